What follows belongs to an exercise in optimizing a design on an open flow for small area; a production flow would make more cautious choices. Only simulation tests tie the RTL to the original design; equivalence was not proved. Runs are listed by start time; runs that overlapped did not see each other's results, and the first one shown may already differ from the original design. Some runs may be left out. An edit can pass the tests and still lose a function that they never use. Power is estimated from default activity; no workload was simulated.

==> flow/constraint.sdc <==
create_clock -name core_clock -period 8.0 [get_ports {clock}]
set_input_delay 1.6000 -clock core_clock [delete_from_list [all_inputs] [get_ports {clock}]]
set_output_delay 1.6000 -clock core_clock [all_outputs]
set_load 0.01 [all_outputs]
==> flow/run.sh <==
#!/bin/bash
# synth_recipe.tcl (not shown) runs the flow's synth.tcl, then flattens the netlist and writes it again
# the make line also repeats each setting of config.mk as NAME=value (left out here)
make -C /OpenROAD-flow-scripts/flow DESIGN_CONFIG=/design/flow/config.mk WORK_HOME=/design/flow/orfs CLKGATE_MAP_FILE= SYNTH_SCRIPT=/design/flow/synth_recipe.tcl finish
==> flow/config.mk <==
export PLATFORM = sky130hd
export DESIGN_NAME = register_file
export DESIGN_NICKNAME = register_file
export VERILOG_FILES = /design/flow/design.v
export SDC_FILE = /design/flow/constraint.sdc
export NUM_CORES = 4
export LEC_CHECK = 0
export CAP_MARGIN = 20
export CORE_MARGIN = 2
export CORE_UTILIZATION = 40
export SLEW_MARGIN = 20
==> flow/design.v <==
module register_file #(
   parameter int XLEN   = 32,
   parameter int PEND_W = 2
) (
   input  logic            clock,
   input  logic            reset,
   input  logic            wb_enable,
   input  logic [4:0]      rs_d,
   input  logic [XLEN-1:0] reg_d,
   input  logic [4:0]      addr_rs1,
   input  logic [4:0]      addr_rs2,
   output logic [XLEN-1:0] data_rs1,
   output logic [XLEN-1:0] data_rs2,
   input  logic            issue_valid,
   input  logic            issue_wb,
   input  logic [4:0]      issue_rd,
   input  logic            flush,
   output logic            rs1_busy,
   output logic            rs2_busy,
   output logic            rd_full
);
   localparam logic [PEND_W-1:0] CNT_MAX = {PEND_W{1'b1}};
   logic [XLEN-1:0]   regs [32];
   logic [PEND_W-1:0] cnt  [32];
   logic              wb_hit;
   logic              full_raw;
   logic              inc;
   logic              dec;
   logic [PEND_W-1:0] thr1;
   logic [PEND_W-1:0] thr2;
   assign wb_hit   = wb_enable && (rs_d != 5'd0);
   assign full_raw = issue_wb && (issue_rd != 5'd0) && (cnt[issue_rd] == CNT_MAX);
   assign inc      = issue_valid && issue_wb && (issue_rd != 5'd0) && !full_raw;
   assign dec      = wb_hit && (cnt[rs_d] != '0);
   always_ff @(posedge clock) begin
      if (reset) begin
         for (int r = 0; r < 32; r++) begin
            regs[r] <= '0;
            cnt[r]  <= '0;
         end
      end else begin
         if (wb_hit)
            regs[rs_d] <= reg_d;
         if (flush) begin
            for (int r = 0; r < 32; r++)
               cnt[r] <= '0;
         end else begin
            for (int r = 1; r < 32; r++) begin
               if (inc && issue_rd == 5'(r) && !(dec && rs_d == 5'(r)))
                  cnt[r] <= cnt[r] + PEND_W'(1);
               else if (dec && rs_d == 5'(r) && !(inc && issue_rd == 5'(r)))
                  cnt[r] <= cnt[r] - PEND_W'(1);
            end
         end
      end
   end
   assign thr1 = (wb_hit && rs_d == addr_rs1) ? PEND_W'(1) : '0;
   assign thr2 = (wb_hit && rs_d == addr_rs2) ? PEND_W'(1) : '0;
   always_comb begin
      data_rs1 = '0;
      if (!reset && addr_rs1 != 5'd0)
         data_rs1 = (wb_hit && rs_d == addr_rs1) ? reg_d : regs[addr_rs1];
   end
   always_comb begin
      data_rs2 = '0;
      if (!reset && addr_rs2 != 5'd0)
         data_rs2 = (wb_hit && rs_d == addr_rs2) ? reg_d : regs[addr_rs2];
   end
   assign rs1_busy = !reset && (addr_rs1 != 5'd0) && (cnt[addr_rs1] > thr1);
   assign rs2_busy = !reset && (addr_rs2 != 5'd0) && (cnt[addr_rs2] > thr2);
   assign rd_full  = !reset && full_raw;
endmodule
==> results of run 1 <==
==> routing by layer <==
layer / up-vias / track usage
met5: - / 0
met4: 6 / 0.129
met3: 603 / 0.0833
met2: 3205 / 0.444
met1: 21600 / 0.410
li1: 16700 / -
==> layout make-up <==
cell class,instances,area (µm²)
fillers,13000,80700
inverters,13,48.8
diodes,13,32.5
well taps,1930,2410
clock buffers,147,3060
flip-flops and latches,1086,32000
clock inverters,65,547
repair buffers,321,2990
multi-input cells,2794,26400
==> kinds of logic after synthesis <==
| group | Yosys count | share of synthesized area |
|---|---|---|
| fa+ha+maj | 33 | 0.00690 |
| mux | 582 | 0.205 |
| simple gates | 1526 | 0.150 |
| compound gates | 549 | 0.0617 |
| xor+xnor | 72 | 0.0105 |
| flops | 1086 | 0.534 |
| buf+inv | 473 | 0.0319 |
| other cells | 1 | 0.0000626 |
==> report_power, final <==
group          switching, mW  internal (mW)
sequential             0.144           6.51
combinational           1.07          0.726
clock                   2.40           2.90
total                   3.62           10.1
==> worst max path at each step <==
| stage | from | to | slack [ns] | cells past startpoint |
|---|---|---|---|---|
| CTS | rs_d[3] | data_rs2[21] | 0.87 | 11 |
| global placement | addr_rs1[2] | data_rs1[4] | 0.58 | 8 |
| detailed placement | rs_d[3] | data_rs2[21] | 0.90 | 11 |
| floorplan | addr_rs1[0] | rs1_busy | 2.43 | 14 |
| global route | rs_d[3] | data_rs2[21] | 0.80 | 11 |
| finish | rs_d[3] | data_rs2[21] | 0.81 | 11 |
==> state kept, by name, summed over array words and instances (netlist names) <==
| name | flops |
|---|---|
| cnt | 62 |
| regs | 1024 |
==> through the flow <==
stage	utilization	total power, mW	hold slack [ns]	instance area, µm²	std cells
2_1_floorplan	-	7.72	0.468	60000	4353
3_3_place_gp	0.431	8.50	0.512	63900	6144
3_5_place_dp	0.431	8.52	0.527	63900	6144
4_1_cts	0.455	13.7	0.535	67500	6356
5_1_grt	0.455	14.1	0.573	67400	6358
6_report	0.455	13.7	0.536	67500	6369
==> cell usage in the layout (no fill, tap or decap), drive strengths merged, types with 10 or more instances in the layout <==
cell type,synthesis,final
a21oi,79,79
a22o,51,51
a22oi,11,11
a31oi,19,19
a32o,22,22
a32oi,10,10
and2,1001,1001
and3,12,12
buf,142,219
clkbuf,318,147
clkdlybuf4s50,0,102
clkinv,2,54
conb,1,32
dfxtp,62,62
diode,0,13
edfxtp,1024,1024
ha,33,33
inv,11,16
mux2,19,19
mux2i,50,50
mux4,513,513
nand2,102,102
nand2b,12,12
nand3,31,31
nand4,18,18
nor2,144,144
nor2b,31,31
nor3,17,17
nor3b,11,11
nor4,54,54
o2111ai,18,18
o211ai,15,15
o21ai,61,61
o22ai,222,222
or2,33,33
or3,34,34
xor2,66,66
==> critical path, delay by kind of cell <==
family          cells  cell delay (ns)
compound gates      2             0.55
buf+inv             6             2.38
simple gates        3             1.02
==> results.toml, run 1 <==
[clock_network]
cts_root_buf = "clkbuf_16"
ctsResizeCount = 0
cts_tree = "done"
cts_setup_buffers = 0
cts.clk_slew.worst_paths_ns = 0.06
numCtsBuffers = 117
clk_path_buf_depth = 3
cts_sinks = 1086
htreeDepth = 3
clkLatencyLatePin_ns = 0.75
holdBufCountCts = 0

[critical_path]
crit_top_cell = "buf_4"
cp_slowest_cell = "clkdlybuf4s50_1"
rr_endpoint = "cnt[25][1]$_SDFFE_PP0P_"
path_cells = "clkdlybuf4s50_1 -> or3_1 -> buf_4 -> o31ai_4 -> buf_4 -> nor4_1 -> buf_4 -> and2_2 -> buf_4 -> a32o_1 -> clkdlybuf4s50_1"
slowest_delay_ns = 0.66
cp_data_required_time_ns = 6.40
worstReg2RegStart = "cnt[22][1]$_SDFFE_PP0P_"
worst_setup_path_start_kind = "input pin"
cp_max_fo = 21
path_class = "input pin to output port"
crit_path_end_kind = "output port"
critical_path_arrival_ns = 5.59
r2r_cells = 10
r2r_slack_ns = 4.52

[finish]
drive_above_1_share = 0.225
finalNetCount = 4424
area_growth_pct = 12.7

[synthesis]
synth.ff_latch_count = 1086
synth_top_area_frac = 0.514
yosys.area.top_type = "edfxtp_1"
syn_inst = 4322
seq_area_frac_synth = 0.534
synth_most_common_cell = "edfxtp_1"
synth.distinct_cells = 71
ys_async_sr_fraction = 0
yosys_most_used_dff = "edfxtp_1"
yosys-top-cells-area = "edfxtp_1 (51%), mux4_2 (19%), and2_1 (10%)"
yosys-top-cells-count = "edfxtp_1 (1024), and2_1 (1000), mux4_2 (513), clkbuf_1 (318), o22ai_1 (222)"
syn-mean-instance-area_um2 = 13.9
yosys_warnings = 2
synth_edf_count = 1024
netlist_area_um2 = 59900

[worst_hold_path]
hold_class = "flop to flop"
worstHoldEndpoint = "cnt[23][1]$_SDFFE_PP0P_"
min_from = "cnt[23][1]$_SDFFE_PP0P_"
hold_depth = 2

[die]
die_h_um = 391
die_w_um = 391
io_pins = 125
rows = 141
coreArea_um2 = 148000
die_area_um2 = 153000
start_util = 0.404

[power]
ir_drop_mv = 0.229
power_density_nw_per_um2 = 204
leakagePower_nw = 22.7

[placement]
gp_congestion = 0.937
dp.final_hpwl_mm = 140
io_buffer_count = 124
pre_cts_slack_ns = 0.897

[timing]
slew_viol_final = 0
grt_setup_unrepaired = "no"
finalHoldViolCount = 0
fin_skew_ns = 0.0100
setup_viol = 0
setup_tns_ns = 0
final.setup.worst_slack_ns = 0.813
tightestPinTransition_ns = 1.21
min_period_ns = 7.19
slew-limit-headroom = 0.191
fmax_mhz = 139
fin_crit_sh = 0.898

[grt]
track_usage = 0.298
grt_max_degree = 85
grt-ovfl-total = 0
grt_pass1_vias = 40500
antenna_found_initial = 27
grt_pass1_wl_mm = 319

[outcome]
status = "complete, no violations"

[routing]
routed_via_density = 6.61
wl_met3_mm = 30.6
ant_nets = 0
wl_met2_mm = 101
finalWirelength_mm = 230
post_drt_wl_per_cell_um = 36.0
drcViolationCount = 0
wl_met1_mm = 86.5
drt-initial-drc-count = 6789
first_pass_iters = 6
via_count = 42100
top_layer = "met5"

[run]
maxCapViolations = 0
==> run 2, diff against run 1 <==
==> flow/design.v (replaced) <==
module register_file #(
   parameter int XLEN   = 32,
   parameter int PEND_W = 2
) (
   input  logic            clock,
   input  logic            reset,
   input  logic            wb_enable,
   input  logic [4:0]      rs_d,
   input  logic [XLEN-1:0] reg_d,
   input  logic [4:0]      addr_rs1,
   input  logic [4:0]      addr_rs2,
   output logic [XLEN-1:0] data_rs1,
   output logic [XLEN-1:0] data_rs2,
   input  logic            issue_valid,
   input  logic            issue_wb,
   input  logic [4:0]      issue_rd,
   input  logic            flush,
   output logic            rs1_busy,
   output logic            rs2_busy,
   output logic            rd_full
);
   logic [XLEN-1:0]   regs [1:31];
   logic [PEND_W-1:0] cnt  [1:31];
   logic              byp1, byp2, c1_rsd, nz1, nz2, full_any;
   logic [XLEN-1:0]   wdata;
   logic [31:1]       wsel, isel, sel1, sel2, nz, gt1, full;
   logic [31:1]       col [XLEN];     
   assign wdata = reset ? '0 : reg_d;
   assign byp1 = !reset && wb_enable && (rs_d != 5'd0) && (rs_d == addr_rs1);
   assign byp2 = !reset && wb_enable && (rs_d != 5'd0) && (rs_d == addr_rs2);
   for (genvar r = 1; r < 32; r++) begin : g_reg
      assign wsel[r] = wb_enable && (rs_d == 5'(r));
      assign isel[r] = !reset && issue_wb && (issue_rd == 5'(r));
      assign sel1[r] = !reset && !byp1 && (addr_rs1 == 5'(r));
      assign sel2[r] = !reset && !byp2 && (addr_rs2 == 5'(r));
      assign gt1[r]  = cnt[r][1];
      assign nz[r]   = cnt[r][1] || cnt[r][0];
      assign full[r] = cnt[r][1] && !cnt[r][0];
      always_ff @(posedge clock)
         if (reset || wsel[r])
            regs[r] <= wdata;
      logic up, dn;
      assign up = issue_valid && isel[r] && !full[r];
      assign dn = wsel[r] && nz[r];
      always_ff @(posedge clock)
         if (reset || flush)
            cnt[r] <= '0;
         else if (up != dn)
            cnt[r] <= {cnt[r][0] ^ dn, cnt[r][1] ^ up};
      for (genvar j = 0; j < XLEN; j++) begin : g_col
         assign col[j][r] = regs[r][j];
      end
   end
   for (genvar j = 0; j < XLEN; j++) begin : g_rd
      rf_sel32 u_rs1 (.d({col[j], reg_d[j]}), .s({sel1, byp1}), .y(data_rs1[j]));
      rf_sel32 u_rs2 (.d({col[j], reg_d[j]}), .s({sel2, byp2}), .y(data_rs2[j]));
   end
   rf_sel31 u_nz1  (.d(nz),   .s(sel1), .y(nz1));
   rf_sel31 u_nz2  (.d(nz),   .s(sel2), .y(nz2));
   rf_sel31 u_gt1  (.d(gt1),  .s(wsel), .y(c1_rsd));
   rf_sel31 u_full (.d(full), .s(isel), .y(full_any));
   assign rs1_busy = nz1 || (byp1 && c1_rsd);
   assign rs2_busy = nz2 || (byp2 && c1_rsd);
   assign rd_full  = full_any;
endmodule
module rf_sel32 (
   input  logic [31:0] d,
   input  logic [31:0] s,
   output logic        y
);
   logic [10:0] g;
   for (genvar k = 0; k < 10; k++) begin : g_ao
      rf_aoi222 u (.a(d[3*k+2:3*k]), .s(s[3*k+2:3*k]), .y(g[k]));
   end
   rf_aoi22 u_last (.a(d[31:30]), .s(s[31:30]), .y(g[10]));
   assign y = !(&g);
endmodule
module rf_sel31 (
   input  logic [31:1] d,
   input  logic [31:1] s,
   output logic        y
);
   logic [10:0] g;
   for (genvar k = 0; k < 10; k++) begin : g_ao
      rf_aoi222 u (.a(d[3*k+3:3*k+1]), .s(s[3*k+3:3*k+1]), .y(g[k]));
   end
   assign g[10] = !(d[31] && s[31]);
   assign y = !(&g);
endmodule
module rf_aoi222 (
   input  logic [2:0] a,
   input  logic [2:0] s,
   output logic       y
);
   assign y = !((a[0] && s[0]) || (a[1] && s[1]) || (a[2] && s[2]));
endmodule
module rf_aoi22 (
   input  logic [1:0] a,
   input  logic [1:0] s,
   output logic       y
);
   assign y = !((a[0] && s[0]) || (a[1] && s[1]));
endmodule
--- a/flow/config.mk
+++ b/flow/config.mk
@@ -11 +11,2 @@
 export SLEW_MARGIN = 20
+export SYNTH_HIERARCHICAL = 1
==> results.toml, run 2 <==
[critical_path]
path_cells = "clkdlybuf4s50_1 -> xor2_1 -> nor4_4 -> buf_4 -> nor3_2 -> buf_4 -> a222oi_1 -> nand4_1 -> or3_1 -> clkdlybuf4s50_1"
path_buf_inv = 4
worst_setup_path_start_kind = "input pin"
slowest_delay_ns = 0.87
cpLargestDelayFamily = "buffers and inverters"
cp_max_fo = 22
crit_path_end_kind = "output port"
cp_data_required_time_ns = 6.40
path_class = "input pin to output port"
cp_slowest_cell = "clkdlybuf4s50_1"
critical_path_arrival_ns = 6.30

[synthesis]
synth.distinct_cells = 53
netlist_area_um2 = 44300
yosys_warnings = 10
synth_xor_area_frac = 0.00198
seq_area_frac_synth = 0.700
synth_top_area_frac = 0.672
syn-mean-instance-area_um2 = 15.9
synth_edf_count = 992
yosys_most_used_dff = "edfxtp_1"
syn_inst = 2794
synth_most_common_cell = "edfxtp_1"
synth_fa_ha_area_frac = 0
yosys-top-cells-area = "edfxtp_1 (67%), a222oi_1 (15%), dfxtp_1 (2.8%)"
synth_comb_area_leader = "compound AO/OA/AOI/OAI gates"
yosys.area.top_type = "edfxtp_1"
yosys.area_share.simple = 0.0958
synth-compound-area-share = 0.193
synthMuxAreaShare = 0
ys_async_sr_fraction = 0
synth.ff_latch_count = 1054
yosys-top-cells-count = "edfxtp_1 (992), a222oi_1 (680), nand4_1 (137), nor3_1 (114), nor2_1 (89)"

[clock_network]
holdBufCountCts = 0
cts_setup_buffers = 0
htreeDepth = 3
cts_tree = "done"
cts_sinks = 1054
cts_root_buf = "clkbuf_16"
numCtsBuffers = 105
clkLatencyLatePin_ns = 0.70
clk_path_buf_depth = 3
ctsResizeCount = 0
cts.clk_slew.worst_paths_ns = 0.06

[outcome]
status = "complete, no violations"

[grt]
grt-ovfl-total = 0
antenna_found_initial = 11
grt_pass1_vias = 34700
track_usage = 0.314
grt_max_degree = 54
grt_pass1_wl_mm = 253

[routing]
ant_nets = 0
drt-initial-drc-count = 9701
via_count = 36000
drcViolationCount = 0
post_drt_wl_per_cell_um = 38.9
finalWirelength_mm = 183
first_pass_iters = 17
routed_via_density = 7.65

[die]
rows = 122
die_area_um2 = 113000
die_w_um = 337
coreArea_um2 = 110000
start_util = 0.402
io_pins = 125
die_h_um = 337

[timing]
finalHoldViolCount = 0
slew_viol_final = 0
fin_skew_ns = 0.0174
setup_tns_ns = 0
grt_setup_unrepaired = "no"
fin_crit_sh = 0.987
slew-limit-headroom = 0.170
tightestPinTransition_ns = 1.24
min_period_ns = 7.90
fmax_mhz = 127
setup_viol = 0

[finish]
area_growth_pct = 17.9
largest_reg_flops = 992
final_cell_mix = "edfxtp_1 (992), a222oi_1 (680), buf_4 (164)"
finalNetCount = 3182
final_common_cell = "edfxtp_1"
fin_cells = 4702
top_register = "regs"
fin_util = 0.474
reg_top3 = "regs (992), cnt (62)"
drive_above_1_share = 0.165

[placement]
gp_congestion = 0.918
io_buffer_count = 124
dp.cells = 4505
dp.final_hpwl_mm = 107

[run]
maxCapViolations = 0

[power]
ir_drop_mv = 0.244
leakagePower_nw = 17.0
power_density_nw_per_um2 = 240

[worst_hold_path]
hold_class = "flop to flop"
run 2: cell count changes after synthesis, moves of 64 or more:
cell      delta
and2_1     -999
a222oi_1   +680
mux4_2     -513
clkbuf_1   -279
o22ai_1    -222
nand4_1    +119
nor3_1      +98
buf_2       -86
a22oi_2     +64
xor2_1      -64
run 2: final timing paths:
check	start	slack [ns]	to	cells after the start
hold reg to reg	cnt[18][0]$_SDFFE_PP0P_	0.52	cnt[18][0]$_SDFFE_PP0P_	2
hold / removal	cnt[18][0]$_SDFFE_PP0P_	0.52	cnt[18][0]$_SDFFE_PP0P_	2
setup reg to reg	cnt[23][1]$_SDFFE_PP0P_	6.80	cnt[23][0]$_SDFFE_PP0P_	3
setup / recovery	rs_d[4]	0.10	data_rs1[13]	10
run 2: kinds of logic after synthesis:
group                  Yosys count
AO/OA/AOI/OAI                  886
flip-flops                    1054
AND/OR/NAND/NOR                748
XOR/XNOR                        10
buffers and inverters           96
run 2: final cells by class:
type,count,area (µm²)
antenna,8,20.0
clock buffer,132,2750
clock inverter,57,583
fill,9482,58000
inverter,29,109
multi-input combinational,1644,13400
sequential,1054,31000
tap,1488,1860
timing repair buffer,290,2520
run 2: report_power, final:
group          total [mW]  leakage (nW)  switching, mW  internal (mW)
Clock                4.89          1.61           2.14           2.75
Sequential           6.78          10.1          0.240           6.54
Combinational       0.849          5.33          0.605          0.243
Total                12.5          17.0           2.98           9.53
run 2: routing by layer:
| layer | GRT usage | share of wire | vias up |
|---|---|---|---|
| met5 | 0.00638 | 0.00021 | - |
| met4 | 0.150 | 0.051 | 6 |
| met3 | 0.123 | 0.18 | 648 |
| met2 | 0.447 | 0.42 | 3677 |
| met1 | 0.418 | 0.36 | 17800 |
| li1 | - | - | 13800 |
run 2: modules after synthesis (local to each module, per instance):
module	copies in the design	cells inside	flops+latches
register_file	1	1778	1054
rf_aoi22	64	1	0
rf_aoi222	680	1	0
rf_sel31	4	4	0
rf_sel32	64	4	0
run 2: stage by stage:
stage          setup slack [ns]  cell area, µm²  power [mW]  hold WS [ns]
3_3_place_gp              0.469           48800        7.64         0.490
5_1_grt                  0.0971           52200        12.8         0.542
6_report                  0.102           52200        12.5         0.523
2_1_floorplan            0.0612           44300        7.16         0.480
4_1_cts                   0.375           52200        12.5         0.520
3_5_place_dp              0.393           48800        7.69         0.509
run 2: worst min-delay path, cell delays in order (launching register included):
cell      delay, ns
dfxtp_1        0.33
o221ai_1       0.07
a21oi_1        0.07
==> run 3, diff against run 2 <==
==> flow/flow/run.sh (new file) <==
#!/bin/bash
set -euo pipefail
export BUFFER_PORTS_ARGS="-buffer_cell sky130_fd_sc_hd__buf_1"
export CTS_ARGS="-sink_clustering_enable -repair_clock_nets -buf_list sky130_fd_sc_hd__clkbuf_16 -sink_clustering_size 24 -sink_clustering_max_diameter 80 -dont_use_dummy_load"
bash standard.sh > standard_flow.log 2>&1
==> flow/standard.sh (new file) <==
#!/bin/bash
# synth_recipe.tcl (not shown) runs the flow's synth.tcl, then flattens the netlist and writes it again
# the make line also repeats each setting of config.mk as NAME=value (left out here)
make -C /OpenROAD-flow-scripts/flow DESIGN_CONFIG=/design/flow/config.mk WORK_HOME=/design/flow/orfs CLKGATE_MAP_FILE= SYNTH_SCRIPT=/design/flow/synth_recipe.tcl "${@:-finish}"
removed: flow/run.sh
==> results.toml, run 3 <==
[timing]
fin_skew_ns = 0.0225
fin_crit_sh = 0.910
tightestPinTransition_ns = 1.14
grt_setup_unrepaired = "no"
slew-limit-headroom = 0.241
setup_viol = 0
min_period_ns = 7.28
fmax_mhz = 137
finalHoldViolCount = 0
setup_tns_ns = 0
slew_viol_final = 0

[critical_path]
worst_setup_path_start_kind = "input pin"
critical_path_arrival_ns = 5.68
cp_max_fo = 32
worstSetupStartpoint = "rs_d[3]"
cp_data_required_time_ns = 6.40
worstReg2RegStart = "cnt[23][1]$_SDFFE_PP0P_"
crit_path_end_kind = "output port"
path_class = "input pin to output port"

[grt]
grt_pass1_wl_mm = 243
grt_max_degree = 50
antenna_found_initial = 3
track_usage = 0.300
grt_pass1_vias = 33300
grt-ovfl-total = 0

[clock_network]
numCtsBuffers = 53
clkLatencyLatePin_ns = 0.61
ctsResizeCount = 0
htreeDepth = 2
cts_sinks = 1054
cts_root_buf = "clkbuf_16"
cts_tree = "done"
cts.clk_slew.worst_paths_ns = 0.06
clk_path_buf_depth = 3
cts_setup_buffers = 0
holdBufCountCts = 0

[finish]
top_register = "regs"
reg_top3 = "regs (992), cnt (62)"
n_fill_cell = 9726
final_cell_mix = "edfxtp_1 (992), a222oi_1 (680), nand4_1 (137)"
final_common_cell = "edfxtp_1"
multiInputGateArea_um2 = 13300
finalNetCount = 3098
regArea_um2 = 31000
area_growth_pct = 10.9
drive_above_1_share = 0.134
largest_reg_flops = 992

[die]
io_pins = 125
rows = 122
die_h_um = 337
coreArea_um2 = 110000
start_util = 0.402
die_w_um = 337
die_area_um2 = 113000

[routing]
routed_via_density = 7.68
first_pass_iters = 13
ant_nets = 0
drt-initial-drc-count = 9052
via_count = 34800
post_drt_wl_per_cell_um = 39.0
drcViolationCount = 0
finalWirelength_mm = 177

[power]
power_density_nw_per_um2 = 211
total_power_mw = 10.4
leakagePower_nw = 15.5
intPower_mw = 7.86
seq_power_share = 0.651
ir_drop_mv = 0.178
clockPowerShare = 0.274
p_sw_mw = 2.52
comb_power_share = 0.075
p_sw_frac = 0.243

[synthesis]
yosys-top-cells-area = "edfxtp_1 (67%), a222oi_1 (15%), dfxtp_1 (2.8%)"
synth.distinct_cells = 53
ys_async_sr_fraction = 0
netlist_area_um2 = 44300
synth_edf_count = 992
yosys_most_used_dff = "edfxtp_1"
syn-mean-instance-area_um2 = 15.9
yosys.area.top_type = "edfxtp_1"
synth_most_common_cell = "edfxtp_1"
yosys-top-cells-count = "edfxtp_1 (992), a222oi_1 (680), nand4_1 (137), nor3_1 (114), nor2_1 (89)"
yosys_warnings = 10
syn_inst = 2794
synth_top_area_frac = 0.672
seq_area_frac_synth = 0.700
synth.ff_latch_count = 1054

[placement]
io_buffer_count = 124
dp.final_hpwl_mm = 101
gp_congestion = 0.948

[outcome]
status = "complete, no violations"

[worst_hold_path]
min_from = "cnt[1][0]$_SDFFE_PP0P_"
hold_class = "flop to flop"

[run]
maxCapViolations = 0
run 3: stage by stage:
| stage | cell area, µm² | cells | util | hold slack [ns] | setup slack, ns |
|---|---|---|---|---|---|
| floorplan | 44300 | 2794 | - | 0.480 | 0.0612 |
| global placement | 47800 | 4473 | 0.433 | 0.493 | 1.01 |
| detailed placement | 47800 | 4473 | 0.434 | 0.507 | 0.959 |
| CTS | 49100 | 4526 | 0.446 | 0.515 | 0.920 |
| global route | 49100 | 4526 | 0.446 | 0.548 | 0.779 |
| finish | 49100 | 4530 | 0.446 | 0.514 | 0.721 |
run 3: Yosys stat by module (local to each module, per instance):
module,cells inside,times used
rf_aoi22,1,64
register_file,1778,1
rf_sel32,4,64
rf_sel31,4,4
rf_aoi222,1,680
run 3: cells by family (layout without fill, tap and decap cells):
| family | after synthesis | after routing | synth area share |
|---|---|---|---|
| and+or+nand+nor | 748 | 748 | 0.0958 |
| buffers and inverters | 96 | 340 | 0.00909 |
| DFF | 1054 | 1054 | 0.700 |
| other | 0 | 4 | 0 |
| xor gates and xnor gates | 10 | 10 | 0.00198 |
| AOI/OAI and AO/OA | 886 | 886 | 0.193 |
run 3: final timing paths:
kind	slack, ns	cells past startpoint	endpoint
setup reg to reg	6.77	3	cnt[23][0]$_SDFFE_PP0P_
hold reg to reg	0.51	2	cnt[1][0]$_SDFFE_PP0P_
setup / recovery	0.72	12	rs1_busy
hold / removal	0.51	2	cnt[1][0]$_SDFFE_PP0P_
run 3: worst max-delay path, cell delays in order:
cell and delay (ns):
buf_1 0.55, xnor2_1 0.23, nand2_1 0.17, nor4_4 0.33
buf_4 0.48, nor3_2 0.16, buf_4 0.30, a222oi_1 0.69
nand4_1 0.32, a2111o_1 0.44, a31o_2 0.26, buf_1 0.13
run 3: layout make-up:
class,count,share of cell area
well taps,1488,0.0379
inverters,29,0.00222
diodes,4,0.000204
flip-flops and latches,1054,0.632
multi-input cells,1644,0.271
repair buffers,258,0.0300
clock buffers,53,0.0270
run 3: metal layers:
metal / up-vias / wire, µm / global-route usage
met5: - / 7 / 0.00170
met4: 2 / 11000 / 0.167
met3: 591 / 28000 / 0.0925
met2: 3413 / 77400 / 0.456
met1: 17200 / 60200 / 0.384
li1: 13500 / - / -
run 3: power groups by stage:
stage	sequential, mW	combinational, mW	clock [mW]
after floorplan	6.81	0.344	0
after global placement	6.84	0.733	0
after detailed placement	6.88	0.744	0
after CTS	6.75	0.746	2.86
after global routing	6.81	0.784	3.03
final	6.76	0.774	2.85
==> run 4, diff against run 3 <==
--- a/flow/design.v
+++ b/flow/design.v
@@ -30,7 +30,7 @@
    assign byp2 = !reset && wb_enable && (rs_d != 5'd0) && (rs_d == addr_rs2);
+   rf_dec u_decw (.a(rs_d),     .en(wb_enable),          .y(wsel));
+   rf_dec u_deci (.a(issue_rd), .en(!reset && issue_wb), .y(isel));
+   rf_dec u_dec1 (.a(addr_rs1), .en(!reset && !byp1),    .y(sel1));
+   rf_dec u_dec2 (.a(addr_rs2), .en(!reset && !byp2),    .y(sel2));
    for (genvar r = 1; r < 32; r++) begin : g_reg
-      assign wsel[r] = wb_enable && (rs_d == 5'(r));
-      assign isel[r] = !reset && issue_wb && (issue_rd == 5'(r));
-      assign sel1[r] = !reset && !byp1 && (addr_rs1 == 5'(r));
-      assign sel2[r] = !reset && !byp2 && (addr_rs2 == 5'(r));
       assign gt1[r]  = cnt[r][1];
@@ -103 +103,33 @@
 endmodule
+module rf_dec (
+   input  logic [4:0]  a,
+   input  logic        en,
+   output logic [31:1] y
+);
+   logic [3:0] hi_n;
+   logic [7:0] lo_n;
+   rf_predec u_pre (.a(a), .en(en), .hi_n(hi_n), .lo_n(lo_n));
+   rf_decfin u_fin (.hi_n(hi_n), .lo_n(lo_n), .y(y));
+endmodule
+module rf_predec (
+   input  logic [4:0] a,
+   input  logic       en,
+   output logic [3:0] hi_n,
+   output logic [7:0] lo_n
+);
+   for (genvar k = 0; k < 4; k++) begin : g_hi
+      assign hi_n[k] = !(en && a[4:3] == 2'(k));
+   end
+   for (genvar m = 0; m < 8; m++) begin : g_lo
+      assign lo_n[m] = !(a[2:0] == 3'(m));
+   end
+endmodule
+module rf_decfin (
+   input  logic [3:0]  hi_n,
+   input  logic [7:0]  lo_n,
+   output logic [31:1] y
+);
+   for (genvar i = 1; i < 32; i++) begin : g_y
+      assign y[i] = !(hi_n[i / 8] || lo_n[i % 8]);
+   end
+endmodule
==> results.toml, run 4 <==
[critical_path]
r2r_cells = 2
cp_slowest_cell = "nor2_4"
worstReg2RegStart = "cnt[23][0]$_SDFFE_PP0P_"
crit_top_cell = "buf_1"
slowest_delay_ns = 0.92
critical_path_arrival_ns = 6.02
path_cells = "buf_1 -> or4_4 -> nor2_1 -> o41a_1 -> nand3_1 -> nor2_4 -> buf_4 -> a222oi_1 -> nand4_1 -> a2111o_1 -> inv_1 -> o31ai_1 -> buf_1"
cp_max_fo = 20
cpLargestDelayFamily = "simple AND/OR/NAND/NOR gates"
worstSetupStartpoint = "rs_d[1]"
rr_endpoint = "cnt[23][0]$_SDFFE_PP0P_"
r2r_slack_ns = 6.93
path_class = "input pin to output port"
cp_data_required_time_ns = 6.40
path_buf_inv = 4
worst_setup_path_start_kind = "input pin"
crit_path_end_kind = "output port"

[timing]
min_period_ns = 7.62
fmax_mhz = 131
finalHoldViolCount = 0
final.setup.worst_slack_ns = 0.385
grt_setup_unrepaired = "no"
fin_crit_sh = 0.952
setup_tns_ns = 0
tightestPinTransition_ns = 1.15
slew-limit-headroom = 0.227
setup_viol = 0
fin_skew_ns = 0.0457
slew_viol_final = 0

[routing]
finalWirelength_mm = 178
first_pass_iters = 14
routed_via_density = 7.88
post_drt_wl_per_cell_um = 40.8
via_count = 34400
ant_nets = 0
drt-initial-drc-count = 9059
drcViolationCount = 0

[synthesis]
synth_fa_ha_area_frac = 0
yosys_most_used_dff = "edfxtp_1"
ys_async_sr_fraction = 0
synth.distinct_cells = 41
syn_inst = 2686
synth_comb_area_leader = "compound AO/OA/AOI/OAI gates"
synth_most_common_cell = "edfxtp_1"
synth-compound-area-share = 0.204
synth_xor_area_frac = 0.00159
yosys-top-cells-area = "edfxtp_1 (68%), a222oi_1 (15%), dfxtp_1 (2.8%)"
synthMuxAreaShare = 0
seq_area_frac_synth = 0.706
yosys_warnings = 10
synth_top_area_frac = 0.678
yosys-top-cells-count = "edfxtp_1 (992), a222oi_1 (680), nor2_1 (153), nand4_1 (136), nand3_1 (84)"
synth_edf_count = 992
yosys.area_share.simple = 0.0811
netlist_area_um2 = 43900
syn-mean-instance-area_um2 = 16.4
yosys.area.top_type = "edfxtp_1"
synth.ff_latch_count = 1054

[grt]
grt-ovfl-total = 0
antenna_found_initial = 3
grt_pass1_wl_mm = 245
grt_max_degree = 83
track_usage = 0.305
grt_pass1_vias = 33400

[clock_network]
cts_tree = "done"
cts_sinks = 1054
clkLatencyLatePin_ns = 0.65
numCtsBuffers = 56
htreeDepth = 2
cts_setup_buffers = 0
cts_root_buf = "clkbuf_16"
clk_path_buf_depth = 3
cts.clk_slew.worst_paths_ns = 0.04
ctsResizeCount = 0
holdBufCountCts = 0

[worst_hold_path]
hold_class = "flop to flop"
worstHoldEndpoint = "cnt[16][0]$_SDFFE_PP0P_"
hold_depth = 2
min_from = "cnt[16][0]$_SDFFE_PP0P_"

[finish]
final_cell_mix = "edfxtp_1 (992), a222oi_1 (680), nand4_1 (136)"
drive_above_1_share = 0.144
finalNetCount = 3009
reg_top3 = "regs (992), cnt (62)"
final_cell_area_um2 = 49100
top_register = "regs"
final_common_cell = "edfxtp_1"
area_growth_pct = 11.8
largest_reg_flops = 992

[power]
ir_drop_mv = 0.184
leakagePower_nw = 15.5
power_density_nw_per_um2 = 213
total_power_mw = 10.5

[die]
io_pins = 125
coreArea_um2 = 109000
start_util = 0.404
die_area_um2 = 113000
die_w_um = 335
rows = 121
die_h_um = 335

[placement]
io_buffer_count = 124
gp_congestion = 0.954
dpl_cell_area_um2 = 47600
pre_cts_slack_ns = 0.693
dp.final_hpwl_mm = 109

[outcome]
status = "complete, no violations"

[run]
maxCapViolations = 0
==> run 4: cell count changes in the layout (fill, tap and decap cells not counted), sizes merged, moves of 20 or more <==
cell / delta
nor3: -113
a21oi: -52
o21ai: -20
nor2: +68
o21a: +21
a21bo: +20
a31oi: +24
==> run 4: metrics by stage <==
stage          hold WS (ns)  std cells  utilization
2_1_floorplan         0.479       2686            -
3_3_place_gp          0.495       4302        0.436
3_5_place_dp          0.511       4306        0.437
4_1_cts               0.520       4362        0.450
5_1_grt               0.549       4363        0.451
6_report              0.515       4365        0.451
==> run 4: worst max path at each step <==
stage                    end  cells after the start
floorplan           rs1_busy                     11
global placement    rs2_busy                     13
detailed placement  rs2_busy                     13
CTS                 rs2_busy                     13
global route        rs2_busy                     13
finish              rs2_busy                     13
==> run 4: power breakdown <==
group	switching, mW	leakage [nW]	internal, mW
clock	1.70	0.690	1.24
sequential	0.237	10.1	6.53
combinational	0.603	4.75	0.156
==> run 4: per-module statistics from Yosys (local to each module, per instance), a selection <==
module / cells inside / copies in the design / cell area [µm²]
rf_decfin: 34 / 4 / 158
rf_sel31: 4 / 4 / 27.5
rf_sel32: 4 / 64 / 23.8
rf_aoi22: 1 / 64 / 12.5
rf_aoi222: 1 / 680 / 10.0
rf_predec: 12 / 4 / 88.8
register_file: 1486 / 1 / 33700
==> run 4: metal layers <==
layer	up-vias	GRT usage	share of wire
met1	17300	0.392	0.35
met5	-	0	0.000067
met3	608	0.0985	0.15
met4	2	0.172	0.062
li1	13200	-	-
met2	3280	0.457	0.44
==> run 4: area by class of cell <==
type / instances / area [µm²]
diodes: 2 / 5.00
clock buffers: 56 / 1400
fillers: 9416 / 59700
inverters: 26 / 97.6
multi-input cells: 1571 / 13300
flip-flops and latches: 1054 / 31000
well taps: 1414 / 1770
repair buffers: 242 / 1530
==> run 4: kinds of logic after synthesis <==
family / count (synthesis)
flops: 1054
compound gates: 912
simple gates: 651
buf+inv: 61
xor+xnor: 8
==> run 4: tightest hold or removal path: stages, from the launching register on <==
cell,delay (ns)
dfxtp_1,0.33
nand3_1,0.07
a21oi_1,0.06
==> run 5, diff against run 4 <==
--- a/flow/design.v
+++ b/flow/design.v
@@ -21,9 +21,9 @@
 );
-   logic [XLEN-1:0]   regs [1:31];
+   logic [XLEN-1:0]   regs_n [1:31];   
    logic [PEND_W-1:0] cnt  [1:31];
    logic              byp1, byp2, c1_rsd, nz1, nz2, full_any;
-   logic [XLEN-1:0]   wdata;
-   logic [31:1]       wsel, isel, sel1, sel2, nz, gt1, full;
-   logic [31:1]       col [XLEN];     
-   assign wdata = reset ? '0 : reg_d;
+   logic [XLEN-1:0]   wdata_n;
+   logic [31:1]       wsel, isel, sel1_n, sel2_n, nz_n, gt1, full;
+   logic [31:1]       col_n [XLEN];   
+   assign wdata_n = reset ? '1 : ~reg_d;
    assign byp1 = !reset && wb_enable && (rs_d != 5'd0) && (rs_d == addr_rs1);
@@ -32,7 +32,7 @@
    rf_dec u_deci (.a(issue_rd), .en(!reset && issue_wb), .y(isel));
-   rf_dec u_dec1 (.a(addr_rs1), .en(!reset && !byp1),    .y(sel1));
-   rf_dec u_dec2 (.a(addr_rs2), .en(!reset && !byp2),    .y(sel2));
+   rf_decn u_dec1 (.a(addr_rs1), .en(!reset && !byp1), .y_n(sel1_n));
+   rf_decn u_dec2 (.a(addr_rs2), .en(!reset && !byp2), .y_n(sel2_n));
    for (genvar r = 1; r < 32; r++) begin : g_reg
       assign gt1[r]  = cnt[r][1];
-      assign nz[r]   = cnt[r][1] || cnt[r][0];
+      assign nz_n[r] = !(cnt[r][1] || cnt[r][0]);
       assign full[r] = cnt[r][1] && !cnt[r][0];
@@ -40,6 +40,6 @@
          if (reset || wsel[r])
-            regs[r] <= wdata;
+            regs_n[r] <= wdata_n;
       logic up, dn;
       assign up = issue_valid && isel[r] && !full[r];
-      assign dn = wsel[r] && nz[r];
+      assign dn = wsel[r] && !nz_n[r];
       always_ff @(posedge clock)
@@ -50,3 +50,3 @@
       for (genvar j = 0; j < XLEN; j++) begin : g_col
-         assign col[j][r] = regs[r][j];
+         assign col_n[j][r] = regs_n[r][j];
       end
@@ -54,7 +54,7 @@
    for (genvar j = 0; j < XLEN; j++) begin : g_rd
-      rf_sel32 u_rs1 (.d({col[j], reg_d[j]}), .s({sel1, byp1}), .y(data_rs1[j]));
-      rf_sel32 u_rs2 (.d({col[j], reg_d[j]}), .s({sel2, byp2}), .y(data_rs2[j]));
+      rf_osel32 u_rs1 (.d_n({col_n[j], wdata_n[j]}), .s_n({sel1_n, !byp1}), .y(data_rs1[j]));
+      rf_osel32 u_rs2 (.d_n({col_n[j], wdata_n[j]}), .s_n({sel2_n, !byp2}), .y(data_rs2[j]));
    end
-   rf_sel31 u_nz1  (.d(nz),   .s(sel1), .y(nz1));
-   rf_sel31 u_nz2  (.d(nz),   .s(sel2), .y(nz2));
+   rf_osel31 u_nz1 (.d_n(nz_n), .s_n(sel1_n), .y(nz1));
+   rf_osel31 u_nz2 (.d_n(nz_n), .s_n(sel2_n), .y(nz2));
    rf_sel31 u_gt1  (.d(gt1),  .s(wsel), .y(c1_rsd));
@@ -64,2 +64,32 @@
    assign rd_full  = full_any;
+endmodule
+module rf_osel32 (
+   input  logic [31:0] d_n,
+   input  logic [31:0] s_n,
+   output logic        y
+);
+   logic [15:0] p;
+   for (genvar k = 0; k < 16; k++) begin : g_oa
+      rf_oai22 u (.a_n(d_n[2*k+1:2*k]), .s_n(s_n[2*k+1:2*k]), .y(p[k]));
+   end
+   assign y = |p;
+endmodule
+module rf_osel31 (
+   input  logic [31:1] d_n,
+   input  logic [31:1] s_n,
+   output logic        y
+);
+   logic [15:0] p;
+   for (genvar k = 0; k < 15; k++) begin : g_oa
+      rf_oai22 u (.a_n(d_n[2*k+2:2*k+1]), .s_n(s_n[2*k+2:2*k+1]), .y(p[k]));
+   end
+   assign p[15] = !(d_n[31] || s_n[31]);
+   assign y = |p;
+endmodule
+module rf_oai22 (
+   input  logic [1:0] a_n,
+   input  logic [1:0] s_n,
+   output logic       y
+);
+   assign y = !((a_n[0] || s_n[0]) && (a_n[1] || s_n[1]));
 endmodule
@@ -113,2 +143,26 @@
 endmodule
+module rf_decn (
+   input  logic [4:0]  a,
+   input  logic        en,
+   output logic [31:1] y_n
+);
+   logic [3:0] hi;
+   logic [7:0] lo;
+   for (genvar k = 0; k < 4; k++) begin : g_hi
+      assign hi[k] = en && a[4:3] == 2'(k);
+   end
+   for (genvar m = 0; m < 8; m++) begin : g_lo
+      assign lo[m] = a[2:0] == 3'(m);
+   end
+   rf_decfin_n u_fin (.hi(hi), .lo(lo), .y_n(y_n));
+endmodule
+module rf_decfin_n (
+   input  logic [3:0]  hi,
+   input  logic [7:0]  lo,
+   output logic [31:1] y_n
+);
+   for (genvar i = 1; i < 32; i++) begin : g_y
+      assign y_n[i] = !(hi[i / 8] && lo[i % 8]);
+   end
+endmodule
 module rf_predec (
==> results.toml, run 5 <==
[clock_network]
cts_root_buf = "clkbuf_16"
clkLatencyLatePin_ns = 0.66
cts_tree = "done"
cts_sinks = 1054
holdBufCountCts = 0
htreeDepth = 2
cts_setup_buffers = 0
clk_path_buf_depth = 3
numCtsBuffers = 54
ctsResizeCount = 0
cts.clk_slew.worst_paths_ns = 0.06

[grt]
busiest_layer = "met2"
use_met3 = 0.0836
track_usage = 0.304
grt_pass1_wl_mm = 241
grt-ovfl-total = 0
antenna_found_initial = 2
gr-usage-met1 = 0.399
grt_pass1_vias = 32900
grt_util_met2 = 0.466
grt_max_degree = 82

[finish]
area_growth_pct = 11.2
reg_top3 = "regs_n (992), cnt (62)"
n_fill_cell = 9579
finalNetCount = 3451
final_cell_mix = "o22ai_1 (1054), edfxtp_1 (992), nor4_1 (256)"
largest_reg_flops = 992
top_register = "regs_n"
drive_above_1_share = 0.106
final_common_cell = "o22ai_1"
final_cell_area_um2 = 48500

[critical_path]
path_class = "input pin to output port"
cp_max_fo = 19
slowest_delay_ns = 0.74
path_cells = "buf_1 -> xor2_1 -> nor4_2 -> a31oi_1 -> and3b_1 -> nand2_2 -> buf_4 -> o22ai_1 -> nor4_1 -> nand4_1 -> buf_1"
worst_setup_path_start_kind = "input pin"
crit_path_end_kind = "output port"
cp_slowest_cell = "nand2_2"
critical_path_arrival_ns = 5.81
r2r_slack_ns = 6.90
crit_top_cell = "buf_1"
cp_data_required_time_ns = 6.40

[timing]
setup_viol = 0
min_period_ns = 7.41
slew_viol_final = 0
setup_tns_ns = 0
fin_skew_ns = 0.0258
grt_setup_unrepaired = "no"
fin_crit_sh = 0.927
final.setup.worst_slack_ns = 0.587
fmax_mhz = 135
tightestPinTransition_ns = 1.16
finalHoldViolCount = 0
slew-limit-headroom = 0.228

[die]
start_util = 0.402
die_w_um = 334
coreArea_um2 = 109000
die_area_um2 = 112000
die_h_um = 334
io_pins = 125
rows = 121

[synthesis]
yosys-top-cells-area = "edfxtp_1 (68%), o22ai_1 (15%), nor4_1 (3.7%)"
yosys-top-cells-count = "o22ai_1 (1054), edfxtp_1 (992), nor4_1 (256), nor2_1 (125), nand2_1 (89)"
syn-mean-instance-area_um2 = 14.2
yosys_most_used_dff = "edfxtp_1"
seq_area_frac_synth = 0.711
synth.ff_latch_count = 1054
ys_async_sr_fraction = 0
netlist_area_um2 = 43600
synth_edf_count = 992
yosys.area.top_type = "edfxtp_1"
synth_most_common_cell = "o22ai_1"
syn_inst = 3080
synth_top_area_frac = 0.683
synth.distinct_cells = 47
yosys_warnings = 10

[routing]
via_count = 35300
post_drt_wl_per_cell_um = 36.7
ant_nets = 0
routed_via_density = 7.34
drt-initial-drc-count = 6244
first_pass_iters = 9
drcViolationCount = 0
finalWirelength_mm = 176

[run]
maxCapViolations = 0

[placement]
dp.final_hpwl_mm = 105
gp_congestion = 0.932
dpl_cell_area_um2 = 47100
pre_cts_slack_ns = 0.839
io_buffer_count = 124

[power]
ir_drop_mv = 0.183
leakagePower_nw = 15.6
power_density_nw_per_um2 = 214
total_power_mw = 10.4

[outcome]
status = "complete, no violations"

[worst_hold_path]
hold_class = "flop to flop"
==> run 5: changes by cell type after synthesis, sizes merged, moves of 34 or more <==
cell	before	now
nor2b	66	32
nand3	84	17
nand2	47	89
nand4	136	69
a22oi	64	0
o22ai	0	1054
or3	68	2
a222oi	680	20
nor4	1	264
==> run 5: area by class of cell <==
cell class,count,area (µm²),area share
flip-flops and latches,1054,31000,0.640
clock buffers,54,1350,0.0279
diodes,1,2.50,0.0000516
repair buffers,292,1800,0.0372
well taps,1414,1770,0.0365
inverters,21,78.8,0.00163
multi-input cells,1970,12500,0.257
==> run 5: worst paths after layout <==
kind / startpoint / endpoint / cells after the start
max: rs_d[2] / data_rs1[8] / 11
min: cnt[6][0]$_SDFFE_PP0P_ / cnt[6][0]$_SDFFE_PP0P_ / 2
max reg2reg: cnt[24][0]$_SDFFE_PP0P_ / cnt[24][0]$_SDFFE_PP0P_ / 2
min reg2reg: cnt[6][0]$_SDFFE_PP0P_ / cnt[6][0]$_SDFFE_PP0P_ / 2
==> run 5: cell families after synthesis <==
logic type,after synthesis,synth area share
xor gates and xnor gates,10,0.00201
and+or+nand+nor,720,0.0938
AOI/OAI and AO/OA,1240,0.186
DFF,1054,0.711
buffers and inverters,56,0.00703
==> run 5: metal layers <==
layer	vias to the layer above	share of wire	wire, µm
met1	17300	0.36	63300
met3	713	0.14	25200
li1	14200	-	-
met5	-	0.000062	11
met2	3086	0.44	77100
met4	2	0.060	10600
==> run 5: stage by stage <==
step,hold WS [ns],utilization,cells
floorplan,0.482,-,3080
global placement,0.510,0.434,4749
detailed placement,0.510,0.434,4750
CTS,0.519,0.447,4804
global route,0.545,0.447,4805
finish,0.521,0.447,4806
==> run 5: critical path, delay by kind of cell <==
| family | cells | cell delay [ns] |
|---|---|---|
| AND/OR/NAND/NOR | 5 | 2.53 |
| AO/OA/AOI/OAI | 2 | 0.51 |
| buffers and inverters | 3 | 1.02 |
| XOR/XNOR | 1 | 0.14 |
==> run 5: report_power, final <==
group / internal (mW) / switching (mW)
combinational: 0.178 / 0.579
clock: 1.20 / 1.69
sequential: 6.52 / 0.219
==> run 5: modules after synthesis (local to each module, per instance), excerpt <==
module | flops+latches | area (µm²) | copies in the design
register_file | 1054 | 33700 | 1
rf_aoi222 | 0 | 10.0 | 20
rf_decfin | 0 | 158 | 2
rf_decfin_n | 0 | 131 | 2
rf_decn | 0 | 96.3 | 2
rf_oai22 | 0 | 6.26 | 1054
rf_osel31 | 0 | 53.8 | 2
rf_osel32 | 0 | 31.3 | 64
rf_predec | 0 | 88.8 | 2
rf_sel31 | 0 | 27.5 | 2
==> run 6, diff against run 5 <==
==> flow/flow/run.sh (replaced) <==
#!/bin/bash
set -euo pipefail
export BUFFER_PORTS_ARGS="-buffer_cell sky130_fd_sc_hd__buf_1"
export CTS_ARGS="-sink_clustering_enable -repair_clock_nets -buf_list sky130_fd_sc_hd__clkbuf_16 -sink_clustering_size 28 -sink_clustering_max_diameter 90 -dont_use_dummy_load"
bash standard.sh > standard_flow.log 2>&1
==> results.toml, run 6 <==
[placement]
dpl_cell_area_um2 = 47100
pre_cts_slack_ns = 0.839
dp.final_hpwl_mm = 105
io_buffer_count = 124
gp_congestion = 0.932

[routing]
drcViolationCount = 0
finalWirelength_mm = 176
drt-initial-drc-count = 6059
via_count = 35400
wl_met3_mm = 24.7
routed_via_density = 7.38
ant_nets = 0
wl_met1_mm = 63.7
post_drt_wl_per_cell_um = 36.7
wl_met2_mm = 77.1
first_pass_iters = 8
top_layer = "met5"

[grt]
grt_max_degree = 82
grt_pass1_wl_mm = 241
track_usage = 0.304
grt_pass1_vias = 33000
grt-ovfl-total = 0
antenna_found_initial = 2

[synthesis]
yosys_warnings = 10
synth_top_area_frac = 0.683
yosys-top-cells-count = "o22ai_1 (1054), edfxtp_1 (992), nor4_1 (256), nor2_1 (125), nand2_1 (89)"
synth_most_common_cell = "o22ai_1"
synth_edf_count = 992
syn_inst = 3080
seq_area_frac_synth = 0.711
synth.distinct_cells = 47
yosys_most_used_dff = "edfxtp_1"
yosys-top-cells-area = "edfxtp_1 (68%), o22ai_1 (15%), nor4_1 (3.7%)"
synth.ff_latch_count = 1054
netlist_area_um2 = 43600
yosys.area.top_type = "edfxtp_1"
ys_async_sr_fraction = 0
syn-mean-instance-area_um2 = 14.2

[clock_network]
cts.clk_slew.worst_paths_ns = 0.06
clkLatencyLatePin_ns = 0.63
clk_path_buf_depth = 3
htreeDepth = 2
cts_setup_buffers = 0
ctsResizeCount = 0
cts_tree = "done"
cts_root_buf = "clkbuf_16"
holdBufCountCts = 0
cts_sinks = 1054
numCtsBuffers = 46

[timing]
grt_setup_unrepaired = "no"
final.setup.worst_slack_ns = 0.583
fmax_mhz = 135
slew_viol_final = 0
setup_viol = 0
setup_tns_ns = 0
tightestPinTransition_ns = 1.15
min_period_ns = 7.42
fin_skew_ns = 0.0461
finalHoldViolCount = 0
slew-limit-headroom = 0.230
fin_crit_sh = 0.927

[die]
die_h_um = 334
io_pins = 125
die_w_um = 334
rows = 121
die_area_um2 = 112000
coreArea_um2 = 109000
start_util = 0.402

[finish]
reg_top3 = "regs_n (992), cnt (62)"
final_cell_area_um2 = 48300
drive_above_1_share = 0.104
final_cell_mix = "o22ai_1 (1054), edfxtp_1 (992), nor4_1 (256)"
area_growth_pct = 10.7
finalNetCount = 3442
n_fill_cell = 9592
top_register = "regs_n"
largest_reg_flops = 992
final_common_cell = "o22ai_1"

[power]
power_density_nw_per_um2 = 211
leakagePower_nw = 15.5
total_power_mw = 10.2
ir_drop_mv = 0.173

[critical_path]
worstReg2RegStart = "cnt[24][0]$_SDFFE_PP0P_"
path_class = "input pin to output port"
r2r_cells = 2
rr_endpoint = "cnt[24][0]$_SDFFE_PP0P_"
r2r_slack_ns = 6.93
worstSetupStartpoint = "rs_d[2]"
cp_max_fo = 17
worst_setup_path_start_kind = "input pin"
crit_path_end_kind = "output port"
critical_path_arrival_ns = 5.82
endpoint = "data_rs1[8]"
cp_data_required_time_ns = 6.40

[worst_hold_path]
hold_class = "flop to flop"

[outcome]
status = "complete, no violations"

[run]
maxCapViolations = 0
==> run 6: cell counts after synthesis <==
Identical to the previous run, type by type.
==> run 6: how the worst min path moves through the flow <==
stage / slack, ns / cells past startpoint / to / from
after floorplan: 0.48 / 2 / cnt[12][0]$_SDFFE_PP0P_ / cnt[12][0]$_SDFFE_PP0P_
after global routing: 0.55 / 2 / cnt[7][0]$_SDFFE_PP0P_ / cnt[7][0]$_SDFFE_PP0P_
after global placement: 0.51 / 2 / cnt[2][0]$_SDFFE_PP0P_ / cnt[2][0]$_SDFFE_PP0P_
after CTS: 0.52 / 2 / cnt[6][0]$_SDFFE_PP0P_ / cnt[6][0]$_SDFFE_PP0P_
after detailed placement: 0.51 / 2 / cnt[6][0]$_SDFFE_PP0P_ / cnt[6][0]$_SDFFE_PP0P_
final: 0.52 / 2 / cnt[6][0]$_SDFFE_PP0P_ / cnt[6][0]$_SDFFE_PP0P_
==> run 6: where the power goes <==
group          leakage (nW)  internal [mW]  switching (mW)
clock network         0.567           1.04            1.66
logic                  4.56          0.177           0.579
registers              10.3           6.52           0.219
==> run 6: worst max-delay path: stages <==
cell and delay (ns):
buf_1 0.37, xor2_1 0.14, nor4_2 0.46, a31oi_1 0.33
and3b_1 0.45, nand2_2 0.71, buf_4 0.52, o22ai_1 0.15
nor4_1 0.61, nand4_1 0.26, buf_1 0.19
==> run 6: metrics by stage <==
| stage | util | hold slack (ns) | instances |
|---|---|---|---|
| after floorplan | - | 0.482 | 3080 |
| after CTS | 0.445 | 0.519 | 4796 |
| final | 0.445 | 0.521 | 4800 |
| after detailed placement | 0.434 | 0.510 | 4750 |
| after global routing | 0.445 | 0.545 | 4796 |
| after global placement | 0.434 | 0.510 | 4749 |
==> run 6: cell type report <==
class,count,area (µm²),area share
sequential,1054,31000,0.642
multi-input combinational,1970,12500,0.258
timing repair buffer,291,1800,0.0372
tap,1414,1770,0.0366
clock buffer,46,1150,0.0238
inverter,21,78.8,0.00163
antenna,4,10.0,0.000207
==> run 6: per-layer routing <==
layer,GRT usage,up-vias
met3,0.0886,717
li1,-,14200
met2,0.463,3113
met4,0.157,2
met1,0.395,17500
met5,0,-
==> run 6: logic make-up (layout without fill, tap and decap cells) <==
logic type,after synthesis,in the layout,synth area share
buffers and inverters,56,358,0.00703
AND/OR/NAND/NOR,720,720,0.0938
flip-flops,1054,1054,0.711
XOR/XNOR,10,10,0.00201
AO/OA/AOI/OAI,1240,1240,0.186
other,0,4,0
==> run 6: modules after synthesis, one instance, submodules excluded, excerpt <==
module,flops+latches,copies in the design,cells,area (µm²)
rf_decfin_n,0,2,34,131
register_file,1054,1,1484,33700
rf_decfin,0,2,34,158
rf_aoi222,0,20,1,10.0
rf_sel31,0,2,4,27.5
rf_oai22,0,1054,1,6.26
rf_decn,0,2,12,96.3
rf_predec,0,2,12,88.8
rf_osel31,0,2,5,53.8
rf_osel32,0,64,5,31.3
==> run 7, diff against run 6 <==
--- a/flow/design.v
+++ b/flow/design.v
@@ -25,3 +25,3 @@
    logic [XLEN-1:0]   wdata_n;
-   logic [31:1]       wsel, isel, sel1_n, sel2_n, nz_n, gt1, full;
+   logic [31:1]       we, isel, sel1_n, sel2_n, nz_n, gt1, full;
    logic [31:1]       col_n [XLEN];   
@@ -30,4 +30,4 @@
    assign byp2 = !reset && wb_enable && (rs_d != 5'd0) && (rs_d == addr_rs2);
-   rf_dec u_decw (.a(rs_d),     .en(wb_enable),          .y(wsel));
-   rf_dec u_deci (.a(issue_rd), .en(!reset && issue_wb), .y(isel));
+   rf_dec u_decw (.a(rs_d),     .en(wb_enable),          .f(reset), .y(we));
+   rf_dec u_deci (.a(issue_rd), .en(!reset && issue_wb), .f(1'b0),  .y(isel));
    rf_decn u_dec1 (.a(addr_rs1), .en(!reset && !byp1), .y_n(sel1_n));
@@ -35,16 +35,10 @@
    for (genvar r = 1; r < 32; r++) begin : g_reg
-      assign gt1[r]  = cnt[r][1];
-      assign nz_n[r] = !(cnt[r][1] || cnt[r][0]);
-      assign full[r] = cnt[r][1] && !cnt[r][0];
       always_ff @(posedge clock)
-         if (reset || wsel[r])
+         if (we[r])
             regs_n[r] <= wdata_n;
-      logic up, dn;
-      assign up = issue_valid && isel[r] && !full[r];
-      assign dn = wsel[r] && !nz_n[r];
+      logic [1:0] cnt_d;
+      rf_cnt u_cnt (.c(cnt[r]), .iv(issue_valid), .is(isel[r]), .w(we[r]), .clr(reset || flush),
+                    .d(cnt_d), .nz_n(nz_n[r]), .full(full[r]), .gt1(gt1[r]));
       always_ff @(posedge clock)
-         if (reset || flush)
-            cnt[r] <= '0;
-         else if (up != dn)
-            cnt[r] <= {cnt[r][0] ^ dn, cnt[r][1] ^ up};
+         cnt[r] <= cnt_d;
       for (genvar j = 0; j < XLEN; j++) begin : g_col
@@ -59,3 +53,3 @@
    rf_osel31 u_nz2 (.d_n(nz_n), .s_n(sel2_n), .y(nz2));
-   rf_sel31 u_gt1  (.d(gt1),  .s(wsel), .y(c1_rsd));
+   rf_sel31 u_gt1  (.d(gt1),  .s(we),   .y(c1_rsd));
    rf_sel31 u_full (.d(full), .s(isel), .y(full_any));
@@ -136,2 +130,3 @@
    input  logic        en,
+   input  logic        f,
    output logic [31:1] y
@@ -140,3 +135,3 @@
    logic [7:0] lo_n;
-   rf_predec u_pre (.a(a), .en(en), .hi_n(hi_n), .lo_n(lo_n));
+   rf_predec u_pre (.a(a), .en(en), .f(f), .hi_n(hi_n), .lo_n(lo_n));
    rf_decfin u_fin (.hi_n(hi_n), .lo_n(lo_n), .y(y));
@@ -170,2 +165,3 @@
    input  logic       en,
+   input  logic       f,
    output logic [3:0] hi_n,
@@ -174,6 +170,6 @@
    for (genvar k = 0; k < 4; k++) begin : g_hi
-      assign hi_n[k] = !(en && a[4:3] == 2'(k));
+      assign hi_n[k] = !(f || (en && a[4:3] == 2'(k)));
    end
    for (genvar m = 0; m < 8; m++) begin : g_lo
-      assign lo_n[m] = !(a[2:0] == 3'(m));
+      assign lo_n[m] = !(f || a[2:0] == 3'(m));
    end
@@ -189 +185,40 @@
 endmodule
+module rf_cnt (
+   input  logic [1:0] c,
+   input  logic       iv,
+   input  logic       is,
+   input  logic       w,
+   input  logic       clr,
+   output logic [1:0] d,
+   output logic       nz_n,
+   output logic       full,
+   output logic       gt1
+);
+   logic u;
+   assign u    = iv && is;
+   assign nz_n = (c == 2'b01);
+   assign full = (c == 2'b00);
+   assign gt1  = !c[0];
+   always_comb begin
+      case ({c, u, w})
+         4'b01_00: d = 2'b01;
+         4'b01_01: d = 2'b01;
+         4'b01_10: d = 2'b11;
+         4'b01_11: d = 2'b11;
+         4'b11_00: d = 2'b11;
+         4'b11_01: d = 2'b01;
+         4'b11_10: d = 2'b10;
+         4'b11_11: d = 2'b11;
+         4'b10_00: d = 2'b10;
+         4'b10_01: d = 2'b11;
+         4'b10_10: d = 2'b00;
+         4'b10_11: d = 2'b10;
+         4'b00_00: d = 2'b00;
+         4'b00_01: d = 2'b10;
+         4'b00_10: d = 2'b00;
+         default:  d = 2'b10;
+      endcase
+      if (clr)
+         d = 2'b01;
+   end
+endmodule
==> flow/flow/run.sh (replaced) <==
#!/bin/bash
set -euo pipefail
export BUFFER_PORTS_ARGS="-buffer_cell sky130_fd_sc_hd__buf_1"
export CTS_ARGS="-sink_clustering_enable -repair_clock_nets -buf_list sky130_fd_sc_hd__clkbuf_16 -sink_clustering_size 24 -sink_clustering_max_diameter 80 -dont_use_dummy_load"
bash standard.sh > standard_flow.log 2>&1
==> results.toml, run 7 <==
[timing]
fmax_mhz = 139
slew_viol_final = 0
min_period_ns = 7.19
slew-limit-headroom = 0.235
final.setup.worst_slack_ns = 0.806
fin_skew_ns = 0.0421
setup_viol = 0
finalHoldViolCount = 0
whs_ns = 0.500
tightestPinTransition_ns = 1.14
setup_tns_ns = 0
grt_setup_unrepaired = "no"
fin_crit_sh = 0.899

[synthesis]
synth.distinct_cells = 38
syn_inst = 3099
syn-mean-instance-area_um2 = 14.0
synth_most_common_cell = "o22ai_1"
synth_edf_count = 992
yosys-top-cells-count = "o22ai_1 (1054), edfxtp_1 (992), nor4_1 (256), nand2_1 (129), nor2_1 (122)"
yosys.area.top_type = "edfxtp_1"
yosys_warnings = 14
ys_async_sr_fraction = 0
yosys-top-cells-area = "edfxtp_1 (69%), o22ai_1 (15%), nor4_1 (3.7%)"
seq_area_frac_synth = 0.717
netlist_area_um2 = 43300
synth_top_area_frac = 0.688
yosys_most_used_dff = "edfxtp_1"
synth.ff_latch_count = 1054

[clock_network]
cts_setup_buffers = 0
holdBufCountCts = 0
numCtsBuffers = 54
ctsResizeCount = 0
cts_root_buf = "clkbuf_16"
clkLatencyLatePin_ns = 0.67
cts_tree = "done"
cts_sinks = 1054
cts.clk_slew.worst_paths_ns = 0.10
clk_path_buf_depth = 3
htreeDepth = 2

[routing]
drcViolationCount = 0
drt-initial-drc-count = 5901
finalWirelength_mm = 174
ant_nets = 0
via_count = 35200
post_drt_wl_per_cell_um = 35.6
first_pass_iters = 8
routed_via_density = 7.22

[run]
maxCapViolations = 0

[finish]
largest_reg_flops = 992
final_common_cell = "o22ai_1"
fin_util = 0.455
n_fill_cell = 9564
finalNetCount = 3530
top_register = "regs_n"
drive_above_1_share = 0.113
reg_top3 = "regs_n (992), cnt (62)"
area_growth_pct = 12.8
final_cell_mix = "o22ai_1 (1054), edfxtp_1 (992), nor4_1 (256)"

[critical_path]
crit_path_end_kind = "output port"
cp_max_fo = 24
path_class = "input pin to output port"
worstSetupStartpoint = "addr_rs2[2]"
worstReg2RegStart = "cnt[2][1]$_DFF_P_"
slowest_delay_ns = 0.88
cp_slowest_cell = "nand2_2"
critical_path_arrival_ns = 5.59
worst_setup_path_start_kind = "input pin"
cp_data_required_time_ns = 6.40
crit_top_cell = "buf_1"
path_cells = "buf_1 -> xor2_1 -> nor3_1 -> a31oi_1 -> and3b_1 -> nand2_2 -> o22ai_1 -> nor4_2 -> o2111ai_1 -> or4_1 -> a41o_1 -> buf_1"

[worst_hold_path]
hold_class = "flop to flop"
min_from = "cnt[7][0]$_DFF_P_"

[placement]
dp.final_hpwl_mm = 109
io_buffer_count = 124
gp_congestion = 0.917
pre_cts_slack_ns = 1.04

[die]
start_util = 0.404
rows = 120
die_area_um2 = 111000
die_h_um = 333
die_w_um = 333
io_pins = 125
coreArea_um2 = 107000

[power]
power_density_nw_per_um2 = 219
ir_drop_mv = 0.169
leakagePower_nw = 16.7

[grt]
grt_pass1_vias = 33300
grt_pass1_wl_mm = 241
grt-ovfl-total = 0
track_usage = 0.303
grt_max_degree = 63
antenna_found_initial = 12

[outcome]
status = "complete, no violations"
==> run 7: worst max-delay path, delay by kind of cell <==
family          cells  cell delay (ns)
buf+inv             2             0.53
simple gates        5             2.36
xor+xnor            1             0.13
compound gates      4             0.95
==> run 7: logic make-up (layout without fill, tap and decap cells) <==
logic type	after synthesis	in the layout	share of synthesized area
DFF	1054	1054	0.717
xor gates and xnor gates	9	9	0.00182
other	1	9	0.0000867
and+or+nand+nor	743	743	0.0948
buffers and inverters	60	429	0.00648
AOI/OAI and AO/OA	1232	1232	0.180
==> run 7: final cells by class <==
cell class,count,area (µm²),share of cell area
clock buffer,54,1350,0.0277
antenna,6,15.0,0.000308
sequential,1054,31000,0.636
tap,1403,1760,0.0360
multi-input combinational,1987,12400,0.254
inverter,42,158,0.00323
timing repair buffer,333,2070,0.0425
==> run 7: per-module statistics from Yosys (local to each module, per instance), a selection <==
| module | area (µm²) | flops+latches |
|---|---|---|
| register_file | 31500 | 1054 |
| rf_aoi222 | 10.0 | 0 |
| rf_cnt | 60.1 | 0 |
| rf_decfin | 158 | 0 |
| rf_decfin_n | 131 | 0 |
| rf_decn | 96.3 | 0 |
| rf_oai22 | 6.26 | 0 |
| rf_osel31 | 53.8 | 0 |
| rf_osel32 | 31.3 | 0 |
| rf_predec | 98.8 | 0 |
| rf_sel31 | 27.5 | 0 |
==> run 7: worst paths after layout <==
| kind | to | slack [ns] | cells past startpoint |
|---|---|---|---|
| max | rs2_busy | 0.81 | 12 |
| min | cnt[7][1]$_DFF_P_ | 0.50 | 2 |
| max reg2reg | cnt[2][1]$_DFF_P_ | 7.15 | 3 |
| min reg2reg | cnt[7][1]$_DFF_P_ | 0.50 | 2 |
==> run 7: where the power goes <==
part | leakage, nW | switching [mW] | internal [mW] | total [mW]
clock | 0.665 | 1.72 | 1.20 | 2.92
combinational | 5.47 | 0.699 | 0.220 | 0.919
sequential | 10.5 | 0.252 | 6.59 | 6.84
==> run 7: through the flow <==
stage	power, mW	area [µm²]	instances
2_1_floorplan	7.32	43300	3101
3_3_place_gp	7.83	47400	4819
3_5_place_dp	7.86	47400	4819
4_1_cts	10.7	48800	4873
5_1_grt	10.9	48800	4874
6_report	10.7	48800	4879
==> run 7: per-layer routing <==
layer  global-route usage  wire length (µm)
met1                0.391             62400
met2                0.464             76500
met3               0.0880             24100
met4                0.160             10900
met5                    0                91
==> run 8, diff against run 7 <==
==> flow/flow/run.sh (replaced) <==
#!/bin/bash
set -euo pipefail
export BUFFER_PORTS_ARGS="-buffer_cell sky130_fd_sc_hd__buf_1"
export CTS_ARGS="-sink_clustering_enable -repair_clock_nets -buf_list sky130_fd_sc_hd__clkbuf_16 -sink_clustering_size 28 -sink_clustering_max_diameter 90 -dont_use_dummy_load"
bash standard.sh > standard_flow.log 2>&1
==> results.toml, run 8 <==
[power]
total_power_mw = 10.4
power_density_nw_per_um2 = 215
p_sw_frac = 0.250
comb_power_share = 0.088
seq_power_share = 0.656
leakagePower_nw = 16.5
intPower_mw = 7.82
p_sw_mw = 2.61
ir_drop_mv = 0.199
clockPowerShare = 0.256

[finish]
final_cell_mix = "o22ai_1 (1054), edfxtp_1 (992), nor4_1 (256)"
area_growth_pct = 12.2
multiInputGateArea_um2 = 12400
regArea_um2 = 31000
largest_reg_flops = 992
fin_util = 0.453
fin_cells = 4871
n_fill_cell = 9581
finalNetCount = 3521
drive_above_1_share = 0.111
final_cell_area_um2 = 48600
final_common_cell = "o22ai_1"
top_register = "regs_n"
reg_top3 = "regs_n (992), cnt (62)"

[timing]
tightestPinTransition_ns = 1.17
setup_tns_ns = 0
fin_crit_sh = 0.898
setup_viol = 0
fmax_mhz = 139
grt_setup_unrepaired = "no"
finalHoldViolCount = 0
fin_skew_ns = 0.0429
slew-limit-headroom = 0.215
whs_ns = 0.500
final.setup.worst_slack_ns = 0.814
min_period_ns = 7.19
slew_viol_final = 0

[clock_network]
holdBufCountCts = 0
numCtsBuffers = 45
clk_path_buf_depth = 3
cts.clk_slew.worst_paths_ns = 0.10
cts_setup_buffers = 0
clkLatencyLatePin_ns = 0.64
cts_root_buf = "clkbuf_16"
ctsResizeCount = 0
htreeDepth = 2
cts_sinks = 1054
cts_tree = "done"

[synthesis]
synth.ff_latch_count = 1054
synth_most_common_cell = "o22ai_1"
synth_edf_count = 992
syn-mean-instance-area_um2 = 14.0
yosys-top-cells-area = "edfxtp_1 (69%), o22ai_1 (15%), nor4_1 (3.7%)"
syn_inst = 3099
yosys_warnings = 14
yosys_most_used_dff = "edfxtp_1"
yosys-top-cells-count = "o22ai_1 (1054), edfxtp_1 (992), nor4_1 (256), nand2_1 (129), nor2_1 (122)"
ys_async_sr_fraction = 0
synth_top_area_frac = 0.688
synth.distinct_cells = 38
seq_area_frac_synth = 0.717
yosys.area.top_type = "edfxtp_1"
netlist_area_um2 = 43300

[critical_path]
crit_path_end_kind = "output port"
cpLargestDelayFamily = "simple AND/OR/NAND/NOR gates"
cp_slowest_cell = "nand2_2"
cp_max_fo = 24
path_cells = "buf_1 -> xor2_1 -> nor3_1 -> a31oi_1 -> and3b_1 -> nand2_2 -> o22ai_1 -> nor4_2 -> o2111ai_1 -> or4_1 -> a41o_1 -> buf_1"
cp_data_required_time_ns = 6.40
path_buf_inv = 2
path_class = "input pin to output port"
worst_setup_path_start_kind = "input pin"
slowest_delay_ns = 0.86
crit_top_cell = "buf_1"
critical_path_arrival_ns = 5.59

[die]
rows = 120
start_util = 0.404
coreArea_um2 = 107000
die_w_um = 333
die_area_um2 = 111000
io_pins = 125
die_h_um = 333

[routing]
wl_met1_mm = 61.8
top_layer = "met5"
drt-initial-drc-count = 5888
post_drt_wl_per_cell_um = 35.6
via_count = 35300
wl_met3_mm = 24.3
wl_met2_mm = 76.7
drcViolationCount = 0
finalWirelength_mm = 174
ant_nets = 0
first_pass_iters = 8
routed_via_density = 7.25

[placement]
pre_cts_slack_ns = 1.04
dpl_cell_area_um2 = 47400
dp.cells = 4819
gp_congestion = 0.917
dp.final_hpwl_mm = 109
io_buffer_count = 124

[grt]
grt-ovfl-total = 0
grt_max_degree = 63
track_usage = 0.302
antenna_found_initial = 8
grt_pass1_vias = 33100
grt_pass1_wl_mm = 240

[worst_hold_path]
hold_class = "flop to flop"

[outcome]
status = "complete, no violations"

[run]
maxCapViolations = 0
## run 8: changes by cell type in the layout (fill, tap and decap cells not counted), sizes merged
cell	previous run	this run
clkbuf	56	47
diode	6	7
## run 8: logic make-up after synthesis
| group | count (synthesis) | synth area share |
|---|---|---|
| AOI/OAI and AO/OA | 1232 | 0.180 |
| xor gates and xnor gates | 9 | 0.00182 |
| buffers and inverters | 60 | 0.00648 |
| DFF | 1054 | 0.717 |
| other | 1 | 0.0000867 |
| and+or+nand+nor | 743 | 0.0948 |
## run 8: path summary, 6_finish.rpt
kind	from	end	slack, ns	depth (start not counted)
max reg2reg	cnt[12][1]$_DFF_P_	cnt[12][0]$_DFF_P_	7.12	3
max	rs_d[0]	rs2_busy	0.81	12
min	cnt[7][0]$_DFF_P_	cnt[7][1]$_DFF_P_	0.50	2
min reg2reg	cnt[7][0]$_DFF_P_	cnt[7][1]$_DFF_P_	0.50	2
## run 8: per-module statistics from Yosys (local to each module, per instance), a selection
module	times used	cell area, µm²
rf_osel31	2	53.8
rf_aoi222	20	10.0
rf_oai22	1054	6.26
register_file	1	31500
rf_cnt	31	60.1
rf_decfin	2	158
rf_predec	2	98.8
rf_decfin_n	2	131
## run 8: power by group through the flow
stage	Sequential [mW]	Clock, mW	Combinational (mW)
2_1_floorplan	6.89	0	0.429
3_3_place_gp	6.94	0	0.892
3_5_place_dp	6.96	0	0.899
4_1_cts	6.83	2.68	0.899
5_1_grt	6.89	2.84	0.946
6_report	6.84	2.68	0.919
## run 8: cell type report
class	instances	share of cell area
antenna	7	0.000361
clock buffer	45	0.0232
inverter	42	0.00325
multi-input combinational	1987	0.255
sequential	1054	0.639
tap	1403	0.0361
timing repair buffer	333	0.0427
## run 8: worst reg2reg max path, delay by kind of cell (launching register included)
family,cells,cell delay (ns)
AO/OA/AOI/OAI,2,0.23
flip-flops,1,0.40
AND/OR/NAND/NOR,1,0.09
## run 8: routing by layer
layer / track usage / vias to the layer above
met1: 0.392 / 17400
met4: 0.160 / 8
met3: 0.0821 / 651
li1: - / 14200
met5: 0 / -
met2: 0.462 / 3081
==> run 9, diff against run 8 <==
==> flow/design.v: back to that of run 5 <==
--- a/flow/config.mk
+++ b/flow/config.mk
@@ -9,3 +9,3 @@
 export CORE_MARGIN = 2
-export CORE_UTILIZATION = 40
+export CORE_UTILIZATION = 60
 export SLEW_MARGIN = 20
==> results.toml, run 9 <==
[timing]
finalHoldViolCount = 0
setup_tns_ns = 0
final.setup.worst_slack_ns = 0.790
grt_setup_unrepaired = "no"
slew-limit-headroom = 0.209
whs_ns = 0.521
fin_skew_ns = 0.0625
setup_viol = 0
slew_viol_final = 0
fmax_mhz = 139
fin_crit_sh = 0.901
tightestPinTransition_ns = 1.19
min_period_ns = 7.21

[synthesis]
syn_inst = 3080
yosys-top-cells-count = "o22ai_1 (1054), edfxtp_1 (992), nor4_1 (256), nor2_1 (125), nand2_1 (89)"
synth_edf_count = 992
synth_top_area_frac = 0.683
syn-mean-instance-area_um2 = 14.2
yosys.area.top_type = "edfxtp_1"
synth.ff_latch_count = 1054
yosys_warnings = 10
synth_most_common_cell = "o22ai_1"
seq_area_frac_synth = 0.711
netlist_area_um2 = 43600
ys_async_sr_fraction = 0
yosys-top-cells-area = "edfxtp_1 (68%), o22ai_1 (15%), nor4_1 (3.7%)"
yosys_most_used_dff = "edfxtp_1"
synth.distinct_cells = 47

[clock_network]
clk_path_buf_depth = 3
numCtsBuffers = 45
cts.clk_slew.worst_paths_ns = 0.05
cts_root_buf = "clkbuf_16"
cts_tree = "done"
clkLatencyLatePin_ns = 0.64
cts_setup_buffers = 0
ctsResizeCount = 0
htreeDepth = 2
cts_sinks = 1054
holdBufCountCts = 0

[routing]
routed_via_density = 8.40
ant_nets = 0
via_count = 36500
post_drt_wl_per_cell_um = 40.6
first_pass_iters = 8
drt-initial-drc-count = 7028
finalWirelength_mm = 176
drcViolationCount = 0

[grt]
grt-ovfl-total = 0
grt_pass1_vias = 34300
grt_pass1_wl_mm = 243
grt_max_degree = 82
antenna_found_initial = 9
track_usage = 0.463

[power]
clockPowerShare = 0.259
ir_drop_mv = 0.231
leakagePower_nw = 15.5
comb_power_share = 0.075
p_sw_frac = 0.240
intPower_mw = 7.72
power_density_nw_per_um2 = 213
seq_power_share = 0.665
p_sw_mw = 2.44

[worst_hold_path]
hold_class = "flop to flop"
min_from = "cnt[12][0]$_SDFFE_PP0P_"
worstHoldEndpoint = "cnt[12][0]$_SDFFE_PP0P_"
hold_depth = 2

[critical_path]
worstReg2RegStart = "cnt[26][0]$_SDFFE_PP0P_"
slowest_delay_ns = 0.81
path_class = "input pin to output port"
r2r_slack_ns = 6.94
worstSetupStartpoint = "rs_d[2]"
cp_slowest_cell = "nand2_2"
path_buf_inv = 2
worst_setup_path_start_kind = "input pin"
critical_path_arrival_ns = 5.61
crit_path_end_kind = "output port"
rr_endpoint = "cnt[26][1]$_SDFFE_PP0P_"
r2r_cells = 3
cpLargestDelayFamily = "simple AND/OR/NAND/NOR gates"
cp_data_required_time_ns = 6.40
path_cells = "buf_1 -> xor2_1 -> nor4_2 -> a31oi_1 -> and3b_1 -> nand2_2 -> o22ai_1 -> nor4_2 -> o2111ai_1 -> or4_1 -> a31o_2 -> buf_1"
cp_max_fo = 21

[die]
rows = 98
die_area_um2 = 74900
io_pins = 125
die_h_um = 274
die_w_um = 274
start_util = 0.608
coreArea_um2 = 71700

[finish]
reg_top3 = "regs_n (992), cnt (62)"
top_register = "regs_n"
drive_above_1_share = 0.106
final_cell_mix = "o22ai_1 (1054), edfxtp_1 (992), nor4_1 (256)"
final_common_cell = "o22ai_1"
area_growth_pct = 9.49
n_fill_cell = 5145
finalNetCount = 3446
final_cell_area_um2 = 47800
largest_reg_flops = 992

[run]
maxCapViolations = 0

[placement]
gp_congestion = 0.967
pre_cts_slack_ns = 0.978
dp.final_hpwl_mm = 107
dpl_cell_area_um2 = 46600
io_buffer_count = 124

[outcome]
status = "complete, no violations"
run 9: changes by cell type in the layout (fill, tap and decap cells not counted), sizes merged, moves of 31 or more:
cell	change
buf	-37
nand2b	-50
o21bai	-31
nand2	-40
a21oi	-49
run 9: cell type report:
class / count / area [µm²] / area share
inverter: 21 / 78.8 / 0.00165
antenna: 6 / 15.0 / 0.000314
multi-input combinational: 1970 / 12500 / 0.261
clock buffer: 45 / 1130 / 0.0236
timing repair buffer: 296 / 1850 / 0.0386
tap: 950 / 1190 / 0.0249
sequential: 1054 / 31000 / 0.650
run 9: stage by stage:
stage	total power, mW	util	std cells
finish	10.2	0.666	4342
global route	10.4	0.666	4336
CTS	10.1	0.665	4335
detailed placement	7.59	0.649	4290
global placement	7.56	0.649	4289
floorplan	7.16	-	3080
run 9: power by group through the flow:
| stage | Clock [mW] | Combinational [mW] | Sequential, mW |
|---|---|---|---|
| floorplan | 0 | 0.353 | 6.80 |
| global placement | 0 | 0.710 | 6.85 |
| detailed placement | 0 | 0.721 | 6.87 |
| CTS | 2.60 | 0.721 | 6.75 |
| global route | 2.78 | 0.767 | 6.80 |
| finish | 2.63 | 0.765 | 6.76 |
run 9: kinds of logic after synthesis:
kind of cell           Yosys count  share of synthesized area
buffers and inverters           56                    0.00703
AO/OA/AOI/OAI                 1240                      0.186
AND/OR/NAND/NOR                720                     0.0938
XOR/XNOR                        10                    0.00201
flip-flops                    1054                      0.711
run 9: worst max path at each step:
stage | cells past startpoint | slack, ns | to
after global routing | 12 | 0.74 | rs1_busy
after floorplan | 11 | 2.05 | rs1_busy
after global placement | 12 | 0.65 | data_rs1[17]
after detailed placement | 12 | 0.98 | rs1_busy
final | 12 | 0.79 | rs1_busy
after CTS | 12 | 0.96 | rs1_busy
run 9: per-module statistics from Yosys, one instance, submodules excluded, excerpt:
module | times used | cell area, µm² | flip-flops and latches | cells
rf_sel31 | 2 | 27.5 | 0 | 4
rf_decfin | 2 | 158 | 0 | 34
register_file | 1 | 33700 | 1054 | 1484
rf_predec | 2 | 88.8 | 0 | 12
rf_decn | 2 | 96.3 | 0 | 12
rf_oai22 | 1054 | 6.26 | 0 | 1
rf_osel32 | 64 | 31.3 | 0 | 5
rf_osel31 | 2 | 53.8 | 0 | 5
run 9: worst min-delay path, cell delays in order (launching register included):
cell and delay [ns]:
dfxtp_1 0.34, nand3_1 0.08, a21oi_1 0.06
run 9: layer usage:
metal	vias to the layer above	wire length, µm	global-route usage
met4	14	15400	0.306
met2	3858	75500	0.688
met1	17400	55600	0.575
met5	-	90	0.000642
met3	1006	29800	0.163
li1	14100	-	-
==> run 10, diff against run 9 <==
--- a/flow/design.v
+++ b/flow/design.v
@@ -28,2 +28,4 @@
    assign wdata_n = reset ? '1 : ~reg_d;
+   logic [XLEN-1:0] byp_n;
+   rf_inv #(XLEN) u_bypd (.a(reg_d), .y(byp_n));
    assign byp1 = !reset && wb_enable && (rs_d != 5'd0) && (rs_d == addr_rs1);
@@ -54,4 +56,4 @@
    for (genvar j = 0; j < XLEN; j++) begin : g_rd
-      rf_osel32 u_rs1 (.d_n({col_n[j], wdata_n[j]}), .s_n({sel1_n, !byp1}), .y(data_rs1[j]));
-      rf_osel32 u_rs2 (.d_n({col_n[j], wdata_n[j]}), .s_n({sel2_n, !byp2}), .y(data_rs2[j]));
+      rf_osel32 u_rs1 (.d_n({col_n[j], byp_n[j]}), .s_n({sel1_n, !byp1}), .y(data_rs1[j]));
+      rf_osel32 u_rs2 (.d_n({col_n[j], byp_n[j]}), .s_n({sel2_n, !byp2}), .y(data_rs2[j]));
    end
@@ -64,2 +66,10 @@
    assign rd_full  = full_any;
+endmodule
+module rf_inv #(
+   parameter int W = 32
+) (
+   input  logic [W-1:0] a,
+   output logic [W-1:0] y
+);
+   assign y = ~a;
 endmodule
--- a/flow/config.mk
+++ b/flow/config.mk
@@ -9,3 +9,3 @@
 export CORE_MARGIN = 2
-export CORE_UTILIZATION = 60
+export CORE_UTILIZATION = 40
 export SLEW_MARGIN = 20
==> results.toml, run 10 <==
[clock_network]
cts.clk_slew.worst_paths_ns = 0.11
holdBufCountCts = 0
clk_path_buf_depth = 3
cts_setup_buffers = 0
clkLatencyLatePin_ns = 0.63
ctsResizeCount = 0
cts_root_buf = "clkbuf_16"
cts_tree = "done"
cts_sinks = 1054
htreeDepth = 2
numCtsBuffers = 45

[synthesis]
yosys-top-cells-count = "o22ai_1 (1054), edfxtp_1 (992), nor4_1 (256), nor2_1 (125), nand2_1 (89)"
yosys.area_share.simple = 0.0936
synth_most_common_cell = "o22ai_1"
yosys.area.top_type = "edfxtp_1"
synth_fa_ha_area_frac = 0
synthMuxAreaShare = 0
synth.ff_latch_count = 1054
synth_comb_area_leader = "compound AO/OA/AOI/OAI gates"
yosys-top-cells-area = "edfxtp_1 (68%), o22ai_1 (15%), nor4_1 (3.7%)"
syn-mean-instance-area_um2 = 14.1
synth.distinct_cells = 47
synth_top_area_frac = 0.681
ys_async_sr_fraction = 0
synth-compound-area-share = 0.185
seq_area_frac_synth = 0.709
yosys_most_used_dff = "edfxtp_1"
synth_edf_count = 992
netlist_area_um2 = 43700
syn_inst = 3112
synth_xor_area_frac = 0.00200
yosys_warnings = 10

[routing]
ant_nets = 0
finalWirelength_mm = 172
drt-initial-drc-count = 5918
drcViolationCount = 0
post_drt_wl_per_cell_um = 35.7
routed_via_density = 7.26
via_count = 34900
first_pass_iters = 6

[die]
rows = 121
start_util = 0.402
die_h_um = 335
die_area_um2 = 112000
coreArea_um2 = 109000
die_w_um = 335
io_pins = 125

[finish]
n_fill_cell = 9681
top_register = "regs_n"
final_common_cell = "o22ai_1"
drive_above_1_share = 0.101
reg_top3 = "regs_n (992), cnt (62)"
final_cell_area_um2 = 48300
final_cell_mix = "o22ai_1 (1054), edfxtp_1 (992), nor4_1 (256)"
finalNetCount = 3454
fin_util = 0.444
fin_cells = 4812
largest_reg_flops = 992
area_growth_pct = 10.4

[timing]
grt_setup_unrepaired = "no"
min_period_ns = 7.43
fin_skew_ns = 0.0235
setup_viol = 0
setup_tns_ns = 0
fmax_mhz = 135
whs_ns = 0.523
fin_crit_sh = 0.929
final.setup.worst_slack_ns = 0.569
tightestPinTransition_ns = 1.18
finalHoldViolCount = 0
slew_viol_final = 0
slew-limit-headroom = 0.213

[critical_path]
path_class = "input pin to output port"
crit_path_end_kind = "output port"
worst_setup_path_start_kind = "input pin"
cp_data_required_time_ns = 6.40
critical_path_arrival_ns = 5.83
cp_max_fo = 21

[outcome]
status = "complete, no violations"

[power]
power_density_nw_per_um2 = 210
ir_drop_mv = 0.184
total_power_mw = 10.2
leakagePower_nw = 15.6

[placement]
dpl_cell_area_um2 = 47100
dp.final_hpwl_mm = 107
pre_cts_slack_ns = 0.858
dp.cells = 4762
io_buffer_count = 124
gp_congestion = 0.905

[grt]
grt_max_degree = 82
grt_pass1_wl_mm = 240
track_usage = 0.298
grt-ovfl-total = 0
grt_pass1_vias = 33100
antenna_found_initial = 7

[run]
maxCapViolations = 0

[worst_hold_path]
hold_class = "flop to flop"
-- run 10: logic make-up after synthesis --
kind of cell / Yosys count
compound gates: 1240
buf+inv: 88
simple gates: 720
flops: 1054
xor+xnor: 10
-- run 10: final timing paths --
kind                                               from                 endpoint  slack, ns  cells past startpoint
worst max-delay path                            rs_d[2]             data_rs1[13]       0.57                     11
worst min-delay path             cnt[8][0]$_SDFFE_PP0P_   cnt[8][0]$_SDFFE_PP0P_       0.52                      2
worst max register to register  cnt[16][0]$_SDFFE_PP0P_  cnt[16][1]$_SDFFE_PP0P_       6.97                      3
worst min register to register   cnt[8][0]$_SDFFE_PP0P_   cnt[8][0]$_SDFFE_PP0P_       0.52                      2
-- run 10: layout make-up --
cell class | count | area, µm² | share of cell area
clock buffer | 45 | 1130 | 0.0233
tap | 1414 | 1770 | 0.0366
sequential | 1054 | 31000 | 0.642
multi-input combinational | 1970 | 12500 | 0.259
inverter | 53 | 199 | 0.00412
timing repair buffer | 272 | 1680 | 0.0348
antenna | 4 | 10.0 | 0.000207
-- run 10: where the power goes --
| part | internal (mW) | switching [mW] | leakage, nW |
|---|---|---|---|
| combinational | 0.172 | 0.561 | 4.67 |
| sequential | 6.53 | 0.220 | 10.3 |
| clock | 1.01 | 1.66 | 0.555 |
| total | 7.71 | 2.44 | 15.6 |
-- run 10: worst max-delay path, cell delays in order --
cell and delay (ns):
buf_1 0.43, xor2_1 0.16, nor4_2 0.43, a31oi_1 0.28, and3_1 0.40, nand2_2 0.44, buf_4 0.49, o22ai_1 0.16
nor4_1 0.75, nand4_1 0.42, buf_1 0.23
-- run 10: Yosys stat by module (local to each module, per instance), a selection --
module	times used	area (µm²)	cells inside
rf_decfin_n	2	131	34
rf_aoi222	20	10.0	1
rf_oai22	1054	6.26	1
rf_decfin	2	158	34
rf_osel32	64	31.3	5
rf_osel31	2	53.8	5
-- run 10: metal layers --
metal / vias up / wire length, µm / global-route usage
met2: 2789 / 79300 / 0.480
met3: 625 / 21300 / 0.0690
met1: 17300 / 61300 / 0.378
li1: 14200 / - / -
met5: - / 48 / 0
met4: 8 / 9920 / 0.151
==> run 11, diff against run 10 <==
==> flow/flow/run.sh (replaced) <==
#!/bin/bash
set -euo pipefail
export BUFFER_PORTS_ARGS="-buffer_cell sky130_fd_sc_hd__buf_1"
export CTS_ARGS="-sink_clustering_enable -repair_clock_nets -buf_list sky130_fd_sc_hd__clkbuf_16 -sink_clustering_size 24 -sink_clustering_max_diameter 80 -dont_use_dummy_load"
bash standard.sh > standard_flow.log 2>&1
==> results.toml, run 11 <==
[outcome]
status = "complete, no violations"

[finish]
area_growth_pct = 10.8
drive_above_1_share = 0.103
reg_top3 = "regs_n (992), cnt (62)"
largest_reg_flops = 992
n_fill_cell = 9656
final_cell_area_um2 = 48500
final_common_cell = "o22ai_1"
finalNetCount = 3461
top_register = "regs_n"
final_cell_mix = "o22ai_1 (1054), edfxtp_1 (992), nor4_1 (255)"

[routing]
drt-initial-drc-count = 6078
routed_via_density = 7.28
ant_nets = 0
drcViolationCount = 0
via_count = 35100
post_drt_wl_per_cell_um = 35.7
first_pass_iters = 7
finalWirelength_mm = 172

[synthesis]
syn-mean-instance-area_um2 = 14.1
synth_most_common_cell = "o22ai_1"
ys_async_sr_fraction = 0
netlist_area_um2 = 43700
syn_inst = 3112
yosys-top-cells-area = "edfxtp_1 (68%), o22ai_1 (15%), nor4_1 (3.7%)"
synth.distinct_cells = 47
yosys.area.top_type = "edfxtp_1"
yosys_most_used_dff = "edfxtp_1"
synth.ff_latch_count = 1054
yosys_warnings = 10
yosys-top-cells-count = "o22ai_1 (1054), edfxtp_1 (992), nor4_1 (256), nor2_1 (125), nand2_1 (89)"
synth_edf_count = 992
seq_area_frac_synth = 0.709
synth_top_area_frac = 0.681

[critical_path]
worst_setup_path_start_kind = "input pin"
crit_path_end_kind = "output port"
critical_path_arrival_ns = 5.68
cp_max_fo = 20
path_class = "input pin to output port"
cp_data_required_time_ns = 6.40

[clock_network]
clkLatencyLatePin_ns = 0.64
clk_path_buf_depth = 3
cts_tree = "done"
cts.clk_slew.worst_paths_ns = 0.07
ctsResizeCount = 0
cts_sinks = 1054
cts_root_buf = "clkbuf_16"
holdBufCountCts = 0
htreeDepth = 2
cts_setup_buffers = 0
numCtsBuffers = 52

[timing]
finalHoldViolCount = 0
fmax_mhz = 137
whs_ns = 0.521
final.setup.worst_slack_ns = 0.724
setup_tns_ns = 0
slew_viol_final = 0
slew-limit-headroom = 0.208
fin_skew_ns = 0.0214
fin_crit_sh = 0.909
min_period_ns = 7.28
grt_setup_unrepaired = "no"
tightestPinTransition_ns = 1.19
setup_viol = 0

[die]
die_w_um = 335
start_util = 0.402
die_area_um2 = 112000
io_pins = 125
coreArea_um2 = 109000
rows = 121
die_h_um = 335

[grt]
grt_pass1_vias = 33200
antenna_found_initial = 9
grt-ovfl-total = 0
grt_pass1_wl_mm = 240
grt_max_degree = 82
track_usage = 0.298

[placement]
gp_congestion = 0.905
io_buffer_count = 124
pre_cts_slack_ns = 0.858
dpl_cell_area_um2 = 47100
dp.final_hpwl_mm = 107

[power]
ir_drop_mv = 0.178
intPower_mw = 7.86
comb_power_share = 0.071
p_sw_frac = 0.239
p_sw_mw = 2.47
total_power_mw = 10.3
seq_power_share = 0.653
leakagePower_nw = 15.7
power_density_nw_per_um2 = 213
clockPowerShare = 0.276

[worst_hold_path]
hold_class = "flop to flop"

[run]
maxCapViolations = 0
## run 11: modules after synthesis (local to each module, per instance), a selection
| module | area, µm² | flops+latches |
|---|---|---|
| rf_osel31 | 53.8 | 0 |
| rf_decfin_n | 131 | 0 |
| rf_decn | 96.3 | 0 |
| rf_oai22 | 6.26 | 0 |
| rf_decfin | 158 | 0 |
| register_file | 33700 | 1054 |
| rf_osel32 | 31.3 | 0 |
| rf_aoi222 | 10.0 | 0 |
## run 11: final timing paths
kind	from	to	slack (ns)	cells after the start
worst max-delay path	rs_d[2]	data_rs1[13]	0.72	11
worst min-delay path	cnt[8][0]$_SDFFE_PP0P_	cnt[8][0]$_SDFFE_PP0P_	0.52	2
worst max register to register	cnt[16][0]$_SDFFE_PP0P_	cnt[16][1]$_SDFFE_PP0P_	6.99	3
worst min register to register	cnt[8][0]$_SDFFE_PP0P_	cnt[8][0]$_SDFFE_PP0P_	0.52	2
## run 11: final cells by class
type,count,area (µm²),share of cell area
sequential,1054,31000,0.640
multi-input combinational,1970,12500,0.258
tap,1414,1770,0.0365
timing repair buffer,272,1680,0.0347
clock buffer,52,1300,0.0268
inverter,53,199,0.00410
antenna,6,15.0,0.000310
## run 11: metrics by stage
step	utilization	std cells
3_5_place_dp	0.433	4762
3_3_place_gp	0.433	4762
5_1_grt	0.446	4815
4_1_cts	0.445	4814
6_report	0.446	4821
2_1_floorplan	-	3112
## run 11: power groups by stage
stage	combinational, mW	clock, mW	sequential [mW]
after floorplan	0.356	0	6.80
after global placement	0.708	0	6.85
after detailed placement	0.713	0	6.87
after CTS	0.714	2.87	6.74
after global routing	0.753	3.03	6.80
final	0.732	2.85	6.75
## run 11: cells by family after synthesis
family / share of synthesized area
compound gates: 0.185
buf+inv: 0.00975
xor+xnor: 0.00200
flops: 0.709
simple gates: 0.0936
## run 11: routing by layer
layer	vias to the layer above	GRT usage	share of wire
li1	14200	-	-
met1	17500	0.376	0.36
met2	2745	0.480	0.46
met3	641	0.0714	0.12
met4	8	0.151	0.057
met5	-	0	0.00030
## run 11: worst max-delay path, stage by stage
cell,delay [ns]
buf_1,0.42
xor2_1,0.16
nor4_2,0.46
a31oi_1,0.27
and3b_1,0.39
nand2_2,0.62
buf_4,0.43
o22ai_1,0.15
nor4_1,0.54
nand4_1,0.33
buf_1,0.22

==> static timing again, ports no longer ideal <==
In the flow no input, the clock included, has a driving cell. The finished layouts below were timed again as built, in two steps. Step 1 (the two cells are an assumption about what drives the block):
set clk [get_ports {clock}]
set_driving_cell -lib_cell sky130_fd_sc_hd__clkbuf_16 $clk
set_driving_cell -lib_cell sky130_fd_sc_hd__buf_2 [delete_from_list [all_inputs] $clk]
Step 2 also shifts input and output timing later by t, the mid clock arrival at the registers, as if the neighbouring blocks saw the same clock. Three values: ideal ports, drivers, drivers and shift; two values: the first two.
run	t, ns	slack for setup (ns)	worst setup path after step 2	clock arrival spread, ns
run 1	0.839	0.813 / 0.784 / 0.784	input to output	0.053 / 0.054
run 2	0.756	0.102 / 0.056 / 0.056	input to output	0.039 / 0.040
run 3	0.709	0.721 / 0.691 / 0.691	input to output	0.099 / 0.099
run 4	0.718	0.385 / 0.354 / 0.354	input to output	0.088 / 0.088
run 5	0.729	0.587 / 0.565 / 0.565	input to output	0.090 / 0.091
run 6	0.697	0.583 / 0.561 / 0.561	input to output	0.065 / 0.065
run 7	0.732	0.806 / 0.702 / 0.702	input to output	0.070 / 0.070
run 8	0.707	0.814 / 0.702 / 0.702	input to output	0.070 / 0.069
run 9	0.683	0.790 / 0.763 / 0.763	input to output	0.081 / 0.081
run 10	0.706	0.569 / 0.505 / 0.505	input to output	0.088 / 0.088
run 11	0.722	0.724 / 0.656 / 0.656	input to output	0.080 / 0.080
After both steps setup and hold are still met in every run listed. The setup slack of run 8, which loses most, moves by -0.112 ns with the drivers and by -0.112 ns with both steps.
